This design comes from an exercise in tuning for a short achievable clock period and few clock cycles on the open sky130 flow, not from production work.
Only simulation tests tie the RTL to the original design; equivalence was not proved.
The runs stand in the order in which they began. Some may have run side by side, so a run need not build on the results above it, and the first need not be the original design.
Not every run is shown, and edits may drop behaviour that the tests do not exercise.
Power figures rest on the tool's default switching activity, not on a simulated workload.

==> flow/design.v <==
`timescale 1ns/100ps
module fetch_stage (
    input  logic               clk,
    input  logic               rst,
    input  logic               stall,
    output logic [8-1:0] instr_addr,
    input  logic [8-1:0] instr_data,
    output logic [8-1:0] ir,
    output logic [8-1:0] imm,
    output logic               fd_valid
);
    logic [8-1:0] pc;
    logic               imm_next;
    assign instr_addr = pc;
    always_ff @(posedge clk) begin
        if (rst) begin
            pc       <= '0;
            imm_next <= 1'b0;
            fd_valid <= 1'b0;
        end else if (!stall) begin
            pc <= pc + 1'b1;
            if (imm_next) begin
                imm_next <= 1'b0;
                fd_valid <= 1'b1;
            end else if (instr_data[7:4] == 4'hC) begin
                imm_next <= 1'b1;
                fd_valid <= 1'b0;
            end else begin
                fd_valid <= 1'b1;
            end
        end
    end
    always_ff @(posedge clk) begin
        if (!stall) begin
            if (imm_next) begin
                imm <= instr_data;
            end else begin
                ir <= instr_data;
            end
        end
    end
endmodule
`timescale 1ns/100ps
module decode_stage (
    input  logic               clk,
    input  logic               rst,
    input  logic [8-1:0] ir,
    input  logic [8-1:0] imm,
    input  logic               fd_valid,
    output logic               stall,
    input  logic               wb_en,
    input  logic [2-1:0] wb_addr,
    input  logic [8-1:0] wb_data,
    output logic               ex_wr_en,
    output logic [2-1:0] ex_wr_addr,
    output logic               ex_mem_rd,
    output logic               ex_mem_wr,
    output logic               ex_out_ld,
    output logic               ex_halt,
    output logic [3-1:0]  ex_alu_sel,
    output logic [2-1:0] ex_src_a,
    output logic [2-1:0] ex_src_b,
    output logic [8-1:0] ex_val_a,
    output logic [8-1:0] ex_val_b,
    output logic               ex_b_is_imm
);
    logic [8-1:0] regs [4];
    logic [4-1:0]   op;
    logic               is_alu2;
    logic               dec_wr;
    logic               uses_a;
    logic               uses_b;
    logic [3-1:0]  dec_alu;
    logic [2-1:0] addr_a;
    logic [2-1:0] addr_b;
    logic [8-1:0] rd_a;
    logic [8-1:0] rd_b;
    logic               halted;
    logic               load_use;
    logic               issue;
    assign op      = ir[7:4];
    assign is_alu2 = (op == 4'h2) || (op == 4'h3) || (op == 4'h4) || (op == 4'h5);
    assign dec_wr  = is_alu2 || (op == 4'h1) || (op == 4'h6) || (op == 4'h7) ||
                     (op == 4'h8) || (op == 4'hA) || (op == 4'hC);
    assign uses_a  = is_alu2 || (op == 4'h6) || (op == 4'h7) || (op == 4'hB);
    assign uses_b  = is_alu2 || (op == 4'h1) || (op == 4'h9) || (op == 4'hA) ||
                     (op == 4'hB);
    always_comb begin
        case (op)
            4'h2: dec_alu = 3'd0;
            4'h3: dec_alu = 3'd1;
            4'h4: dec_alu = 3'd2;
            4'h5:  dec_alu = 3'd3;
            4'h6: dec_alu = 3'd4;
            4'h7: dec_alu = 3'd5;
            4'h8:  dec_alu = 3'd7;
            default: dec_alu = 3'd6;
        endcase
    end
    assign addr_a = ir[3:2];
    assign addr_b = (op == 4'h9) ? ir[3:2] : ir[1:0];
    assign rd_a = (wb_en && wb_addr == addr_a) ? wb_data : regs[addr_a];
    assign rd_b = (wb_en && wb_addr == addr_b) ? wb_data : regs[addr_b];
    assign load_use = fd_valid && ex_mem_rd &&
                      ((uses_a && ex_wr_addr == addr_a) || (uses_b && ex_wr_addr == addr_b));
    assign stall    = halted || load_use;
    assign issue    = fd_valid && !stall;
    always_ff @(posedge clk) begin
        if (wb_en) begin
            regs[wb_addr] <= wb_data;
        end
    end
    always_ff @(posedge clk) begin
        if (rst) begin
            halted      <= 1'b0;
            ex_wr_en    <= 1'b0;
            ex_mem_rd   <= 1'b0;
            ex_mem_wr   <= 1'b0;
            ex_out_ld   <= 1'b0;
            ex_halt     <= 1'b0;
        end else begin
            if (issue && op == 4'hD) begin
                halted <= 1'b1;
            end
            ex_wr_en  <= issue && dec_wr;
            ex_mem_rd <= issue && op == 4'hA;
            ex_mem_wr <= issue && op == 4'hB;
            ex_out_ld <= issue && op == 4'h9;
            ex_halt   <= issue && op == 4'hD;
        end
    end
    always_ff @(posedge clk) begin
        ex_wr_addr  <= ir[3:2];
        ex_alu_sel  <= dec_alu;
        ex_src_a    <= addr_a;
        ex_src_b    <= addr_b;
        ex_val_a    <= rd_a;
        ex_val_b    <= (op == 4'hC) ? imm : rd_b;
        ex_b_is_imm <= (op == 4'hC);
    end
endmodule
`timescale 1ns/100ps
module execute_stage (
    input  logic               clk,
    input  logic               rst,
    input  logic [8-1:0] in_port,
    input  logic               ex_wr_en,
    input  logic [2-1:0] ex_wr_addr,
    input  logic               ex_mem_rd,
    input  logic               ex_mem_wr,
    input  logic               ex_out_ld,
    input  logic               ex_halt,
    input  logic [3-1:0]  ex_alu_sel,
    input  logic [2-1:0] ex_src_a,
    input  logic [2-1:0] ex_src_b,
    input  logic [8-1:0] ex_val_a,
    input  logic [8-1:0] ex_val_b,
    input  logic               ex_b_is_imm,
    output logic               mem_wr_en,
    output logic [2-1:0] mem_wr_addr,
    output logic               mem_mem_rd,
    output logic               mem_mem_wr,
    output logic               mem_out_ld,
    output logic               mem_halt,
    output logic [8-1:0] mem_res,
    output logic [8-1:0] mem_store_data,
    input  logic               wb_en,
    input  logic [2-1:0] wb_addr,
    input  logic [8-1:0] wb_data
);
    logic               mem_fwd_ok;
    logic [8-1:0] op_a;
    logic [8-1:0] op_b;
    logic [8-1:0] fwd_b;
    logic [8-1:0] result;
    assign mem_fwd_ok = mem_wr_en && !mem_mem_rd;
    always_comb begin
        if (mem_fwd_ok && mem_wr_addr == ex_src_a) begin
            op_a = mem_res;
        end else if (wb_en && wb_addr == ex_src_a) begin
            op_a = wb_data;
        end else begin
            op_a = ex_val_a;
        end
    end
    always_comb begin
        if (mem_fwd_ok && mem_wr_addr == ex_src_b) begin
            fwd_b = mem_res;
        end else if (wb_en && wb_addr == ex_src_b) begin
            fwd_b = wb_data;
        end else begin
            fwd_b = ex_val_b;
        end
    end
    assign op_b = ex_b_is_imm ? ex_val_b : fwd_b;
    always_comb begin
        case (ex_alu_sel)
            3'd0:     result = op_a + op_b;
            3'd1:     result = op_a - op_b;
            3'd2:     result = op_a & op_b;
            3'd3:      result = op_a | op_b;
            3'd4:     result = ~op_a;
            3'd5:     result = op_a + 1'b1;
            3'd7: result = in_port;
            default:      result = op_b;
        endcase
    end
    always_ff @(posedge clk) begin
        if (rst) begin
            mem_wr_en  <= 1'b0;
            mem_mem_rd <= 1'b0;
            mem_mem_wr <= 1'b0;
            mem_out_ld <= 1'b0;
            mem_halt   <= 1'b0;
        end else begin
            mem_wr_en  <= ex_wr_en;
            mem_mem_rd <= ex_mem_rd;
            mem_mem_wr <= ex_mem_wr;
            mem_out_ld <= ex_out_ld;
            mem_halt   <= ex_halt;
        end
    end
    always_ff @(posedge clk) begin
        mem_wr_addr    <= ex_wr_addr;
        mem_res        <= result;
        mem_store_data <= op_a;
    end
endmodule
`timescale 1ns/100ps
module mem_wb_stage (
    input  logic               clk,
    input  logic               rst,
    input  logic               mem_wr_en,
    input  logic [2-1:0] mem_wr_addr,
    input  logic               mem_mem_rd,
    input  logic               mem_mem_wr,
    input  logic               mem_out_ld,
    input  logic               mem_halt,
    input  logic [8-1:0] mem_res,
    input  logic [8-1:0] mem_store_data,
    output logic [8-1:0] data_addr,
    output logic [8-1:0] data_wdata,
    output logic               data_we,
    input  logic [8-1:0] data_rdata,
    output logic               wb_en,
    output logic [2-1:0] wb_addr,
    output logic [8-1:0] wb_data,
    output logic [8-1:0] out_port,
    output logic               hlt
);
    logic out_ld_q;
    assign data_addr  = mem_res;
    assign data_wdata = mem_store_data;
    assign data_we    = mem_mem_wr;
    always_ff @(posedge clk) begin
        if (rst) begin
            wb_en    <= 1'b0;
            out_ld_q <= 1'b0;
            out_port <= '0;
            hlt      <= 1'b0;
        end else begin
            wb_en    <= mem_wr_en;
            out_ld_q <= mem_out_ld;
            if (mem_halt) begin
                hlt <= 1'b1;
            end
            if (out_ld_q) begin
                out_port <= wb_data;
            end
        end
    end
    always_ff @(posedge clk) begin
        wb_addr <= mem_wr_addr;
        wb_data <= mem_mem_rd ? data_rdata : mem_res;
    end
endmodule
`timescale 1ns/100ps
module cpu_mem (
    input  logic               clk,
    input  logic               rst,
    input  logic               prog_we,
    input  logic [8-1:0] prog_addr,
    input  logic [8-1:0] prog_data,
    input  logic [8-1:0] instr_addr,
    output logic [8-1:0] instr_data,
    input  logic [8-1:0] data_addr,
    input  logic [8-1:0] data_wdata,
    input  logic               data_we,
    output logic [8-1:0] data_rdata
);
    logic [8-1:0] ram [256];
    always_ff @(posedge clk) begin
        if (rst) begin
            if (prog_we) begin
                ram[prog_addr] <= prog_data;
            end
        end else if (data_we) begin
            ram[data_addr] <= data_wdata;
        end
    end
    assign instr_data = ram[instr_addr];
    assign data_rdata = ram[data_addr];
endmodule
`timescale 1ns/100ps
module cpu_top (
    input  logic               clk,
    input  logic               rst,
    input  logic [8-1:0] in_port,
    input  logic               prog_we,
    input  logic [8-1:0] prog_addr,
    input  logic [8-1:0] prog_data,
    output logic               hlt,
    output logic [8-1:0] out_port
);
    logic [8-1:0] instr_addr;
    logic [8-1:0] instr_data;
    logic [8-1:0] ir;
    logic [8-1:0] imm;
    logic               fd_valid;
    logic               stall;
    logic               wb_en;
    logic [2-1:0] wb_addr;
    logic [8-1:0] wb_data;
    logic [8-1:0] data_addr;
    logic [8-1:0] data_wdata;
    logic               data_we;
    logic [8-1:0] data_rdata;
    logic               ex_wr_en;
    logic [2-1:0] ex_wr_addr;
    logic               ex_mem_rd;
    logic               ex_mem_wr;
    logic               ex_out_ld;
    logic               ex_halt;
    logic [3-1:0]  ex_alu_sel;
    logic [2-1:0] ex_src_a;
    logic [2-1:0] ex_src_b;
    logic [8-1:0] ex_val_a;
    logic [8-1:0] ex_val_b;
    logic               ex_b_is_imm;
    logic               mem_wr_en;
    logic [2-1:0] mem_wr_addr;
    logic               mem_mem_rd;
    logic               mem_mem_wr;
    logic               mem_out_ld;
    logic               mem_halt;
    logic [8-1:0] mem_res;
    logic [8-1:0] mem_store_data;
    fetch_stage u_fetch (
        .clk        (clk),
        .rst        (rst),
        .stall      (stall),
        .instr_addr (instr_addr),
        .instr_data (instr_data),
        .ir         (ir),
        .imm        (imm),
        .fd_valid   (fd_valid)
    );
    decode_stage u_decode (
        .clk         (clk),
        .rst         (rst),
        .ir          (ir),
        .imm         (imm),
        .fd_valid    (fd_valid),
        .stall       (stall),
        .wb_en       (wb_en),
        .wb_addr     (wb_addr),
        .wb_data     (wb_data),
        .ex_wr_en    (ex_wr_en),
        .ex_wr_addr  (ex_wr_addr),
        .ex_mem_rd   (ex_mem_rd),
        .ex_mem_wr   (ex_mem_wr),
        .ex_out_ld   (ex_out_ld),
        .ex_halt     (ex_halt),
        .ex_alu_sel  (ex_alu_sel),
        .ex_src_a    (ex_src_a),
        .ex_src_b    (ex_src_b),
        .ex_val_a    (ex_val_a),
        .ex_val_b    (ex_val_b),
        .ex_b_is_imm (ex_b_is_imm)
    );
    execute_stage u_execute (
        .clk            (clk),
        .rst            (rst),
        .in_port        (in_port),
        .ex_wr_en       (ex_wr_en),
        .ex_wr_addr     (ex_wr_addr),
        .ex_mem_rd      (ex_mem_rd),
        .ex_mem_wr      (ex_mem_wr),
        .ex_out_ld      (ex_out_ld),
        .ex_halt        (ex_halt),
        .ex_alu_sel     (ex_alu_sel),
        .ex_src_a       (ex_src_a),
        .ex_src_b       (ex_src_b),
        .ex_val_a       (ex_val_a),
        .ex_val_b       (ex_val_b),
        .ex_b_is_imm    (ex_b_is_imm),
        .mem_wr_en      (mem_wr_en),
        .mem_wr_addr    (mem_wr_addr),
        .mem_mem_rd     (mem_mem_rd),
        .mem_mem_wr     (mem_mem_wr),
        .mem_out_ld     (mem_out_ld),
        .mem_halt       (mem_halt),
        .mem_res        (mem_res),
        .mem_store_data (mem_store_data),
        .wb_en          (wb_en),
        .wb_addr        (wb_addr),
        .wb_data        (wb_data)
    );
    mem_wb_stage u_mem_wb (
        .clk            (clk),
        .rst            (rst),
        .mem_wr_en      (mem_wr_en),
        .mem_wr_addr    (mem_wr_addr),
        .mem_mem_rd     (mem_mem_rd),
        .mem_mem_wr     (mem_mem_wr),
        .mem_out_ld     (mem_out_ld),
        .mem_halt       (mem_halt),
        .mem_res        (mem_res),
        .mem_store_data (mem_store_data),
        .data_addr      (data_addr),
        .data_wdata     (data_wdata),
        .data_we        (data_we),
        .data_rdata     (data_rdata),
        .wb_en          (wb_en),
        .wb_addr        (wb_addr),
        .wb_data        (wb_data),
        .out_port       (out_port),
        .hlt            (hlt)
    );
    cpu_mem u_mem (
        .clk        (clk),
        .rst        (rst),
        .prog_we    (prog_we),
        .prog_addr  (prog_addr),
        .prog_data  (prog_data),
        .instr_addr (instr_addr),
        .instr_data (instr_data),
        .data_addr  (data_addr),
        .data_wdata (data_wdata),
        .data_we    (data_we),
        .data_rdata (data_rdata)
    );
endmodule
==> flow/run.sh <==
#!/bin/bash
# synth_recipe.tcl (not shown) runs the flow's synth.tcl, then flattens the netlist and writes it again
# the make line also repeats each setting of config.mk as NAME=value (left out here)
make -C /OpenROAD-flow-scripts/flow DESIGN_CONFIG=/design/flow/config.mk WORK_HOME=/design/flow/orfs CLKGATE_MAP_FILE= SYNTH_SCRIPT=/design/flow/synth_recipe.tcl finish
==> flow/config.mk <==
export PLATFORM = sky130hd
export DESIGN_NAME = cpu_top
export DESIGN_NICKNAME = cpu_top
export VERILOG_FILES = /design/flow/design.v
export SDC_FILE = /design/flow/constraint.sdc
export NUM_CORES = 4
export LEC_CHECK = 0
export CAP_MARGIN = 20
export CORE_MARGIN = 2
export CORE_UTILIZATION = 40
export SLEW_MARGIN = 20
==> flow/constraint.sdc <==
create_clock -name core_clock -period 6.0 [get_ports {clk}]
set_input_delay 1.2000 -clock core_clock [delete_from_list [all_inputs] [get_ports {clk}]]
set_output_delay 1.2000 -clock core_clock [all_outputs]
set_load 0.01 [all_outputs]
==> results.rst, run 1 <==
.. list-table::
   :header-rows: 1

   * - Metric
     - Value
   * - Share of final-layout standard cells stronger than drive strength 1
     - 0.3658
   * - Count of antenna-violating nets left after detailed routing
     - 0
   * - Die height
     - 508.3 µm
   * - Pre-antenna DRT Iters
     - 8
   * - GPL Wtd Cong
     - 0.9480
   * - Unique cell type count in the Yosys netlist
     - 74
   * - Number of rows created at floorplan
     - 185
   * - YS warnings
     - 5
   * - Clock period minus worst slack
     - 4.950 ns
   * - Number of buffers inserted for hold repair after clock tree synthesis
     - 0
   * - Highest net fanout along the worst path
     - 9
   * - Total half-perimeter wirelength after legalization and detailed placement
     - 218000 µm
   * - Largest area contributor in the synthesized netlist
     - edfxtp_1
   * - Number of enable-type register cells in the synthesized netlist
     - 2096
   * - Final std cell area, no fill
     - 0.1155 mm²
   * - Main combinational cell family by area after synthesis
     - multiplexers
   * - Post-synthesis compound-gate area fraction
     - 0.02526
   * - Worst Min Path Start
     - u_execute.mem_wr_addr[0]
   * - CTS HTree Levels
     - 4
   * - Die area
     - 0.2584 mm²
   * - Top-level I/O count
     - 36
   * - Class of the tightest hold or removal check
     - reg2reg
   * - Critical register-to-register path startpoint
     - u_execute.mem_wr_addr[1]
   * - CTS tree
     - done
   * - Maximum number of pins on one net before global-route repair
     - 193
   * - Clk_skew
     - 0.05646 ns
   * - Layout Utilization
     - 0.4559
   * - Minimum setup slack among reg-to-reg paths
     - 1.05 ns
   * - Mux share of post-synthesis cell area
     - 0.2857
   * - Top post-synthesis cells by count
     - edfxtp_1, mux4_2, nor2_1
   * - Adder-cell share of the synthesized area
     - 0.001304
   * - Violation count after the first detailed-routing iteration
     - roughly 9000
   * - Vias
     - 58725
   * - Effective utilization at floorplan
     - 0.4013
   * - Setup repair after global routing missed its margin
     - false
   * - Seq cells post-synth
     - 2180
   * - Crit path launch type
     - flop
   * - Core Box Area
     - between 0.2 and 0.3 mm²
   * - Number of max-cap violations
     - 0
   * - Top cells by area, synth
     - edfxtp_1, mux4_2, dfxtp_1
   * - Outcome
     - no timing/DRC/antenna violations
   * - Quantity of I/O buffers inserted on ports
     - 35
   * - Final routed wire length divided by cell count
     - 36.51 µm
   * - Standby leakage power
     - 35.32 nW
   * - Post-synthesis net count
     - 5160
   * - All-layer global routing usage
     - 0.2521
   * - Post-detailed-route via-to-cell ratio
     - 6.570
   * - Number of antenna violations at the first check in global routing
     - 13
   * - TritonCTS buffer count
     - 225
   * - Number of instances in the synthesized netlist
     - between 5000 and 6000
   * - Nets
     - 5413
   * - Transition time of the tightest slew-check pin
     - 1.332 ns
   * - Cell Area, Placed
     - 0.1081 mm²
   * - Area fraction in and, or, nand and nor cells after synthesis
     - 0.03082
   * - Critical Path AT
     - 5.71 ns
   * - Clock transition at the registers of the reported paths
     - 0.06 ns
   * - Final wirelength
     - 326300 µm
   * - Chip width
     - 508.3 µm
   * - Req. time, crit path
     - 6.76 ns
   * - Largest vdd supply drop
     - 0.3115 mV
   * - Most instantiated flip-flop cell in the synthesis netlist
     - edfxtp_1
   * - Resize count post-CTS
     - 0
   * - Path type of the worst setup path
     - reg2reg
   * - Cell at the root of the clock tree
     - clkbuf_16
   * - Via count of the first global-routing pass
     - 57597
   * - Global-route wire length before repair
     - 458700 µm
   * - Post-CTS Setup Bufs
     - 0
   * - Overall power consumption
     - 47.24 mW
   * - Setup TNS
     - 0 ns
   * - Total count of max-transition violations in the final report
     - 0
   * - Final setup fails
     - 0
   * - Destination of the worst register-to-register timing path
     - u_execute.mem_res[7]
   * - Element type at the critical path end
     - flop
   * - Area Overhead vs Synth
     - 13.59%
   * - Share of synthesized area occupied by flip-flops and latches
     - 0.6353
   * - Number of buffers between clock root and the deepest sink
     - 3
   * - Worst slew margin relative to its limit
     - 0.1123
   * - Synthesized area divided by synthesized cell count
     - 19.86 µm²
   * - Mapped cell area
     - 0.1017 mm²
   * - Most repeated cell in the gate-level netlist after synthesis
     - edfxtp_1
   * - Proportion of register bits with asynchronous set or reset after synthesis
     - 0
   * - Part of the cycle the worst path needs
     - 0.8249
   * - Xor-xnor portion of the synthesized cell area
     - 0.002239
   * - Hold violation count in the final report
     - 0
   * - Endpoint, Worst Hold
     - u_mem_wb.wb_addr[0]
   * - Number of sinks driven by the clock tree
     - 2180
   * - Source-to-sink clock delay at the later pin of the worst-skew pair
     - between 0.9 and 1 ns
   * - Upper clock frequency limit
     - 202.0 MHz
   * - Total overflow reported by the global router
     - 0
   * - PD cells
     - 408.9 mW/mm²
   * - Area share of the largest cell type after synthesis
     - 0.6187
   * - Hold Path Depth
     - 0
   * - WHS
     - approximately 0.39 ns
   * - Number of DRC violations after detailed routing
     - 0
   * - Number of cell instances on the worst register-to-register path
     - 16
[per-layer routing]
layer / part of all wire / GRT usage / wire length (µm)
met1: 0.39 / 0.3616 / 128200
met2: 0.45 / 0.3747 / 147100
met4: 0.046 / 0.1015 / 15150
met3: 0.11 / 0.05588 / 35800
met5: 0.00020 / 0 / 66
[registers in the layout (all words and copies together), names as in the netlist, 2 cells and up, named ones only]
register / count
u_mem_wb.wb_data: 8
u_fetch.pc: 8
u_execute.mem_wr_addr: 2
u_mem_wb.out_port: 8
u_execute.mem_res: 8
u_fetch.imm: 8
u_decode.ex_wr_addr: 2
u_decode.ex_alu_sel: 3
u_decode.ex_src_b: 2
u_mem_wb.wb_addr: 2
u_mem.ram: 2048
u_decode.ex_val_b: 8
u_execute.mem_store_data: 8
u_fetch.ir: 8
u_decode.regs: 32
[report_power, final]
part,switching [mW],total (mW),internal [mW]
registers,0.620,17.6,17.0
logic,8.64,15.6,6.92
clock network,6.20,14.1,7.89
[logic make-up after synthesis]
group,count (synthesis)
buffers and inverters,448
AND/OR/NAND/NOR,710
AO/OA/AOI/OAI,381
multiplexers,1368
flip-flops,2180
adder cells (fa/ha/maj),10
XOR/XNOR,26
[cells in the final DEF (no fill, tap or decap), types with 9 or more instances in the layout]
cell type           n
nor4_1             10
dfxtp_4             9
xor2_1             14
inv_1              32
o21ai_0            59
a22oi_1            64
clkbuf_1           45
o211ai_1            9
a31oi_1            20
edfxtp_1         2096
nor2_1            333
nand2_1           146
buf_4             363
a221oi_1           12
nor3_1             28
a21oi_1            75
clkdlybuf4s50_1    35
dfxtp_1            73
mux2_2             25
clkinv_1           39
xnor2_1            12
nand3_1            58
clkinv_2           45
mux4_2           1225
bufinv_16          22
clkbuf_16         225
nand2b_1           21
nand3b_1           10
and2_1              9
mux2i_1           116
nor2b_1            28
and3_1             13
o31ai_1             9
buf_12             38
nand3_2            12
clkinvlp_4         15
o22ai_1            34
ha_1                9
a211oi_1           20
[worst max-delay path: stages, from the launching register on]
cell and delay [ns]:
dfxtp_1 0.38, xor2_1 0.51, or3_1 0.39, a21oi_2 0.17, o22ai_1 0.39, ha_1 0.31
nand3_1 0.06, o21ai_0 0.13, ha_1 0.31, a21o_1 0.19, a21oi_1 0.24, o21ai_0 0.16
a2111o_1 0.45, a21oi_1 0.42, nor4b_1 0.12, a2111oi_0 0.45, nand3_1 0.12
[area by class of cell]
class                           instances  area, µm²
Multi-Input combinational cell       2495      35270
Fill cell                           21144     137900
Timing Repair Buffer                  437       3864
Clock buffer                          270       5799
Tap cell                             3366       4212
Sequential cell                      2180      64660
Clock inverter                        147       1583
Antenna cell                            6      15.01
Inverter                               37      143.9
[worst max-delay path by stage]
| stage | slack, ns | from | to | cells after the start |
|---|---|---|---|---|
| 6_report | 1.05 | u_execute.mem_wr_addr[1] | u_execute.mem_res[7] | 16 |
| 5_1_grt | 0.56 | u_execute.mem_wr_addr[1] | u_execute.mem_res[7] | 16 |
| 4_1_cts | 1.10 | u_execute.mem_wr_addr[1] | u_execute.mem_res[7] | 16 |
| 3_5_place_dp | 1.09 | rst | u_mem.ram[180][1] | 6 |
| 3_3_place_gp | 1.11 | u_execute.mem_wr_addr[1] | u_execute.mem_res[7] | 16 |
| 2_1_floorplan | 0.30 | rst | u_mem.ram[0][0] | 5 |
[metrics by stage]
stage	cells	setup WS [ns]
6_report	8938	1.050
5_1_grt	8934	0.5564
4_1_cts	8931	1.099
3_5_place_dp	8514	1.085
3_3_place_gp	8514	1.107
2_1_floorplan	5123	0.3019
Testbench counts, summed over its fixed seeds: cycles 47,344.
==> run 2, diff against run 1 <==
==> flow/design.v (replaced) <==
`timescale 1ns/100ps
module insn_dec (
    input  logic [7:0]  ib,
    output logic [17:0] f,
    output logic        ldm
);
    logic [3:0] op;
    logic wr, ua, ub, mem, ld, st, out, hlt, immf, is_in;
    logic k_add, k_and, k_or, k_not, k_b, addb, sub, cin;
    assign op    = ib[7:4];
    assign ldm   = (op == 4'hC);
    assign ld    = (op == 4'hA);
    assign st    = (op == 4'hB);
    assign out   = (op == 4'h9);
    assign hlt   = (op == 4'hD);
    assign is_in = (op == 4'h8);
    assign immf  = ldm || is_in;
    assign mem   = ld || st;
    assign k_add = (op == 4'h2) || (op == 4'h3) || (op == 4'h7);
    assign k_and = (op == 4'h4);
    assign k_or  = (op == 4'h5);
    assign k_not = (op == 4'h6);
    assign k_b   = (op == 4'h1) || immf;
    assign addb  = (op == 4'h2) || (op == 4'h3);
    assign sub   = (op == 4'h3);
    assign cin   = (op == 4'h3) || (op == 4'h7);
    assign wr    = k_add || k_and || k_or || k_not || k_b || ld;
    assign ua    = k_add || k_and || k_or || k_not || st || out;
    assign ub    = (op == 4'h1) || addb || k_and || k_or;
    assign f = {cin, sub, addb, k_b, k_not, k_or, k_and, k_add,
                is_in, immf, hlt, out, st, ld, mem, ub, ua, wr};
endmodule
module insn_conflict (
    input  logic [7:0]  oj,
    input  logic [17:0] fj,
    input  logic [7:0]  os,
    input  logic [17:0] fs,
    output logic        c,
    output logic        wa,    
    output logic        wb     
);
    localparam int F_WR = 0, F_UA = 1, F_UB = 2, F_MEM = 3, F_ST = 5,
                   F_OUT = 6, F_HLT = 7, F_IMM = 8;
    logic wn;
    assign wn = fj[F_WR] && !fj[F_IMM];
    assign c  = (wn && ((fs[F_UA] && os[3:2] == oj[3:2]) ||
                        ((fs[F_UB] || fs[F_MEM]) && os[1:0] == oj[3:2]))) ||
                (fj[F_OUT] && fs[F_OUT]) || fj[F_HLT] || (fj[F_ST] && fs[F_MEM]);
    assign wa = fj[F_WR] && os[3:2] == oj[3:2];
    assign wb = fj[F_WR] && os[1:0] == oj[3:2];
endmodule
module alignk #(
    parameter int K = 4,
    parameter int W = 12
) (
    input  logic [W-1:0][7:0] wb,
    input  logic [W-1:0]      wl,
    input  logic [W-1:0]      start,
    output logic [K-1:0][7:0] rec_op,
    output logic [K-1:0][7:0] rec_imm,
    output logic [W-1:0]      next
);
    logic [K:0][W-1:0] q;
    always_comb begin
        q[0] = start;
        for (int k = 0; k < K; k++) begin
            for (int i = 0; i < W; i++) begin
                q[k+1][i] = ((i >= 1) ? (q[k][(i+W-1)%W] & !wl[(i+W-1)%W]) : 1'b0) |
                            ((i >= 2) ? (q[k][(i+W-2)%W] &  wl[(i+W-2)%W]) : 1'b0);
            end
        end
        for (int k = 0; k < K; k++) begin
            rec_op[k]  = 8'd0;
            rec_imm[k] = 8'd0;
            for (int i = 0; i < W - 1; i++) begin
                rec_op[k]  = rec_op[k]  | ({8{q[k][i]}} & wb[i]);
                rec_imm[k] = rec_imm[k] | ({8{q[k][i]}} & wb[i+1]);
            end
        end
        next = q[K];
    end
endmodule
module fetch_stage #(
    parameter int N = 12
) (
    input  logic             clk,
    input  logic             rst,
    input  logic             prog_we,
    input  logic [7:0]       prog_addr,
    input  logic [7:0]       prog_data,
    input  logic             st_low,    
    output logic [63:0]      row_oh,
    input  logic [31:0]      row_a,
    input  logic [31:0]      row_b,
    input  logic [27:0][7:0] head_data,
    output logic [3:0][7:0]  q_op,
    output logic [3:0][7:0]  q_imm,
    output logic [3:0][17:0] q_f,
    output logic [3:0][8:0]  q_c,       
    output logic [3:0]       q_avail,   
    output logic             q_hold,
    input  logic [4:0]       n_oh       
);
    logic [27:0][7:0] fresh;
    logic [27:0]      fresh_l;
    always_comb begin
        for (int i = 0; i < 28; i++) begin
            if (rst && prog_we && prog_addr == 8'(i)) fresh[i] = prog_data;
            else                                      fresh[i] = head_data[i];
            fresh_l[i] = (fresh[i][7:4] == 4'hC);
        end
    end
    logic [19:0][7:0] hb;
    logic [19:0]      hl;
    logic [7:0][7:0]  hr_op, hr_imm, hn_op, hn_imm;
    logic [19:0]      hn_next;
    logic [3:0]       hr_o;
    logic [2:0]       hr_row;      
    alignk #(.K(8), .W(20)) u_alh (.wb(hb), .wl(hl), .start(20'd1),
                                   .rec_op(hn_op), .rec_imm(hn_imm), .next(hn_next));
    always_ff @(posedge clk) begin
        hb     <= fresh[19:0];
        hl     <= fresh_l[19:0];
        hr_op  <= hn_op;
        hr_imm <= hn_imm;
        hr_o   <= hn_next[11:8] | hn_next[15:12] | {3'd0, hn_next[16]};
        hr_row <= {hn_next[16], |hn_next[15:12], |hn_next[11:8]};
    end
    logic       lw_now, lw1, lw2;
    logic [1:0] dcnt;
    logic       init;
    assign lw_now = (rst && prog_we && prog_addr < 8'd20) || st_low;
    assign init   = rst || (dcnt == 2'd1);
    assign q_hold = (dcnt != 2'd0);
    always_ff @(posedge clk) begin
        lw1 <= lw_now;
        lw2 <= lw1;
        if (rst)                dcnt <= (lw_now || lw1 || lw2) ? 2'd3 : 2'd0;
        else if (dcnt != 2'd0) dcnt <= dcnt - 2'd1;
    end
    logic [11:0][7:0] wb;
    logic [11:0]      wl;
    logic [3:0]       o;
    logic [63:0]      nr;
    assign row_oh = nr;
    logic [7:0][7:0] mrow;
    logic [7:0]      mrow_l;
    assign mrow = {row_b, row_a};
    always_comb begin
        for (int i = 0; i < 8; i++) mrow_l[i] = (mrow[i][7:4] == 4'hC);
    end
    logic [3:0][7:0] rec_op, rec_imm;
    logic [11:0]     nxt;
    logic            shift2;
    alignk #(.K(4), .W(12)) u_al (.wb(wb), .wl(wl), .start({8'd0, o}),
                                  .rec_op(rec_op), .rec_imm(rec_imm), .next(nxt));
    assign shift2 = |nxt[11:8];
    logic [3:0][7:0] s_op, s_imm;
    logic            sv;
    logic [N-1:0][7:0]  iq_op;
    logic [N-1:0][7:0]  iq_imm;
    logic [N-1:0][17:0] iq_f;
    logic [N-1:0][8:0]  iq_c;
    logic [N-1:0]       h, t;
    logic [N:1]         cth;    
    logic [N+4:1]       cdn;
    logic               acc;    
    logic               adv;    
    assign acc     = sv && !cth[N-3];
    assign adv     = !sv || acc;
    assign q_avail = cth[4:1];
    always_ff @(posedge clk) begin
        if (init) begin
            o  <= hr_o;
            sv <= 1'b1;
            for (int k = 0; k < 4; k++) begin
                s_op[k]  <= hr_op[k + 4];
                s_imm[k] <= hr_imm[k + 4];
            end
            for (int i = 0; i < 12; i++) begin
                if (hr_row[0]) begin
                    wb[i] <= fresh[i + 8];
                    wl[i] <= fresh_l[i + 8];
                end else if (hr_row[1]) begin
                    wb[i] <= fresh[i + 12];
                    wl[i] <= fresh_l[i + 12];
                end else begin
                    wb[i] <= fresh[i + 16];
                    wl[i] <= fresh_l[i + 16];
                end
            end
            nr <= hr_row[0] ? (64'd1 << 5) : hr_row[1] ? (64'd1 << 6) : (64'd1 << 7);
        end else if (adv) begin
            o  <= nxt[7:4] | nxt[11:8];
            sv <= 1'b1;
            s_op  <= rec_op;
            s_imm <= rec_imm;
            if (shift2) begin
                nr <= {nr[61:0], nr[63:62]};
                for (int i = 0; i < 4; i++) begin
                    wb[i]     <= wb[i + 8];
                    wl[i]     <= wl[i + 8];
                    wb[i + 4] <= mrow[i];
                    wl[i + 4] <= mrow_l[i];
                    wb[i + 8] <= mrow[i + 4];
                    wl[i + 8] <= mrow_l[i + 4];
                end
            end else begin
                nr <= {nr[62:0], nr[63]};
                for (int i = 0; i < 4; i++) begin
                    wb[i]     <= wb[i + 4];
                    wl[i]     <= wl[i + 4];
                    wb[i + 4] <= wb[i + 8];
                    wl[i + 4] <= wl[i + 8];
                    wb[i + 8] <= mrow[i];
                    wl[i + 8] <= mrow_l[i];
                end
            end
        end
    end
    logic [3:0][7:0]  w_op, w_imm;
    logic [3:0][17:0] w_f;
    logic [3:0]       w_unused;
    logic [3:0][8:0]  w_c;
    logic [2:0][7:0]  prv_op;
    logic [2:0][17:0] prv_f;
    logic [6:0][7:0]  seq_op;
    logic [6:0][17:0] seq_f;
    always_comb begin
        for (int k = 0; k < 4; k++) begin
            w_op[k]  = init ? hr_op[k]  : s_op[k];
            w_imm[k] = init ? hr_imm[k] : s_imm[k];
        end
    end
    for (genvar k = 0; k < 4; k++) begin : g_dec
        insn_dec u_dec (.ib(w_op[k]), .f(w_f[k]), .ldm(w_unused[k]));
    end
    always_comb begin
        for (int i = 0; i < 3; i++) begin
            seq_op[i] = prv_op[i];
            seq_f[i]  = init ? 18'd0 : prv_f[i];
        end
        for (int k = 0; k < 4; k++) begin
            seq_op[3+k] = w_op[k];
            seq_f[3+k]  = w_f[k];
        end
    end
    for (genvar k = 0; k < 4; k++) begin : g_conf
        for (genvar d = 1; d <= 3; d++) begin : g_d
            insn_conflict u_c (.oj(seq_op[3+k-d]), .fj(seq_f[3+k-d]),
                               .os(seq_op[3+k]), .fs(seq_f[3+k]), .c(w_c[k][d-1]),
                               .wa(w_c[k][d+2]), .wb(w_c[k][d+5]));
        end
    end
    always_ff @(posedge clk) begin
        if (init || acc) begin
            for (int i = 0; i < 3; i++) begin
                prv_op[i] <= w_op[i+1];
                prv_f[i]  <= w_f[i+1];
            end
        end
    end
    always_comb begin
        cdn = '0;
        for (int k = 0; k <= 4; k++) begin
            if (n_oh[k]) cdn = cdn | ({4'd0, cth} >> k);
        end
    end
    always_ff @(posedge clk) begin
        if (init) begin
            h   <= N'(1);
            t   <= N'(1) << 4;
            cth <= N'(4'hF);
        end else begin
            h <= ({N{n_oh[0]}} & h) | ({N{n_oh[1]}} & {h[N-2:0], h[N-1]}) |
                 ({N{n_oh[2]}} & {h[N-3:0], h[N-1:N-2]}) |
                 ({N{n_oh[3]}} & {h[N-4:0], h[N-1:N-3]}) |
                 ({N{n_oh[4]}} & {h[N-5:0], h[N-1:N-4]});
            if (acc) t <= {t[N-5:0], t[N-1:N-4]};
            cth <= acc ? {cdn[N-4:1], 4'hF} : cdn[N:1];
        end
    end
    always_ff @(posedge clk) begin
        for (int i = 0; i < N; i++) begin
            for (int k = 0; k < 4; k++) begin
                if ((init && i == k) || (!init && acc && t[(i + N - k) % N])) begin
                    iq_op[i]  <= w_op[k];
                    iq_imm[i] <= w_imm[k];
                    iq_f[i]   <= w_f[k];
                    iq_c[i]   <= w_c[k];
                end
            end
        end
    end
    always_comb begin
        for (int s = 0; s < 4; s++) begin
            q_op[s]  = '0;
            q_imm[s] = '0;
            q_f[s]   = '0;
            q_c[s]   = '0;
            for (int i = 0; i < N; i++) begin
                if (h[(i + N - s) % N]) begin
                    q_op[s]  = q_op[s]  | iq_op[i];
                    q_imm[s] = q_imm[s] | iq_imm[i];
                    q_f[s]   = q_f[s]   | iq_f[i];
                    q_c[s]   = q_c[s]   | iq_c[i];
                end
            end
        end
    end
endmodule
`timescale 1ns/100ps
module decode_stage (
    input  logic             clk,
    input  logic             rst,
    input  logic [7:0]       in_port,
    input  logic [3:0][7:0]  q_op,
    input  logic [3:0][7:0]  q_imm,
    input  logic [3:0][17:0] q_f,
    input  logic [3:0][8:0]  q_c,
    input  logic [3:0]       q_avail,
    input  logic             q_hold,
    input  logic [3:0][7:0]  r,
    output logic [4:0]       n_oh,
    output logic [3:0][6:0]  b_selA,
    output logic [3:0][7:0]  b_selBp,
    output logic [3:0][7:0]  b_selBn,
    output logic [3:0]       b_cin,
    output logic [3:0][7:0]  b_imm,
    output logic [3:0][21:0] b_w,
    output logic [15:0]      b_rh0,
    output logic [15:0]      b_rl0,
    output logic [15:0]      b_rh1,
    output logic [15:0]      b_rl1,
    output logic [15:0]      b_wh,
    output logic [15:0]      b_wl,
    output logic             b_st,
    output logic [3:0]       b_stsel,
    output logic             b_out,
    output logic [3:0]       b_outsel,
    output logic             b_hlt
);
    localparam int F_WR = 0, F_UA = 1, F_UB = 2, F_MEM = 3, F_LD = 4, F_ST = 5,
                   F_OUT = 6, F_HLT = 7, F_IMM = 8, F_IN = 9, F_KADD = 10, F_KB = 14,
                   F_SUB = 16, F_CIN = 17;
    logic            halted;
    logic [3:0]      ok;
    logic [3:0]      iss;
    logic [3:0]      mem;
    logic [3:0][7:0] immv;
    logic [3:0]      pw;
    logic [3:0][3:0] kw;        
    logic [3:0][6:0] sa, sb;
    logic [3:0]      inb;       
    logic [3:0]      p0, p1;    
    logic [3:0]      wait_a;    
    logic [3:0][7:0] addr;
    logic [3:0][7:0] cur;
    logic [3:0]      stale;
    always_comb begin
        for (int k = 0; k < 4; k++) begin
            cur[k] = (kw[k] == 4'd0) ? r[k] : 8'd0;
            for (int s = 0; s < 4; s++) cur[k] = cur[k] | ({8{kw[k][s]}} & b_imm[s]);
            stale[k] = pw[k] && (kw[k] == 4'd0);
        end
    end
    always_comb begin
        logic [1:0] nm;
        nm = 2'd0;
        for (int s = 0; s < 4; s++) begin
            immv[s] = q_f[s][F_IN] ? in_port : q_imm[s];
        end
        for (int s = 0; s < 4; s++) begin
            sa[s]   = 7'd1 << q_op[s][3:2];
            sb[s]   = 7'd1 << q_op[s][1:0];
            inb[s]  = 1'b0;
            addr[s] = cur[q_op[s][1:0]];
            for (int d = 3; d >= 1; d--) begin
                if (d <= s) begin
                    if (q_c[s][2+d]) sa[s] = 7'd1 << (4 + s - d);
                    if (q_c[s][5+d]) begin
                        sb[s]   = 7'd1 << (4 + s - d);
                        inb[s]  = 1'b1;
                        addr[s] = immv[s-d];
                    end
                end
            end
            wait_a[s] = !inb[s] && stale[q_op[s][1:0]];
            p0[s] = (nm == 2'd0);
            p1[s] = (nm == 2'd1);
            if (mem[s]) nm = nm + 2'd1;
        end
    end
    always_comb begin
        for (int s = 0; s < 4; s++) mem[s] = q_f[s][F_MEM];
        ok[0] = q_avail[0] && !halted && !q_hold && !(mem[0] && wait_a[0]);
        ok[1] = q_avail[1] && !q_c[1][0] && !(mem[1] && wait_a[1]);
        ok[2] = q_avail[2] && !q_c[2][0] && !q_c[2][1] && !(mem[2] && mem[0] && mem[1]) &&
                !(mem[2] && wait_a[2]);
        ok[3] = q_avail[3] && !q_c[3][0] && !q_c[3][1] && !q_c[3][2] &&
                !(mem[3] && ((mem[0] && mem[1]) || (mem[0] && mem[2]) || (mem[1] && mem[2]))) &&
                !(mem[3] && wait_a[3]);
        iss[0] = ok[0];
        iss[1] = iss[0] && ok[1];
        iss[2] = iss[1] && ok[2];
        iss[3] = iss[2] && ok[3];
        n_oh = {iss[3], iss[2] && !iss[3], iss[1] && !iss[2], iss[0] && !iss[1], !iss[0]};
    end
    always_ff @(posedge clk) begin
        if (rst) begin
            halted <= 1'b0;
            b_st   <= 1'b0;
            b_out  <= 1'b0;
            b_hlt  <= 1'b0;
            pw     <= 4'd0;
            for (int k = 0; k < 4; k++) begin
                b_w[k] <= 22'd0;
                kw[k]  <= 4'd0;
            end
        end else begin
            logic any_hlt, any_st, any_out;
            logic [21:0] w;
            any_hlt = 1'b0;
            any_st  = 1'b0;
            any_out = 1'b0;
            for (int s = 0; s < 4; s++) begin
                if (iss[s] && q_f[s][F_HLT]) any_hlt = 1'b1;
                if (iss[s] && q_f[s][F_ST])  any_st  = 1'b1;
                if (iss[s] && q_f[s][F_OUT]) any_out = 1'b1;
            end
            b_hlt <= any_hlt;
            b_st  <= any_st;
            b_out <= any_out;
            if (any_hlt) halted <= 1'b1;
            for (int k = 0; k < 4; k++) begin
                w = 22'd0;
                pw[k] <= 1'b0;
                kw[k] <= 4'd0;
                for (int s = 0; s < 4; s++) begin
                    if (iss[s] && q_f[s][F_WR] && q_op[s][3:2] == 2'(k)) begin
                        w = 22'd0;
                        if (q_f[s][F_LD]) begin
                            w[20] = p0[s];
                            w[21] = p1[s];
                        end else begin
                            for (int kd = 0; kd < 5; kd++) w[5*s + kd] = q_f[s][F_KADD + kd];
                        end
                        pw[k] <= 1'b1;
                        kw[k] <= q_f[s][F_IMM] ? (4'd1 << s) : 4'd0;
                    end
                end
                b_w[k] <= w;
            end
        end
    end
    always_ff @(posedge clk) begin
        logic [7:0] a0, a1, aw;
        a0 = 8'd0;
        a1 = 8'd0;
        aw = 8'd0;
        for (int s = 0; s < 4; s++) begin
            b_selA[s]  <= sa[s];
            b_selBp[s] <= (q_f[s][F_UB] && !q_f[s][F_SUB]) ? {1'b0, sb[s]} :
                          q_f[s][F_IMM] ? 8'h80 : 8'h00;
            b_selBn[s] <= q_f[s][F_SUB] ? {1'b0, sb[s]} : 8'h00;
            b_cin[s]   <= q_f[s][F_CIN];
            b_imm[s]   <= immv[s];
            b_stsel[s]  <= iss[s] && q_f[s][F_ST];
            b_outsel[s] <= iss[s] && q_f[s][F_OUT];
            if (mem[s] && p0[s]) a0 = addr[s];
            if (mem[s] && p1[s]) a1 = addr[s];
        end
        for (int s = 3; s >= 0; s--) begin
            if (q_f[s][F_ST]) aw = addr[s];
        end
        b_rh0 <= 16'd1 << a0[7:4];
        b_rl0 <= 16'd1 << a0[3:0];
        b_rh1 <= 16'd1 << a1[7:4];
        b_rl1 <= 16'd1 << a1[3:0];
        b_wh  <= 16'd1 << aw[7:4];
        b_wl  <= 16'd1 << aw[3:0];
    end
endmodule
`timescale 1ns/100ps
module add8 (
    input  logic [7:0] a,
    input  logic [7:0] b,
    input  logic       cin,
    output logic [7:0] s
);
    logic [8:0] g0, p0, g1, p1, g2, p2, g3;
    always_comb begin
        g0[0] = cin;
        p0[0] = 1'b0;
        for (int i = 0; i < 8; i++) begin
            g0[i+1] = a[i] & b[i];
            p0[i+1] = a[i] ^ b[i];
        end
        for (int i = 0; i < 9; i++) begin
            if (i >= 1) begin
                g1[i] = g0[i] | (p0[i] & g0[i-1]);
                p1[i] = p0[i] & p0[i-1];
            end else begin
                g1[i] = g0[i];
                p1[i] = p0[i];
            end
        end
        for (int i = 0; i < 9; i++) begin
            if (i >= 2) begin
                g2[i] = g1[i] | (p1[i] & g1[i-2]);
                p2[i] = p1[i] & p1[i-2];
            end else begin
                g2[i] = g1[i];
                p2[i] = p1[i];
            end
        end
        for (int i = 0; i < 9; i++) begin
            if (i >= 4) g3[i] = g2[i] | (p2[i] & g2[i-4]);
            else        g3[i] = g2[i];
        end
        for (int i = 0; i < 8; i++) begin
            s[i] = p0[i+1] ^ g3[i];
        end
    end
endmodule
module execute_stage (
    input  logic             clk,
    input  logic             rst,
    input  logic [3:0][6:0]  b_selA,
    input  logic [3:0][7:0]  b_selBp,
    input  logic [3:0][7:0]  b_selBn,
    input  logic [3:0]       b_cin,
    input  logic [3:0][7:0]  b_imm,
    input  logic [3:0][21:0] b_w,
    input  logic             b_st,
    input  logic [3:0]       b_stsel,
    input  logic             b_out,
    input  logic [3:0]       b_outsel,
    input  logic             b_hlt,
    input  logic [7:0]       rd_data0,
    input  logic [7:0]       rd_data1,
    output logic [7:0]       wr_data,
    output logic [3:0][7:0]  r_out,
    output logic             wr_en,
    output logic             hlt,
    output logic [7:0]       out_port
);
    logic [3:0][7:0]      r;
    logic [6:0][7:0]      src;
    logic [3:0][7:0]      a, bb, sum;
    logic [3:0][4:0][7:0] val;
    always_comb begin
        for (int k = 0; k < 4; k++) src[k] = r[k];
        for (int j = 0; j < 3; j++) src[4+j] = b_imm[j];
        for (int s = 0; s < 4; s++) begin
            a[s]  = 8'd0;
            bb[s] = {8{b_selBp[s][7]}} & b_imm[s];
            for (int k = 0; k < 7; k++) begin
                if (k < 4 + s) begin
                    a[s]  = a[s]  | ({8{b_selA[s][k]}}  & src[k]);
                    bb[s] = bb[s] | ({8{b_selBp[s][k]}} & src[k]) | ({8{b_selBn[s][k]}} & ~src[k]);
                end
            end
        end
    end
    for (genvar s = 0; s < 4; s++) begin : g_add
        add8 u_add (.a(a[s]), .b(bb[s]), .cin(b_cin[s]), .s(sum[s]));
    end
    always_comb begin
        for (int s = 0; s < 4; s++) begin
            val[s][0] = sum[s];
            val[s][1] = a[s] & bb[s];
            val[s][2] = a[s] | bb[s];
            val[s][3] = ~a[s];
            val[s][4] = bb[s];
        end
        wr_data = 8'd0;
        for (int s = 0; s < 4; s++) wr_data = wr_data | ({8{b_stsel[s]}} & a[s]);
    end
    assign wr_en = b_st;
    assign r_out = r;
    always_ff @(posedge clk) begin
        logic [7:0] v;
        for (int k = 0; k < 4; k++) begin
            v = ({8{b_w[k][20]}} & rd_data0) | ({8{b_w[k][21]}} & rd_data1);
            for (int s = 0; s < 4; s++) begin
                for (int kd = 0; kd < 5; kd++) begin
                    v = v | ({8{b_w[k][5*s+kd]}} & val[s][kd]);
                end
            end
            if (b_w[k] != 22'd0) r[k] <= v;
        end
    end
    always_ff @(posedge clk) begin
        if (rst) begin
            hlt      <= 1'b0;
            out_port <= 8'd0;
        end else begin
            if (b_hlt) hlt <= 1'b1;
            if (b_out) begin
                out_port <= ({8{b_outsel[0]}} & a[0]) | ({8{b_outsel[1]}} & a[1]) |
                            ({8{b_outsel[2]}} & a[2]) | ({8{b_outsel[3]}} & a[3]);
            end
        end
    end
endmodule
`timescale 1ns/100ps
module dec4 (
    input  logic [3:0]  a,
    output logic [15:0] y
);
    assign y = 16'd1 << a;
endmodule
module cpu_mem (
    input  logic             clk,
    input  logic             rst,
    input  logic             prog_we,
    input  logic [7:0]       prog_addr,
    input  logic [7:0]       prog_data,
    input  logic [63:0]      row_oh,
    output logic [31:0]      row_a,
    output logic [31:0]      row_b,
    output logic [27:0][7:0] head_data,
    input  logic [15:0]      rd_h0,
    input  logic [15:0]      rd_l0,
    output logic [7:0]       rd_data0,
    input  logic [15:0]      rd_h1,
    input  logic [15:0]      rd_l1,
    output logic [7:0]       rd_data1,
    input  logic [15:0]      wr_h,
    input  logic [15:0]      wr_l,
    input  logic [7:0]       wr_data,
    input  logic             wr_en
);
    logic [255:0][7:0] ram;
    logic [7:0]  wd;
    logic        we;
    logic [15:0] pa_hi, pa_lo, wa_hi, wa_lo;
    dec4 u_pdh (.a(prog_addr[7:4]), .y(pa_hi));
    dec4 u_pdl (.a(prog_addr[3:0]), .y(pa_lo));
    assign wa_hi = rst ? pa_hi : wr_h;
    assign wa_lo = rst ? pa_lo : wr_l;
    assign wd    = rst ? prog_data : wr_data;
    assign we    = rst ? prog_we   : wr_en;
    always_ff @(posedge clk) begin
        for (int i = 0; i < 256; i++) begin
            if (we && wa_hi[i / 16] && wa_lo[i % 16]) ram[i] <= wd;
        end
    end
    logic [63:0] row_oh_b;
    logic [31:0] sel_e, sel_o;
    logic [31:0] row_e, row_o;
    logic        nr_even;
    assign row_oh_b = {row_oh[62:0], row_oh[63]};
    always_comb begin
        row_e   = 32'd0;
        row_o   = 32'd0;
        nr_even = 1'b0;
        for (int i = 0; i < 32; i++) begin
            sel_e[i] = row_oh[2*i]   | row_oh_b[2*i];
            sel_o[i] = row_oh[2*i+1] | row_oh_b[2*i+1];
            nr_even  = nr_even | row_oh[2*i];
            row_e = row_e | ({32{sel_e[i]}} &
                             {ram[8*i+3], ram[8*i+2], ram[8*i+1], ram[8*i]});
            row_o = row_o | ({32{sel_o[i]}} &
                             {ram[8*i+7], ram[8*i+6], ram[8*i+5], ram[8*i+4]});
        end
        row_a = nr_even ? row_e : row_o;
        row_b = nr_even ? row_o : row_e;
        for (int i = 0; i < 28; i++) begin
            head_data[i] = ram[i];
        end
    end
    logic [15:0] r0_hi, r0_lo, r1_hi, r1_lo;
    assign r0_hi = rd_h0;
    assign r0_lo = rd_l0;
    assign r1_hi = rd_h1;
    assign r1_lo = rd_l1;
    always_comb begin
        logic [7:0] l0, l1;
        rd_data0 = 8'd0;
        rd_data1 = 8'd0;
        for (int h = 0; h < 16; h++) begin
            l0 = 8'd0;
            l1 = 8'd0;
            for (int l = 0; l < 16; l++) begin
                l0 = l0 | ({8{r0_lo[l]}} & ram[16*h+l]);
                l1 = l1 | ({8{r1_lo[l]}} & ram[16*h+l]);
            end
            rd_data0 = rd_data0 | ({8{r0_hi[h]}} & l0);
            rd_data1 = rd_data1 | ({8{r1_hi[h]}} & l1);
        end
    end
endmodule
`timescale 1ns/100ps
module cpu_top (
    input  logic               clk,
    input  logic               rst,
    input  logic [8-1:0] in_port,
    input  logic               prog_we,
    input  logic [8-1:0] prog_addr,
    input  logic [8-1:0] prog_data,
    output logic               hlt,
    output logic [8-1:0] out_port
);
    logic [63:0]      row_oh;
    logic [31:0]      row_a, row_b;
    logic [27:0][7:0] head_data;
    logic             st_low;
    logic [7:0]       rd_data0, rd_data1, wr_data;
    logic [3:0][7:0]  r_out;
    logic [15:0]      b_rh0, b_rl0, b_rh1, b_rl1, b_wh, b_wl;
    logic             wr_en;
    logic [3:0][7:0]  q_op, q_imm;
    logic [3:0][17:0] q_f;
    logic [3:0][8:0]  q_c;
    logic [3:0]       q_avail;
    logic             q_hold;
    logic [4:0]       n_oh;
    logic [3:0][6:0]  b_selA;
    logic [3:0][7:0]  b_selBp, b_selBn, b_imm;
    logic [3:0]       b_cin;
    logic [3:0][21:0] b_w;
    logic             b_st, b_out, b_hlt;
    logic [3:0]       b_stsel, b_outsel;
    assign st_low = b_st && (b_wh[0] || b_wh[1]);
    fetch_stage u_fetch (
        .clk(clk), .rst(rst),
        .prog_we(prog_we), .prog_addr(prog_addr), .prog_data(prog_data), .st_low(st_low),
        .row_oh(row_oh), .row_a(row_a), .row_b(row_b), .head_data(head_data),
        .q_op(q_op), .q_imm(q_imm), .q_f(q_f), .q_c(q_c), .q_avail(q_avail), .q_hold(q_hold),
        .n_oh(n_oh)
    );
    decode_stage u_issue (
        .clk(clk), .rst(rst), .in_port(in_port),
        .q_op(q_op), .q_imm(q_imm), .q_f(q_f), .q_c(q_c), .q_avail(q_avail), .q_hold(q_hold),
        .r(r_out), .n_oh(n_oh),
        .b_selA(b_selA), .b_selBp(b_selBp), .b_selBn(b_selBn), .b_cin(b_cin), .b_imm(b_imm),
        .b_w(b_w), .b_rh0(b_rh0), .b_rl0(b_rl0), .b_rh1(b_rh1), .b_rl1(b_rl1),
        .b_wh(b_wh), .b_wl(b_wl),
        .b_st(b_st), .b_stsel(b_stsel), .b_out(b_out), .b_outsel(b_outsel), .b_hlt(b_hlt)
    );
    execute_stage u_exec (
        .clk(clk), .rst(rst),
        .b_selA(b_selA), .b_selBp(b_selBp), .b_selBn(b_selBn), .b_cin(b_cin), .b_imm(b_imm),
        .b_w(b_w),
        .b_st(b_st), .b_stsel(b_stsel), .b_out(b_out), .b_outsel(b_outsel), .b_hlt(b_hlt),
        .rd_data0(rd_data0), .rd_data1(rd_data1),
        .wr_data(wr_data), .wr_en(wr_en), .r_out(r_out),
        .hlt(hlt), .out_port(out_port)
    );
    cpu_mem u_mem (
        .clk(clk), .rst(rst), .prog_we(prog_we), .prog_addr(prog_addr), .prog_data(prog_data),
        .row_oh(row_oh), .row_a(row_a), .row_b(row_b), .head_data(head_data),
        .rd_h0(b_rh0), .rd_l0(b_rl0), .rd_data0(rd_data0),
        .rd_h1(b_rh1), .rd_l1(b_rl1), .rd_data1(rd_data1),
        .wr_h(b_wh), .wr_l(b_wl), .wr_data(wr_data), .wr_en(wr_en)
    );
endmodule
--- a/flow/config.mk
+++ b/flow/config.mk
@@ -7,5 +7,7 @@
 export LEC_CHECK = 0
+export ABC_CLOCK_PERIOD_IN_PS = 3000
 export CAP_MARGIN = 20
 export CORE_MARGIN = 2
-export CORE_UTILIZATION = 40
+export CORE_UTILIZATION = 25
+export SETUP_SLACK_MARGIN = 2.5
 export SLEW_MARGIN = 20
==> run 2 against run 1 <==
  * The flow now stops in global routing (5_1_grt)
  * Synthesized cell count rose to 3.6 times the previous value
  * Area after synthesis rose by 86%
==> results.rst, run 2 <==
.. list-table::
   :header-rows: 1

   * - Metric
     - Value
   * - Cell at the root of the clock tree
     - clkbuf_16
   * - Number of buffers between clock root and the deepest sink
     - 4
   * - GPL Wtd Cong
     - between 1 and 1.5
   * - Total half-perimeter wirelength after legalization and detailed placement
     - about 1700000 µm
   * - Cell Count Post-Placement
     - 28534
   * - Total overflow reported by the global router
     - 1
   * - Worst setup slack after placement
     - roughly 0.38 ns
   * - Most instantiated flip-flop cell in the synthesis netlist
     - edfxtp_1
   * - Quantity of I/O buffers inserted on ports
     - 35
   * - CTS HTree Levels
     - 5
   * - Last stage
     - global routing (5_1_grt)
   * - Top-level I/O count
     - 36
   * - Synthesized area divided by synthesized cell count
     - 10.31 µm²
   * - TritonCTS buffer count
     - 430
   * - First error line in the log
     - [ERROR GRT-0232] Routing congestion too high. Check the congestion heatmap in the GUI.
   * - Outcome
     - stopped before the end
   * - Number of rows created at floorplan
     - 319
   * - Share of synthesized area occupied by flip-flops and latches
     - 0.5113
   * - Number of enable-type register cells in the synthesized netlist
     - 2787
   * - All-layer global routing usage
     - 0.6952
   * - Top cells by area, synth
     - edfxtp_1, a22oi_1, dfxtp_1
   * - Die height
     - 873.4 µm
   * - Maximum number of pins on one net before global-route repair
     - 101
   * - Number of sinks driven by the clock tree
     - 3433
   * - Chip width
     - 873.4 µm
   * - Number of instances in the synthesized netlist
     - about 18000
   * - Post-synthesis net count
     - between 15000 and 20000
   * - Seq cells post-synth
     - 3433
   * - Effective utilization at floorplan
     - 0.2507
   * - Mapped cell area
     - roughly 0.19 mm²
   * - Top post-synthesis cells by count
     - edfxtp_1, a22oi_1, nand2_1
   * - YS warnings
     - 7
   * - Largest area contributor in the synthesized netlist
     - edfxtp_1
   * - Area share of the largest cell type after synthesis
     - 0.4428
   * - Unique cell type count in the Yosys netlist
     - 95
   * - Most repeated cell in the gate-level netlist after synthesis
     - edfxtp_1
   * - Proportion of register bits with asynchronous set or reset after synthesis
     - 0
[run 2: changes by cell type after synthesis, moves of 896 or more]
cell      delta
o21ai_0    +896
nand2_1   +1337
a22oi_1   +1876
mux4_2    -1225
clkbuf_1  +1268
a221oi_1  +1297
a22o_1    +1225
[run 2: cells by family after synthesis]
| kind of cell | synth area share |
|---|---|
| XOR/XNOR | 0.002966 |
| flip-flops | 0.5113 |
| AND/OR/NAND/NOR | 0.1127 |
| AO/OA/AOI/OAI | 0.3013 |
| adder cells (fa/ha/maj) | 0.005098 |
| buffers and inverters | 0.04367 |
| multiplexers | 0.02292 |
[run 2: timing repair]
item | CTS
pin swaps | 518
endpoints found under the setup margin | 2651
hold buffers | 0
setup buffers | 955
cloned | 54
gates resized for setup | 1780
[run 2: power by group through the flow]
stage | sequential, mW | combinational, mW | clock, mW
after global placement | 36.6 | 90.9 | 0
after detailed placement | 36.4 | 90.0 | 0
after floorplan | 31.8 | 34.5 | 0
after CTS | 34.8 | 107 | 28.6
[run 2: how the worst min path moves through the flow]
stage | depth (start not counted) | end | start | slack [ns]
after floorplan | 0 | u_fetch.hr_op[0] | u_fetch.hb[0] | 0.31
after global placement | 0 | u_fetch.hr_op[7] | u_fetch.hb[7] | 0.32
after detailed placement | 0 | u_fetch.hr_op[5] | u_fetch.hb[5] | 0.31
after CTS | 0 | u_fetch.hr_op[5] | u_fetch.hb[5] | 0.32
[run 2: per-stage QoR]
stage	hold WS, ns	power (mW)	TNS (ns)	cell area [µm²]
2_1_floorplan	0.3096	66.22	-147.02	189300
3_5_place_dp	0.3136	126.4	0	214700
3_3_place_gp	0.3153	127.5	0	214400
4_1_cts	0.3231	170.1	0	247800
[run 2: per-layer routing]
layer	track usage	overflow
met5	0.4063	0
met4	0.6410	0
met3	0.5828	0
met2	0.8223	1
met1	0.7064	0
Testbench counts for the RTL of run 2, summed over its fixed seeds: cycles 15,685.
==> run 3, diff against run 2 <==
--- a/flow/design.v
+++ b/flow/design.v
@@ -47,3 +47,3 @@
                         ((fs[F_UB] || fs[F_MEM]) && os[1:0] == oj[3:2]))) ||
-                (fj[F_OUT] && fs[F_OUT]) || fj[F_HLT] || (fj[F_ST] && fs[F_MEM]);
+                (fj[F_OUT] && fs[F_OUT]) || fj[F_HLT] || (fj[F_MEM] && fs[F_MEM]);
     assign wa = fj[F_WR] && os[3:2] == oj[3:2];
@@ -679,16 +679,13 @@
     always_comb begin
-        logic [7:0] l0, l1;
+        logic [7:0] l0;
         rd_data0 = 8'd0;
-        rd_data1 = 8'd0;
         for (int h = 0; h < 16; h++) begin
             l0 = 8'd0;
-            l1 = 8'd0;
             for (int l = 0; l < 16; l++) begin
                 l0 = l0 | ({8{r0_lo[l]}} & ram[16*h+l]);
-                l1 = l1 | ({8{r1_lo[l]}} & ram[16*h+l]);
             end
             rd_data0 = rd_data0 | ({8{r0_hi[h]}} & l0);
-            rd_data1 = rd_data1 | ({8{r1_hi[h]}} & l1);
         end
     end
+    assign rd_data1 = 8'd0;
 endmodule
--- a/flow/config.mk
+++ b/flow/config.mk
@@ -10,3 +10,3 @@
 export CORE_MARGIN = 2
-export CORE_UTILIZATION = 25
+export CORE_UTILIZATION = 14
 export SETUP_SLACK_MARGIN = 2.5
==> run 3 against run 2 <==
  * Area after synthesis down 7.0%
  * The layout now fails its checks (max-capacitance violations, max-slew violations)
  * Synthesized cell count down 11%
==> results.rst, run 3 <==
.. list-table::
   :header-rows: 1

   * - Metric
     - Value
   * - Most instantiated flip-flop cell in the synthesis netlist
     - edfxtp_1
   * - Final routed wire length divided by cell count
     - 60.49 µm
   * - Setup repair after global routing missed its margin
     - true
   * - Largest area contributor in the synthesized netlist
     - edfxtp_1
   * - Number of antenna violations at the first check in global routing
     - 458
   * - Global-route wire length before repair
     - approximately 2600000 µm
   * - Transition time of the tightest slew-check pin
     - 1.503 ns
   * - Number of sinks driven by the clock tree
     - 3401
   * - Cell Area, Placed
     - 0.2143 mm²
   * - Outcome
     - complete, but fails checks
   * - Die area
     - 1.264 mm²
   * - Total overflow reported by the global router
     - 0
   * - Clk_skew
     - 0.2098 ns
   * - Hold violation count in the final report
     - 0
   * - Maximum number of pins on one net before global-route repair
     - 97
   * - Number of max-cap violations
     - 2
   * - Chip width
     - approximately 1100 µm
   * - Die height
     - 1124 µm
   * - Number of enable-type register cells in the synthesized netlist
     - 2787
   * - Count of antenna-violating nets left after detailed routing
     - 0
   * - Total count of max-transition violations in the final report
     - 5
   * - Synthesized area divided by synthesized cell count
     - 10.73 µm²
   * - Req. time, crit path
     - roughly 6.8 ns
   * - Standby leakage power
     - 89.32 nW
   * - Proportion of register bits with asynchronous set or reset after synthesis
     - 0
   * - Blocking Checks
     - max-capacitance violations, max-slew violations
   * - Critical Path AT
     - 5.08 ns
   * - Worst slew margin relative to its limit
     - -0.008731
   * - CTS HTree Levels
     - 5
   * - Most common cell after layout, fill and taps aside
     - edfxtp_1
   * - Top post-synthesis cells by count
     - edfxtp_1, a22oi_1, nand2_1
   * - CTS tree
     - done
   * - Number of rows created at floorplan
     - 411
   * - Total half-perimeter wirelength after legalization and detailed placement
     - 1668000 µm
   * - Filler Cell Count
     - 135344
   * - Slack of the critical path
     - 1.683 ns
   * - Unique cell type count in the Yosys netlist
     - 96
   * - Share of final-layout standard cells stronger than drive strength 1
     - 0.3476
   * - Seq cells post-synth
     - 3401
   * - Cell at the root of the clock tree
     - clkbuf_16
   * - Pre-antenna DRT Iters
     - 11
   * - Number of buffers inserted for hold repair after clock tree synthesis
     - 0
   * - Number of DRC violations after detailed routing
     - 0
   * - Largest vdd supply drop
     - 0.5460 mV
   * - Top cells by area, synth
     - edfxtp_1, a22oi_1, dfxtp_1
   * - Register containing the most flip-flops in the final layout
     - u_mem.ram
   * - Part of the cycle the worst path needs
     - 0.7194
   * - Top-level I/O count
     - 36
   * - Post-synthesis net count
     - 16469
   * - Worst setup slack after placement
     - about 0.51 ns
   * - YS warnings
     - 7
   * - Share of synthesized area occupied by flip-flops and latches
     - 0.5464
   * - Most repeated cell in the gate-level netlist after synthesis
     - edfxtp_1
   * - Vias
     - between 150k and 200k
   * - Final std cell area, no fill
     - 0.2604 mm²
   * - Mapped cell area
     - 0.1757 mm²
   * - Element type at the critical path end
     - flop
   * - PD cells
     - approximately 730 mW/mm²
   * - Worst setup path startpoint
     - u_issue.b_rl0[0]
   * - WHS
     - 0.3254 ns
   * - GPL Wtd Cong
     - about 1.1
   * - Final setup fails
     - 0
   * - Core Box Area
     - around 1.3 mm²
   * - Number of instances in the synthesized netlist
     - 16368
   * - Commonest cells after routing, fill and taps aside
     - edfxtp_1, buf_4, a22oi_1, nand2_1, nor2_1
   * - Class of the tightest hold or removal check
     - reg2reg
   * - Source-to-sink clock delay at the later pin of the worst-skew pair
     - 1.30 ns
   * - Effective utilization at floorplan
     - 0.1403
   * - TritonCTS buffer count
     - 489
   * - Final wirelength
     - 2192000 µm
   * - Endpoint of the most critical setup path
     - u_exec.r[26]
   * - Nets
     - 19040
   * - Area of the multi-input gates
     - 0.08451 mm²
   * - Violation count after the first detailed-routing iteration
     - 32444
   * - Area Overhead vs Synth
     - 48.22%
   * - Clock transition at the registers of the reported paths
     - ~0.06 ns
   * - Overall power consumption
     - 190.2 mW
   * - Highest net fanout along the worst path
     - 6
   * - Minimum setup slack among reg-to-reg paths
     - 1.68 ns
   * - Path type of the worst setup path
     - reg2reg
   * - Number of buffers between clock root and the deepest sink
     - 5
   * - Crit path launch type
     - flop
   * - Clock period minus worst slack
     - 4.317 ns
   * - Quantity of I/O buffers inserted on ports
     - 35
   * - All-layer global routing usage
     - 0.3313
   * - Largest registers
     - u_mem.ram x2048, u_fetch.iq_f x192, u_fetch.hb x128
   * - Via count of the first global-routing pass
     - 175567
   * - Number of flip-flops in the largest register
     - 2048
   * - Layout Utilization
     - 0.2080
   * - Post-detailed-route via-to-cell ratio
     - 5.404
   * - Area share of the largest cell type after synthesis
     - 0.4764
   * - Upper clock frequency limit
     - approximately 230 MHz
   * - Number of cell instances on the worst register-to-register path
     - 12
   * - Destination of the worst register-to-register timing path
     - u_exec.r[26]
   * - Critical register-to-register path startpoint
     - u_issue.b_rl0[0]
   * - Sequential cell area
     - approximately 0.096 mm²
-- run 3: layer usage --
metal / GRT usage / share of wire / vias up
li1: - / - / 71492
met1: 0.4390 / 0.43 / 107612
met2: 0.4889 / 0.42 / 13600
met3: 0.1065 / 0.095 / 2989
met4: 0.1482 / 0.058 / 148
met5: 0.002673 / 0.00088 / -
-- run 3: worst min path at each step --
stage	from	cells past startpoint	slack [ns]	end
floorplan	u_fetch.hb[0]	0	0.31	u_fetch.hr_op[0]
global placement	u_fetch.hb[3]	0	0.32	u_fetch.hr_op[3]
detailed placement	u_fetch.hb[6]	0	0.32	u_fetch.hr_op[6]
CTS	u_fetch.hb[6]	0	0.33	u_fetch.hr_op[6]
global route	u_fetch.hb[3]	0	0.34	u_fetch.hr_op[3]
finish	u_fetch.hb[0]	0	0.33	u_fetch.hr_op[0]
-- run 3: area by class of cell --
type / count / area share
Sequential cell: 3401 / 0.3695
Tap cell: 16726 / 0.08038
Inverter: 239 / 0.003772
Antenna cell: 150 / 0.001442
Clock buffer: 585 / 0.05056
Timing Repair Buffer: 3729 / 0.1550
Clock inverter: 330 / 0.01468
Multi-Input combinational cell: 11079 / 0.3246
-- run 3: repair_timing --
action | CTS | global route
gates resized for setup | 2346 | 1292
pin swaps | 556 | 537
setup buffers | 883 | 325
endpoints found under the setup margin | 3601 | 992
gates cloned | 64 | 19
-- run 3: stage by stage --
stage,std cells,TNS [ns]
floorplan,16368,-499.19
global placement,33833,-1.486
detailed placement,33876,0
CTS,35738,0
global route,36111,0
finish,36239,0
-- run 3: cells by family (layout without fill, tap and decap cells) --
kind of cell | count (synthesis) | count (layout) | synth area share
flops | 3401 | 3401 | 0.5464
other cells | 0 | 150 | 0
buf+inv | 1892 | 4883 | 0.04158
mux | 560 | 560 | 0.03293
compound gates | 6317 | 6317 | 0.2638
simple gates | 4052 | 4056 | 0.1062
xor+xnor | 72 | 72 | 0.003590
fa+ha+maj | 74 | 74 | 0.005485
-- run 3: critical path, stage by stage, from the launching register on --
cell and delay (ns):
dfxtp_4 0.53, buf_16 0.26, buf_16 0.15, buf_8 0.13
buf_4 0.16, a22o_1 0.20, a221oi_1 0.22, nand4_1 0.80
a221oi_1 0.58, nand4_1 0.24, buf_12 0.24, nand2_2 0.06
nand4_1 0.25
-- run 3: report_power, final --
| part | internal [mW] | total, mW | switching (mW) | leakage [nW] |
|---|---|---|---|---|
| sequential | 29.9 | 35.5 | 5.62 | 31.1 |
| combinational | 38.4 | 122 | 83.8 | 50.0 |
| clock | 18.6 | 32.5 | 14.0 | 8.23 |
Testbench counts for the RTL of run 3, summed over its fixed seeds: cycles 15,934.
==> run 4, diff against run 3 <==
--- a/flow/design.v
+++ b/flow/design.v
@@ -47,3 +47,3 @@
                         ((fs[F_UB] || fs[F_MEM]) && os[1:0] == oj[3:2]))) ||
-                (fj[F_OUT] && fs[F_OUT]) || fj[F_HLT] || (fj[F_MEM] && fs[F_MEM]);
+                (fj[F_OUT] && fs[F_OUT]) || fj[F_HLT] || (fj[F_ST] && fs[F_MEM]);
     assign wa = fj[F_WR] && os[3:2] == oj[3:2];
@@ -650,21 +650,10 @@
     logic [63:0] row_oh_b;
-    logic [31:0] sel_e, sel_o;
-    logic [31:0] row_e, row_o;
-    logic        nr_even;
     assign row_oh_b = {row_oh[62:0], row_oh[63]};
     always_comb begin
-        row_e   = 32'd0;
-        row_o   = 32'd0;
-        nr_even = 1'b0;
-        for (int i = 0; i < 32; i++) begin
-            sel_e[i] = row_oh[2*i]   | row_oh_b[2*i];
-            sel_o[i] = row_oh[2*i+1] | row_oh_b[2*i+1];
-            nr_even  = nr_even | row_oh[2*i];
-            row_e = row_e | ({32{sel_e[i]}} &
-                             {ram[8*i+3], ram[8*i+2], ram[8*i+1], ram[8*i]});
-            row_o = row_o | ({32{sel_o[i]}} &
-                             {ram[8*i+7], ram[8*i+6], ram[8*i+5], ram[8*i+4]});
+        row_a = 32'd0;
+        row_b = 32'd0;
+        for (int r = 0; r < 64; r++) begin
+            row_a = row_a | ({32{row_oh[r]}}   & {ram[4*r+3], ram[4*r+2], ram[4*r+1], ram[4*r]});
+            row_b = row_b | ({32{row_oh_b[r]}} & {ram[4*r+3], ram[4*r+2], ram[4*r+1], ram[4*r]});
         end
-        row_a = nr_even ? row_e : row_o;
-        row_b = nr_even ? row_o : row_e;
         for (int i = 0; i < 28; i++) begin
@@ -679,13 +668,16 @@
     always_comb begin
-        logic [7:0] l0;
+        logic [7:0] l0, l1;
         rd_data0 = 8'd0;
+        rd_data1 = 8'd0;
         for (int h = 0; h < 16; h++) begin
             l0 = 8'd0;
+            l1 = 8'd0;
             for (int l = 0; l < 16; l++) begin
                 l0 = l0 | ({8{r0_lo[l]}} & ram[16*h+l]);
+                l1 = l1 | ({8{r1_lo[l]}} & ram[16*h+l]);
             end
             rd_data0 = rd_data0 | ({8{r0_hi[h]}} & l0);
+            rd_data1 = rd_data1 | ({8{r1_hi[h]}} & l1);
         end
     end
-    assign rd_data1 = 8'd0;
 endmodule
--- a/flow/config.mk
+++ b/flow/config.mk
@@ -10,3 +10,3 @@
 export CORE_MARGIN = 2
-export CORE_UTILIZATION = 14
+export CORE_UTILIZATION = 17
 export SETUP_SLACK_MARGIN = 2.5
==> run 4 against run 3 <==
  * The run now fails in global routing (5_1_grt)
  * Synthesized cell count rose by 19%
  * Area after synthesis up 13%
==> results.rst, run 4 <==
.. list-table::
   :header-rows: 1

   * - Metric
     - Value
   * - Number of sinks driven by the clock tree
     - 3433
   * - Chip width
     - between 1000 and 1500 µm
   * - Post-synthesis compound-gate area fraction
     - 0.3303
   * - Adder-cell share of the synthesized area
     - 0.004864
   * - Mux share of post-synthesis cell area
     - 0.02459
   * - Top post-synthesis cells by count
     - edfxtp_1, a221oi_1, a22o_1
   * - First error line in the log
     - [ERROR GRT-0232] Routing congestion too high. Check the congestion heatmap in the GUI.
   * - Number of instances in the synthesized netlist
     - 19404
   * - Post-synthesis net count
     - about 20000
   * - Top cells by area, synth
     - edfxtp_1, a221oi_1, a22o_1
   * - Cell at the root of the clock tree
     - clkbuf_16
   * - Share of synthesized area occupied by flip-flops and latches
     - 0.4878
   * - Area fraction in and, or, nand and nor cells after synthesis
     - 0.1057
   * - Number of rows created at floorplan
     - 396
   * - Outcome
     - stopped before the end
   * - Total half-perimeter wirelength after legalization and detailed placement
     - 1390000 µm
   * - Total overflow reported by the global router
     - 5
   * - Number of buffers inserted for hold repair after clock tree synthesis
     - 0
   * - All-layer global routing usage
     - 0.3626
   * - Die height
     - 1083 µm
   * - YS warnings
     - 7
   * - Main combinational cell family by area after synthesis
     - compound AO/OA/AOI/OAI gates
   * - Mapped cell area
     - 0.1981 mm²
   * - Number of enable-type register cells in the synthesized netlist
     - roughly 2800
   * - Unique cell type count in the Yosys netlist
     - 93
   * - TritonCTS buffer count
     - 405
   * - Seq cells post-synth
     - 3433
   * - Top-level I/O count
     - 36
   * - CTS HTree Levels
     - 5
   * - Synthesized area divided by synthesized cell count
     - 10.21 µm²
   * - Cell Count Post-Placement
     - about 34000
   * - Effective utilization at floorplan
     - 0.1705
   * - Largest area contributor in the synthesized netlist
     - edfxtp_1
   * - Number of buffers between clock root and the deepest sink
     - 5
   * - Most instantiated flip-flop cell in the synthesis netlist
     - edfxtp_1
   * - Maximum number of pins on one net before global-route repair
     - 129
   * - Quantity of I/O buffers inserted on ports
     - 35
   * - Most repeated cell in the gate-level netlist after synthesis
     - edfxtp_1
   * - Xor-xnor portion of the synthesized cell area
     - 0.002432
   * - Last stage
     - global routing (5_1_grt)
   * - Area share of the largest cell type after synthesis
     - 0.4225
   * - Proportion of register bits with asynchronous set or reset after synthesis
     - 0
   * - GPL Wtd Cong
     - 1.232
run 4: cell count changes after synthesis, sizes merged, moves of 50 or more:
cell,before,now
a221oi,991,1961
a22o,831,1800
clkbuf,1247,1462
buf,406,594
o21ai,863,1046
nand4,470,644
nand3,349,489
a22oi,1651,1781
nand2,1410,1524
a21oi,710,764
o211ai,278,227
mux2i,417,367
run 4: worst max path at each step:
stage	start	end	slack [ns]	cells past startpoint
CTS	u_fetch.h[1]	u_issue.b_w[3]	2.02	14
floorplan	rst	u_fetch.cth[4]	-0.72	9
detailed placement	rst	u_fetch.wl[0]	0.23	15
global placement	rst	u_fetch.wl[4]	-0.07	15
run 4: cells by family after synthesis:
| group | Yosys count |
|---|---|
| xor+xnor | 55 |
| mux | 473 |
| buf+inv | 2264 |
| flops | 3433 |
| simple gates | 4486 |
| fa+ha+maj | 74 |
| compound gates | 8619 |
run 4: timing repair:
item	CTS
pin swaps	421
cloned	107
hold endpoints to repair	0
endpoints found under the setup margin	5030
setup buffers	918
gates resized for setup	1783
run 4: stage by stage:
step / worst slack [ns] / instance area [µm²] / util / hold WS (ns) / TNS (ns)
after floorplan: -0.7203 / 198200 / - / 0.3096 / -239.71
after detailed placement: 0.2307 / 225900 / 0.1944 / 0.3121 / 0
after CTS: 2.025 / 259300 / 0.2232 / 0.2772 / 0
after global placement: -0.07075 / 225700 / 0.1943 / 0.3170 / -0.2822
run 4: per-layer routing:
layer,GRT overflow,GRT usage
met1,0,0.3589
met5,0,0.1915
met3,5,0.3093
met2,0,0.4311
met4,0,0.3497
run 4: power groups by stage:
stage	registers [mW]	logic (mW)	clock network (mW)
global placement	35.3	67.4	0
detailed placement	35.4	67.5	0
CTS	33.8	82.2	26.6
floorplan	31.6	35.5	0
Testbench counts for the RTL of run 4, summed over its fixed seeds: cycles 15,685.

-- what the ideal ports hide --
No port has a modelled driver above. Below, the same layouts with a new extraction and two added sets of constraints.
Step 1 (the two cells are an assumption about what drives the block):
set clk [get_ports {clk}]
set_driving_cell -lib_cell sky130_fd_sc_hd__clkbuf_16 $clk
set_driving_cell -lib_cell sky130_fd_sc_hd__buf_2 [delete_from_list [all_inputs] $clk]
Step 2, shift: input delay + t, output delay - t, t = (earliest + latest rising clock arrival at the registers) / 2. This alone moves slack from input paths to output paths.
a / b / c = no drivers / after step 1 / after step 2; a / b = the first two.
run | t (ns) | setup slack, ns | worst data-port slew with drivers (ns)
run 1 | 0.984 | 1.050 / 1.050 / 0.892 | 0.14
run 3 | 1.333 | 1.683 / 1.683 / 1.146 | 0.11
For run 3, which loses most, drivers alone change the setup slack by 0.000 ns; drivers and shift together by -0.537 ns.
